Context: an optimization exercise on an open-source flow, tuned for small area, a short achievable clock period and few clock cycles. The choices shown serve that exercise and are no tape-out recipe.
In this exercise RTL edits were held to simulation tests only and were not proved equivalent to the original.
Runs are listed by start time; runs that overlapped did not see each other's results, and the first one shown may already differ from the original design.
Not every run is shown, and edits may drop behaviour that the tests do not exercise.

$ cat design/flow/run.sh
#!/bin/bash
# synth_recipe.tcl (not shown) runs the flow's synth.tcl, then flattens the netlist and writes it again
# the make line also repeats each setting of config.mk as NAME=value (left out here)
make -C /OpenROAD-flow-scripts/flow DESIGN_CONFIG=/design/flow/config.mk WORK_HOME=/design/flow/orfs CLKGATE_MAP_FILE= SYNTH_SCRIPT=/design/flow/synth_recipe.tcl finish
$ cat design/flow/design.v
`default_nettype none
package flow_reasm_pkg;
    typedef struct packed {
        logic [3-1:0]  flow;
        logic [16-1:0]   seq;
        logic [8-1:0]   len;
        logic [8-1:0]   pkt_id;
    } seg_t;
    typedef struct packed {
        logic [16-1:0]   exp_seq;
        logic [4-1:0]  head;
        logic                   list_valid;
    } flow_entry_t;
    typedef struct packed {
        logic [16-1:0]   seq;
        logic [8-1:0]   len;
        logic [8-1:0]   pkt_id;
        logic [4-1:0]  next;
        logic                   last;
    } node_t;
    typedef enum logic [1:0] {
        REL_IN_ORDER,
        REL_REORDERED,
        REL_DROP
    } rel_kind_t;
    typedef struct packed {
        logic [8-1:0]   pkt_id;
        rel_kind_t              kind;
    } rel_t;
endpackage
`default_nettype wire
`default_nettype none
module flow_table (
    input  logic                         clk,
    input  logic                         rst,
    input  logic [3-1:0]        rd_flow,
    output flow_reasm_pkg::flow_entry_t  rd_entry,
    input  logic                         wr_en,
    input  logic [3-1:0]        wr_flow,
    input  flow_reasm_pkg::flow_entry_t  wr_entry
);
logic [16+4:0] entries [8];
assign rd_entry = entries[rd_flow];
always_ff @(posedge clk) begin
    if (rst) begin
        for (int i = 0; i < 8; i++) begin
            entries[i] <= '0;
        end
    end
    else if (wr_en) begin
        entries[wr_flow] <= wr_entry;
    end
end
endmodule
`default_nettype wire
`default_nettype none
module node_store (
    input  logic                     clk,
    input  logic                     rst,
    input  logic                     ins_start,
    input  logic [4-1:0]    ins_head,
    input  logic                     ins_list_valid,
    input  flow_reasm_pkg::node_t    ins_node,
    output logic                     ins_done,
    output logic                     ins_discard,
    output logic [4-1:0]    new_head,
    input  logic [4-1:0]    rd_ptr,
    output flow_reasm_pkg::node_t    rd_node,
    input  logic                     free_en,
    input  logic [4-1:0]    free_ptr
);
logic [16-1:0]  node_seq  [16];
logic [8-1:0]  node_len  [16];
logic [8-1:0]  node_pkt  [16];
logic [4-1:0] node_next [16];
logic                  node_last [16];
logic [16-1:0]  free_map;
logic                  busy;
logic                  list_r;
logic                  has_free_r;
logic                  prev_valid;
logic [4-1:0] head_r;
logic [4-1:0] alloc_r;
logic [4-1:0] cur_ptr;
logic [4-1:0] prev_ptr;
flow_reasm_pkg::node_t new_r;
flow_reasm_pkg::node_t cur_node;
flow_reasm_pkg::node_t link_node;
logic                  any_free;
logic [4-1:0] free_idx;
logic                  before_cur;
logic                  do_discard;
logic                  do_link;
logic                  patch_en;
logic [4-1:0] patch_ptr;
assign cur_node = {node_seq[cur_ptr], node_len[cur_ptr], node_pkt[cur_ptr],
                   node_next[cur_ptr], node_last[cur_ptr]};
assign rd_node  = {node_seq[rd_ptr], node_len[rd_ptr], node_pkt[rd_ptr],
                   node_next[rd_ptr], node_last[rd_ptr]};
always_comb begin
    any_free = 1'b0;
    free_idx = '0;
    for (int i = 16 - 1; i >= 0; i--) begin
        if (free_map[i]) begin
            any_free = 1'b1;
            free_idx = 4'(i);
        end
    end
end
assign before_cur = list_r && (cur_node.seq > new_r.seq);
assign do_discard = busy && (!has_free_r || (list_r && (cur_node.seq == new_r.seq)));
assign do_link    = busy && !do_discard && (!list_r || before_cur || cur_node.last);
assign patch_en  = list_r && !(before_cur && !prev_valid);
assign patch_ptr = before_cur ? prev_ptr : cur_ptr;
always_comb begin
    link_node      = new_r;
    link_node.next = cur_ptr;
    link_node.last = !before_cur;
end
always_ff @(posedge clk) begin
    if (rst) begin
        busy     <= 1'b0;
        ins_done <= 1'b0;
        free_map <= '1;
    end
    else begin
        ins_done <= do_discard || do_link;
        if (ins_start && !busy) begin
            busy <= 1'b1;
        end
        else if (do_discard || do_link) begin
            busy <= 1'b0;
        end
        if (do_link) begin
            free_map[alloc_r] <= 1'b0;
        end
        if (free_en) begin
            free_map[free_ptr] <= 1'b1;
        end
    end
end
always_ff @(posedge clk) begin
    if (ins_start && !busy) begin
        new_r      <= ins_node;
        head_r     <= ins_head;
        list_r     <= ins_list_valid;
        has_free_r <= any_free;
        alloc_r    <= free_idx;
        cur_ptr    <= ins_head;
        prev_valid <= 1'b0;
    end
    else if (busy && !do_discard && !do_link) begin
        prev_ptr   <= cur_ptr;
        prev_valid <= 1'b1;
        cur_ptr    <= cur_node.next;
    end
    if (do_discard || do_link) begin
        ins_discard <= do_discard;
        new_head    <= patch_en ? head_r : alloc_r;
    end
    if (do_link) begin
        node_seq[alloc_r]  <= link_node.seq;
        node_len[alloc_r]  <= link_node.len;
        node_pkt[alloc_r]  <= link_node.pkt_id;
        node_next[alloc_r] <= link_node.next;
        node_last[alloc_r] <= link_node.last;
        if (patch_en) begin
            node_next[patch_ptr] <= alloc_r;
            node_last[patch_ptr] <= 1'b0;
        end
    end
end
endmodule
`default_nettype wire
`default_nettype none
module reasm_ctrl (
    input  logic                         clk,
    input  logic                         rst,
    input  logic                         seg_valid,
    input  flow_reasm_pkg::seg_t         seg,
    output logic                         ready,
    input  logic                         out_almost_full,
    output logic                         rel_valid,
    output flow_reasm_pkg::rel_t         rel,
    output logic [3-1:0]        rd_flow,
    input  flow_reasm_pkg::flow_entry_t  rd_entry,
    output logic                         wr_en,
    output logic [3-1:0]        wr_flow,
    output flow_reasm_pkg::flow_entry_t  wr_entry,
    output logic                         ins_start,
    output logic [4-1:0]        ins_head,
    output logic                         ins_list_valid,
    output flow_reasm_pkg::node_t        ins_node,
    input  logic                         ins_done,
    input  logic                         ins_discard,
    input  logic [4-1:0]        new_head,
    output logic [4-1:0]        rd_ptr,
    input  flow_reasm_pkg::node_t        rd_node,
    output logic                         free_en,
    output logic [4-1:0]        free_ptr
);
typedef enum logic [2:0] {
    S_IDLE,
    S_COMPARE,
    S_INS_WAIT,
    S_CHAIN,
    S_WRBACK
} state_t;
state_t                      state;
flow_reasm_pkg::seg_t        cur_seg;
flow_reasm_pkg::flow_entry_t cur_entry;
logic                        walk_gap;
logic [16-1:0]        seg_end;
logic [16-1:0]        node_end;
logic                        chain_hit;
logic                        chain_go;
assign ready   = (state == S_IDLE) && !out_almost_full;
assign rd_flow = (state == S_IDLE) ? seg.flow : cur_seg.flow;
assign seg_end  = cur_seg.seq + 16'(cur_seg.len);
assign node_end = rd_node.seq + 16'(rd_node.len);
assign rd_ptr    = cur_entry.head;
assign chain_hit = cur_entry.list_valid && (rd_node.seq <= cur_entry.exp_seq);
assign chain_go  = (state == S_CHAIN) && chain_hit && !walk_gap && !out_almost_full;
assign free_en  = chain_go;
assign free_ptr = cur_entry.head;
assign ins_head       = cur_entry.head;
assign ins_list_valid = cur_entry.list_valid;
always_comb begin
    ins_node.seq    = cur_seg.seq;
    ins_node.len    = cur_seg.len;
    ins_node.pkt_id = cur_seg.pkt_id;
    ins_node.next   = '0;
    ins_node.last   = 1'b1;
end
assign wr_en    = (state == S_WRBACK);
assign wr_flow  = cur_seg.flow;
assign wr_entry = cur_entry;
always_ff @(posedge clk) begin
    if (rst) begin
        state     <= S_IDLE;
        rel_valid <= 1'b0;
        ins_start <= 1'b0;
        walk_gap  <= 1'b0;
    end
    else begin
        rel_valid <= 1'b0;
        ins_start <= 1'b0;
        case (state)
            S_IDLE: begin
                if (seg_valid && ready) begin
                    cur_seg   <= seg;
                    cur_entry <= rd_entry;
                    state     <= S_COMPARE;
                end
            end
            S_COMPARE: begin
                rel.pkt_id <= cur_seg.pkt_id;
                if (cur_seg.seq == cur_entry.exp_seq) begin
                    rel_valid         <= 1'b1;
                    rel.kind          <= flow_reasm_pkg::REL_IN_ORDER;
                    cur_entry.exp_seq <= seg_end;
                    walk_gap          <= 1'b1;
                    state <= cur_entry.list_valid ? S_CHAIN : S_WRBACK;
                end
                else if (cur_seg.seq > cur_entry.exp_seq) begin
                    ins_start <= 1'b1;
                    state     <= S_INS_WAIT;
                end
                else begin
                    rel_valid <= 1'b1;
                    rel.kind  <= flow_reasm_pkg::REL_DROP;
                    state     <= S_WRBACK;
                end
            end
            S_INS_WAIT: begin
                if (ins_done) begin
                    if (ins_discard) begin
                        rel_valid <= 1'b1;
                        rel.kind  <= flow_reasm_pkg::REL_DROP;
                    end
                    else begin
                        cur_entry.head       <= new_head;
                        cur_entry.list_valid <= 1'b1;
                    end
                    state <= S_WRBACK;
                end
            end
            S_CHAIN: begin
                walk_gap <= 1'b0;
                if (!chain_hit) begin
                    state <= S_WRBACK;
                end
                else if (chain_go) begin
                    rel_valid  <= 1'b1;
                    rel.pkt_id <= rd_node.pkt_id;
                    if (rd_node.seq == cur_entry.exp_seq) begin
                        rel.kind          <= flow_reasm_pkg::REL_REORDERED;
                        cur_entry.exp_seq <= node_end;
                    end
                    else begin
                        rel.kind <= flow_reasm_pkg::REL_DROP;
                    end
                    cur_entry.head       <= rd_node.next;
                    cur_entry.list_valid <= !rd_node.last;
                    walk_gap             <= 1'b1;
                end
            end
            S_WRBACK: begin
                state <= S_IDLE;
            end
            default: begin
                state <= S_IDLE;
            end
        endcase
    end
end
endmodule
`default_nettype wire
`default_nettype none
module flow_reassembly (
    input  logic                  clk,
    input  logic                  rst,
    input  logic                  seg_valid,
    input  flow_reasm_pkg::seg_t  seg,
    output logic                  ready,
    input  logic                  out_almost_full,
    output logic                  rel_valid,
    output flow_reasm_pkg::rel_t  rel
);
logic [3-1:0]       rd_flow;
flow_reasm_pkg::flow_entry_t rd_entry;
logic                        wr_en;
logic [3-1:0]       wr_flow;
flow_reasm_pkg::flow_entry_t wr_entry;
logic                        ins_start;
logic [4-1:0]       ins_head;
logic                        ins_list_valid;
flow_reasm_pkg::node_t       ins_node;
logic                        ins_done;
logic                        ins_discard;
logic [4-1:0]       new_head;
logic [4-1:0]       rd_ptr;
flow_reasm_pkg::node_t       rd_node;
logic                        free_en;
logic [4-1:0]       free_ptr;
flow_table u_flow_table (
    .clk      (clk),
    .rst      (rst),
    .rd_flow  (rd_flow),
    .rd_entry (rd_entry),
    .wr_en    (wr_en),
    .wr_flow  (wr_flow),
    .wr_entry (wr_entry)
);
node_store u_node_store (
    .clk            (clk),
    .rst            (rst),
    .ins_start      (ins_start),
    .ins_head       (ins_head),
    .ins_list_valid (ins_list_valid),
    .ins_node       (ins_node),
    .ins_done       (ins_done),
    .ins_discard    (ins_discard),
    .new_head       (new_head),
    .rd_ptr         (rd_ptr),
    .rd_node        (rd_node),
    .free_en        (free_en),
    .free_ptr       (free_ptr)
);
reasm_ctrl u_reasm_ctrl (
    .clk             (clk),
    .rst             (rst),
    .seg_valid       (seg_valid),
    .seg             (seg),
    .ready           (ready),
    .out_almost_full (out_almost_full),
    .rel_valid       (rel_valid),
    .rel             (rel),
    .rd_flow         (rd_flow),
    .rd_entry        (rd_entry),
    .wr_en           (wr_en),
    .wr_flow         (wr_flow),
    .wr_entry        (wr_entry),
    .ins_start       (ins_start),
    .ins_head        (ins_head),
    .ins_list_valid  (ins_list_valid),
    .ins_node        (ins_node),
    .ins_done        (ins_done),
    .ins_discard     (ins_discard),
    .new_head        (new_head),
    .rd_ptr          (rd_ptr),
    .rd_node         (rd_node),
    .free_en         (free_en),
    .free_ptr        (free_ptr)
);
endmodule
`default_nettype wire
$ cat design/flow/constraint.sdc
create_clock -name core_clock -period 7.0 [get_ports {clk}]
set_input_delay 1.4000 -clock core_clock [delete_from_list [all_inputs] [get_ports {clk}]]
set_output_delay 1.4000 -clock core_clock [all_outputs]
set_load 0.01 [all_outputs]
$ cat design/flow/config.mk
export PLATFORM = sky130hd
export DESIGN_NAME = flow_reassembly
export DESIGN_NICKNAME = flow_reassembly
export VERILOG_FILES = /design/flow/design.v
export SDC_FILE = /design/flow/constraint.sdc
export NUM_CORES = 4
export LEC_CHECK = 0
export CAP_MARGIN = 20
export CORE_MARGIN = 2
export CORE_UTILIZATION = 40
export SLEW_MARGIN = 20
==> summary.txt, run 1 <==
* Worst-case clock skew at ~0.040 ns
* Initial antenna violation count at 1
* RSZ-0062 raised after global routing: false
* I/O pins at 51
* Die W at around 330 µm
* Core area at around 0.11 mm²
* Largest net degree at the start of global routing at 67
* # DRC at 0
* Clock transition at the registers of the reported paths at around 0.06 ns
* Final worst setup slack at approximately 1.2 ns
* Most used cell, CP: mux4_2
* GRT overflow at 0
* Setup TNS at 0 ns
* Synth-to-layout area growth at 12.5%
* Inserted Diodes at 0
* Synth unique cells at 91
* Initial Util at 40.3%
* Number of setup buffers added after CTS at 0
* Post-synth ARST share at 0%
* Fin nets at around 2800
* Post-synthesis register bit count at 914
* Root Driver: clkbuf_16
* CP cell instances: buf_12 > mux4_2 > mux4_2 > ha_1 > a21oi_1 > a2111o_1 > nand4_1 > a31o_2 > nand2_1 > nor2_4 > buf_4
* CTS tree: done
* DR iter-0 viols at between 2000 and 3000
* Cell area after synthesis at 0.0425 mm²
* First-pass GRT wire length at roughly 170 mm
* Row count at ~120
* Yosys top cell by area: edfxtp_1
* Slew HR at roughly a quarter
* Crit-path leading delay family: compound AO/OA/AOI/OAI gates
* Syn nets at between 2000 and 3000
* Minimum clock period at around 5.8 ns
* Worst-Skew Late Latency at 0.70 ns
* Post-synth top area share at 61.1%
* CTS Buffer Depth at 3
* Final core occ at 45.4%
* Vias per cell at 6.09
* CP arrival at about 6.1 ns
* Critical Path RT at approximately 7.4 ns
* Outcome: timing/DRC/antenna clean
* Ys Warns at 3
* Vias at 25400
* Final Hold Fails at 0
* Die Ht at 330 µm
* PostCTS Resize Cnt at 0
* Max incr delay on CP at between 0.7 and 0.8 ns
* CTS Buf Count at 97
* Fmax at ~170 MHz
* Number of routed nets with antenna violations at 0
* Avg Synthesized Cell Area at 15.9 µm²
* Post-Syn Instances at around 2700
* Vias in the first global route at approximately 26000
* H-tree depth at 3
* Setup Crit Path Kind: reg -> reg
* Dominant cells by area after synthesis: edfxtp_1 (61%), mux4_2 (15%), dfxtp_1 (2.3%)
* Post-synth EDFFs at between 800 and 900
* Routability cong. at between 0.8 and 0.9
* Place WS at 0.987 ns
* Die ar. at 0.109 mm²
* Seq/Total Area, Yosys at 63.4%
* DR WL/cell at 27.2 µm
* Slew Limit Fails at 0
* Final cell count without fillers at 4176
* Max-cap violations at 0
* Share of cells above drive strength 1 at 23.8%
* First-pass iteration count of the detailed router at 25
* Hpwl dp at 71.5 mm
* GRT Overall Usage at between 20% and 30%
* Placed Cells incl. Taps at 4000
* Most common cell after layout, fill and taps aside: edfxtp_1
* Final number of setup-violating endpoints at 0
* Worst Path Buf+Inv at 2
* Critical Path Slowest Stage Cell: dfxtp_4
* Worst-margin pin slew at 1.13 ns
* PortBufs at 50
* CP max FO at 30
* CTS Hold Bufs at 0
* Top_reg_cell synth: edfxtp_1
* CTS Sinks at ~900
* Setup crit start kind: register
* HP Class: reg -> reg
* Final WL at 114 mm
* Reg2reg setup slack at 1.23 ns
* CP endpoint kind: register
* Period utilization at between 80% and 90%
* Most frequent cells in the layout: edfxtp_1 (865), mux4_2 (282), nand2_1 (252), nor3_1 (140), clkbuf_16 (98)
flip-flops by register name, summed over array words and instances (netlist names), 21 cells and up, named ones only:
name / flops
u_node_store.node_next: 64
u_node_store.new_r: 32
u_node_store.node_pkt: 128
u_flow_table.entries: 168
u_reasm_ctrl.cur_seg: 35
u_node_store.node_len: 128
u_node_store.node_seq: 256
u_reasm_ctrl.cur_entry: 21
cell families (layout without fill, tap and decap cells):
family | Yosys count | after routing | synth area share [%]
AOI/OAI and AO/OA | 305 | 305 | 5.01
xor gates and xnor gates | 28 | 28 | 0.577
adders and majority gates | 75 | 75 | 2.24
buffers and inverters | 251 | 366 | 2.45
DFF | 914 | 914 | 63.4
muxes | 367 | 367 | 17.5
and+or+nand+nor | 730 | 730 | 8.82
routing by layer:
layer,wire (µm),up-vias,track usage [%]
li1,-,10800,-
met4,2940,0,6.05
met2,54900,1108,34.3
met5,0,-,0
met1,47600,13300,29.3
met3,8290,189,3.40
synthesized netlist by cell type, types with 5 or more instances:
cell        n
o31ai_1     7
nand2b_1   15
ha_1       73
nand4_1    18
xnor2_1    16
nor3_4     13
dfxtp_1    49
nor2b_1    16
nand2_1   253
mux2i_1     6
a22oi_1    16
inv_1      46
nor2_1     71
nand3_1    58
clkbuf_1  136
or2_2      18
xor2_1     12
a211oi_1   22
a21o_1     13
buf_2      33
a311oi_1   35
a21oi_1    82
mux4_2    282
clkinv_1   19
o211ai_1   16
edfxtp_1  865
and2_1     26
nor4_1     42
a31oi_1    13
mux2_4     29
buf_4       5
and3_1     24
buf_1       7
mux2_2     47
nor3_1    146
o21ai_0    49
area by class of cell:
| class | count | area (µm²) |
|---|---|---|
| Clock buffer | 120 | 2540 |
| Clock inverter | 55 | 553 |
| Fill cell | 9023 | 57600 |
| Inverter | 67 | 251 |
| Multi-Input combinational cell | 1505 | 14700 |
| Sequential cell | 914 | 27000 |
| Tap cell | 1391 | 1740 |
| Timing Repair Buffer | 124 | 1110 |
stage by stage:
step | area, µm² | hold WS (ns)
finish | 47800 | 0.453
global placement | 44700 | 0.433
floorplan | 42500 | 0.424
CTS | 47800 | 0.452
global route | 47800 | 0.465
detailed placement | 44700 | 0.436
worst paths after layout:
kind,startpoint,endpoint,cells after the start
worst min register to register,u_reasm_ctrl.cur_seg[0],u_node_store.new_r[5],0
worst min-delay path,u_reasm_ctrl.cur_seg[0],u_node_store.new_r[5],0
worst max register to register,register,u_node_store.node_seq[5][0],11
worst max-delay path,register,u_node_store.node_seq[5][0],11
Testbench counts, summed over its fixed seeds: cycles 89,745.
Power of run 1 is not shown: the default activity estimate is doubtful for this run.
==> inputs of run 2 (changes only) <==
==> design/flow/design.v (replaced) <==
`default_nettype none
package flow_reasm_pkg;
    typedef struct packed {
        logic [3-1:0]  flow;
        logic [16-1:0]   seq;
        logic [8-1:0]   len;
        logic [8-1:0]   pkt_id;
    } seg_t;
    typedef struct packed {
        logic [16-1:0]   exp_seq;
        logic [4-1:0]  head;
        logic                   list_valid;
    } flow_entry_t;
    typedef struct packed {
        logic [16-1:0]   seq;
        logic [8-1:0]   len;
        logic [8-1:0]   pkt_id;
        logic [4-1:0]  next;
        logic                   last;
    } node_t;
    typedef enum logic [1:0] {
        REL_IN_ORDER,
        REL_REORDERED,
        REL_DROP
    } rel_kind_t;
    typedef struct packed {
        logic [8-1:0]   pkt_id;
        rel_kind_t              kind;
    } rel_t;
endpackage
`default_nettype wire
`default_nettype none
module flow_reassembly (
    input  logic                  clk,
    input  logic                  rst,
    input  logic                  seg_valid,
    input  flow_reasm_pkg::seg_t  seg,
    output logic                  ready,
    input  logic                  out_almost_full,
    output logic                  rel_valid,
    output flow_reasm_pkg::rel_t  rel
);
localparam int NF = 8;
localparam int NN = 16;
localparam int FW = 3;
localparam int NW = 4;
localparam int SW = 16;
localparam int PW = 8;
logic          hv;
logic [FW-1:0] h_flow;
logic [SW-1:0] h_seq;
logic [SW-1:0] h_end;
logic [PW-1:0] h_pkt;
logic [SW-1:0] exp_seq [NF];
logic [NN-1:0] pv;
logic [FW-1:0] pf [NN];
logic [SW-1:0] ps [NN];
logic [SW-1:0] pe [NN];
logic [PW-1:0] pp [NN];
logic [NW-1:0] pr [NN];
logic          ch_act;
logic [FW-1:0] ch_f;
logic [NN-1:0] cm;
logic [SW-1:0] e_h;
logic          h_eq, h_gt;
logic [NN-1:0] fm_h, lt_h, eq_h;
logic          dup, full;
logic [NN-1:0] alloc;
logic [NW-1:0] new_rank;
assign e_h  = exp_seq[h_flow];
assign h_eq = (h_seq == e_h);
assign h_gt = (h_seq > e_h);
always_comb begin
    for (int j = 0; j < NN; j++) begin
        fm_h[j] = pv[j] && (pf[j] == h_flow);
        lt_h[j] = ps[j] < h_seq;
        eq_h[j] = ps[j] == h_seq;
    end
end
assign dup  = |(fm_h & eq_h);
assign full = &pv;
logic [NN-1:0] below;
logic [1:0]    pc1 [8];
logic [2:0]    pc2 [4];
logic [3:0]    pc3 [2];
assign below = fm_h & lt_h;
always_comb begin
    for (int k = 0; k < 8; k++) pc1[k] = {1'b0, below[2*k]} + {1'b0, below[2*k+1]};
    for (int k = 0; k < 4; k++) pc2[k] = {1'b0, pc1[2*k]} + {1'b0, pc1[2*k+1]};
    for (int k = 0; k < 2; k++) pc3[k] = {1'b0, pc2[2*k]} + {1'b0, pc2[2*k+1]};
    new_rank = pc3[0] + pc3[1];
end
always_comb begin
    alloc = '0;
    for (int j = NN - 1; j >= 0; j--) begin
        if (!pv[j]) begin
            alloc    = '0;
            alloc[j] = 1'b1;
        end
    end
end
logic [NN-1:0] r0, r1;
logic [SW-1:0] m_seq, m_end, n_seq;
logic [PW-1:0] m_pkt;
logic          n_any, m_any;
always_comb begin
    m_seq = '0;
    m_end = '0;
    m_pkt = '0;
    n_seq = '0;
    for (int j = 0; j < NN; j++) begin
        r0[j]   = (ch_act ? cm[j] : fm_h[j]) && (pr[j] == NW'(0));
        r1[j]   = cm[j] && (pr[j] == NW'(1));
        m_seq   = m_seq | (ps[j] & {SW{r0[j]}});
        m_end   = m_end | (pe[j] & {SW{r0[j]}});
        m_pkt   = m_pkt | (pp[j] & {PW{r0[j]}});
        n_seq   = n_seq | (ps[j] & {SW{r1[j]}});
    end
end
assign m_any = |r0;
assign n_any = |r1;
logic [SW-1:0] e_f;
logic          m_eq;
logic [SW-1:0] e_ch;
logic          ch_go;
logic          ch_cont;
logic          start_ch;
assign e_f      = exp_seq[ch_f];
assign m_eq     = (m_seq == e_f);
assign e_ch     = m_eq ? m_end : e_f;
assign ch_go    = ch_act && !out_almost_full;
assign ch_cont  = n_any && (m_eq ? (n_seq <= m_end) : (n_seq <= e_f));
assign start_ch = m_any && (m_seq <= h_end);
logic pop;
logic ins;
always_comb begin
    if (!ch_act) begin
        pop = hv;
        ins = hv && h_gt && !dup && !full;
    end
    else begin
        ins = hv && (h_flow != ch_f) && h_gt && !dup && !full;
        pop = ins;
    end
end
assign ready = !out_almost_full && (!hv || pop);
always_ff @(posedge clk) begin
    if (rst) begin
        hv        <= 1'b0;
        ch_act    <= 1'b0;
        rel_valid <= 1'b0;
        pv        <= '0;
        for (int f = 0; f < NF; f++) exp_seq[f] <= '0;
    end
    else begin
        if (seg_valid && ready) hv <= 1'b1;
        else if (pop)           hv <= 1'b0;
        rel_valid <= ch_go || (!ch_act && hv && !ins);
        if (ch_act) begin
            if (ch_go) ch_act <= ch_cont;
        end
        else begin
            ch_act <= hv && h_eq && start_ch;
        end
        for (int f = 0; f < NF; f++) begin
            if (ch_go && ch_f == FW'(f))                         exp_seq[f] <= e_ch;
            else if (!ch_act && hv && h_eq && h_flow == FW'(f))  exp_seq[f] <= h_end;
        end
        for (int j = 0; j < NN; j++) begin
            if (ch_go && r0[j])       pv[j] <= 1'b0;
            else if (ins && alloc[j]) pv[j] <= 1'b1;
        end
    end
end
always_ff @(posedge clk) begin
    if (seg_valid && ready) begin
        h_flow <= seg.flow;
        h_seq  <= seg.seq;
        h_end  <= seg.seq + SW'(seg.len);
        h_pkt  <= seg.pkt_id;
    end
    if (!ch_act) begin
        ch_f <= h_flow;
        cm   <= fm_h;
    end
    else if (ch_go) begin
        cm <= cm & ~r0;
    end
    if (ch_act) begin
        rel.pkt_id <= m_pkt;
        rel.kind   <= m_eq ? flow_reasm_pkg::REL_REORDERED : flow_reasm_pkg::REL_DROP;
    end
    else begin
        rel.pkt_id <= h_pkt;
        rel.kind   <= h_eq ? flow_reasm_pkg::REL_IN_ORDER : flow_reasm_pkg::REL_DROP;
    end
    for (int j = 0; j < NN; j++) begin
        if (ins && alloc[j]) begin
            pf[j] <= h_flow;
            ps[j] <= h_seq;
            pe[j] <= h_end;
            pp[j] <= h_pkt;
            pr[j] <= new_rank;
        end
        else if (ch_go && cm[j]) begin
            pr[j] <= pr[j] - NW'(1);
        end
        else if (ins && fm_h[j] && !lt_h[j]) begin
            pr[j] <= pr[j] + NW'(1);
        end
    end
end
endmodule
`default_nettype wire
--- a/design/flow/config.mk
+++ b/design/flow/config.mk
@@ -10,2 +10,3 @@
 export CORE_UTILIZATION = 40
+export SETUP_SLACK_MARGIN = 1.5
 export SLEW_MARGIN = 20
==> run 2 against run 1 <==
  * Flip-flop and latch count up 57
  * Clock skew up 0.031 ns
  * Maximum frequency down 8.0%
  * Die area up 21%
  * First-iteration DRC count up 110%
  * Sequential share of layout area down 11 points
==> summary.txt, run 2 <==
* CP max FO at 16 (-47%)
* I/O pins at 51 (unchanged)
* CTS Buf Count at 107 (+10%)
* Post-route cell area at 0.0609 mm² (+27%)
* Final number of setup-violating endpoints at 0 (unchanged)
* Complex-gate fraction of the synthesized area at 16.6% (+12 points)
* Most frequent cell after synthesis: edfxtp_1
* Post-synth top area share at 47.4% (-14 points)
* Area after DPL at 0.0558 mm² (+25%)
* Worst R2R Path Depth at 26 (+15)
* CTS Buffer Depth at 3 (unchanged)
* Setup crit start kind: register
* GRT overflow at 0 (unchanged)
* CTS Sinks at 971 (+6.2%)
* PortBufs at 50 (unchanged)
* Post-synth EDFFs at 814 (-5.9%)
* GRT Overall Usage at 32.6% (+11 points)
* # DRC at 0 (unchanged)
* Routability cong. at 1.05 (+20%)
* Die W at 363 µm (+10%)
* Synth-to-layout area growth at 18.1%
* Largest net degree at the start of global routing at 96 (+43%)
* Hpwl dp at 150 mm (+110%)
* Reg-to-reg endpoint: pr[12][2]
* Synth cell count leaders: edfxtp_1 (814), ha_1 (397), nor2_1 (277), a22o_1 (167), dfxtp_1 (157)
* Dominant cells by area after synthesis: edfxtp_1 (47%), ha_1 (9.6%), dfxtp_1 (6.1%)
* Clock transition at the registers of the reported paths at 0.06 ns (about the same)
* Fin nets at 4894 (+73%)
* Filler cells at 11300 (+25%)
* Core area at 0.128 mm² (+21%)
* Simple-gate portion of the synthesized area at 10.2% (+1.4 points)
* CTS tree: done
* Syn nets at 4643 (+67%)
* DR iter-0 viols at 6291 (+110%)
* FF-to-FF Start: h_seq[1]
* Worst-Skew Late Latency at 0.77 ns (+0.07 ns)
* Vias in the first global route at 38300 (+49%)
* Cell area after synthesis at 0.0516 mm² (+21%)
* Fraction of the mapped netlist area in adder cells at 10.1% (+7.8 points)
* Final WL at 220 mm (+93%)
* Share of cells above drive strength 1 at 15.8% (-8.1 points)
* Slew HR at 15.3% (-8.8 points)
* Synth unique cells at 76 (-16%)
* Slew Limit Fails at 0 (unchanged)
* Hold Path Depth at 0 (unchanged)
* Root Driver: clkbuf_16
* First-pass GRT wire length at 302 mm (+78%)
* Final Hold Fails at 0 (unchanged)
* HP Class: reg -> reg
* Avg Synthesized Cell Area at 12.3 µm² (-23%)
* Initial Util at 40.4% (+0.068 points)
* Max-cap violations at 0 (unchanged)
* Post-synth ARST share at 0% (unchanged)
* Seq/Total Area, Yosys at 53.5% (-9.9 points)
* Number of routed nets with antenna violations at 0 (unchanged)
* Hold EP: ps[11][11]
* Yosys top cell by area: edfxtp_1
* H-tree depth at 3 (unchanged)
* Period utilization at 89.5% (+7.1 points)
* XOR/XNOR Fraction of Synth Area at 2.21% (+1.6 points)
* Hold Startpoint: h_seq[11]
* CP endpoint kind: register
* Top_reg_cell synth: edfxtp_1
* Setup TNS at 0 ns (unchanged)
* Die Ht at 363 µm (+10%)
* Critical Path RT at 7.46 ns (+0.09 ns)
* RSZ-0062 raised after global routing: true
* Die ar. at 0.132 mm² (+21%)
* Vias at 41200 (+62%)
* First-pass iteration count of the detailed router at 8 (-68%)
* Post-synthesis register bit count at 971 (+6.2%)
* Largest family of logic cells by synthesized area: compound AO/OA/AOI/OAI gates
* Ys Warns at 10 (+7)
* Top flop regs: pe: 256 flops, ps: 256 flops
* Most common cell after layout, fill and taps aside: edfxtp_1
* Initial antenna violation count at 18 (+17)
* Outcome: timing/DRC/antenna clean
* Area of the multi-input gates at 0.0235 mm² (+60%)
* CTS Hold Bufs at 0 (unchanged)
* Fmax at 160 MHz (-8.0%)
* Worst-margin pin slew at 1.26 ns (+0.135 ns)
* Multiplexer area fraction after synthesis at 4.70% (-13 points)
* Sequential cell area at 0.0276 mm² (+2.3%)
* DR WL/cell at 35.4 µm (+30%)
* CP arrival at 6.73 ns (+0.59 ns)
* Vias per cell at 6.63 (+8.8%)
* Setup Crit Path Kind: reg -> reg
* Minimum clock period at 6.27 ns (+0.500 ns)
* Post-Syn Instances at 4196 (+57%)
* Worst-case clock skew at 0.0710 ns (+0.0310 ns)
* Most frequent cells in the layout: edfxtp_1 (814), ha_1 (392), nor2_1 (258), buf_4 (237), a22o_1 (167)
* Reg2reg setup slack at 0.73 ns (-0.50 ns)
* Row count at 131 (+10%)
==> run 2: kinds of logic (layout without fill, tap and decap cells) <==
kind of cell / count (synthesis) / count (layout)
compound gates: 1136 / 1136
xor+xnor: 130 / 130
fa+ha+maj: 408 / 408
buf+inv: 348 / 690
flops: 971 / 971
mux: 196 / 196
other cells: 0 / 15
simple gates: 1007 / 1007
==> run 2: what timing repair did <==
action                                  in CTS  in global routing
setup buffers                               27                 40
gates resized for setup                     93                 87
endpoints found under the hold margin        0                  0
pin swaps                                   14                 37
cloned                                       5                  3
endpoints found under the setup margin     912                706
==> run 2: worst max path at each step <==
stage                end  cells past startpoint       from  slack, ns
6_report       pr[12][2]                     26   h_seq[1]       0.73
5_1_grt        pr[15][2]                     26   h_seq[1]       0.60
4_1_cts        pr[12][2]                     26   h_seq[1]       0.72
3_5_place_dp       ready                     16  h_flow[2]       0.13
3_3_place_gp       ready                     16  h_flow[2]       0.16
2_1_floorplan   pr[6][1]                     24   h_seq[1]       0.73
==> run 2: cell type report <==
type / count / share of cell area [%]
Antenna cell: 15 / 0.0616
Clock buffer: 133 / 4.72
Clock inverter: 67 / 1.20
Inverter: 135 / 0.918
Multi-Input combinational cell: 2877 / 38.6
Sequential cell: 971 / 45.3
Tap cell: 1662 / 3.41
Timing Repair Buffer: 354 / 5.85
Timing Repair inverter: 1 / 0.0144
==> run 2: per-stage QoR <==
stage | hold WS, ns | cells | util [%] | worst slack [ns]
after floorplan | 0.474 | 4196 | - | 0.733
after global placement | 0.481 | 5924 | 43.7 | 0.161
after detailed placement | 0.493 | 5925 | 43.7 | 0.127
after CTS | 0.509 | 6157 | 47.1 | 0.721
after global routing | 0.529 | 6202 | 47.7 | 0.598
final | 0.516 | 6215 | 47.7 | 0.732
==> run 2: per-layer routing <==
layer,wire (µm),GRT usage (%),vias up
li1,-,-,17100
met1,86100,43.1,20400
met2,93800,48.6,2983
met3,26200,9.52,721
met4,13600,16.2,8
met5,102,0,-
==> run 2: critical path: stages, from the launching register on <==
cell and delay, ns:
edfxtp_1 0.39, clkinvlp_4 0.18, buf_6 0.17, ha_4 0.20
nor2b_1 0.12, o21a_1 0.17, o21a_1 0.18, o21a_1 0.17
o21a_1 0.17, o21a_1 0.17, o21a_1 0.18, o21ai_2 0.15
a31oi_4 0.14, or3_4 0.37, fa_1 0.51, inv_1 0.05
fa_1 0.48, inv_1 0.06, fa_2 0.53, inv_2 0.04
fa_2 0.55, ha_4 0.14, inv_2 0.04, fa_2 0.37
xor2_4 0.16, buf_12 0.17, mux2i_1 0.08
Testbench counts for the RTL of run 2, summed over its fixed seeds: cycles 20,635.
Power of run 2 is not shown: the default activity estimate is doubtful for this run.
==> inputs of run 3 (changes only) <==
--- a/design/flow/design.v
+++ b/design/flow/design.v
@@ -48,2 +48,23 @@
 localparam int PW = 8;
+function automatic logic [1:0] cmp16(input logic [SW-1:0] a, input logic [SW-1:0] b);
+    logic [15:0] l0, e0;
+    logic [7:0]  l1, e1;
+    logic [3:0]  l2, e2;
+    logic [1:0]  l3, e3;
+    l0 = ~a & b;
+    e0 = ~(a ^ b);
+    for (int i = 0; i < 8; i++) begin
+        l1[i] = l0[2*i+1] | (e0[2*i+1] & l0[2*i]);
+        e1[i] = e0[2*i+1] & e0[2*i];
+    end
+    for (int i = 0; i < 4; i++) begin
+        l2[i] = l1[2*i+1] | (e1[2*i+1] & l1[2*i]);
+        e2[i] = e1[2*i+1] & e1[2*i];
+    end
+    for (int i = 0; i < 2; i++) begin
+        l3[i] = l2[2*i+1] | (e2[2*i+1] & l2[2*i]);
+        e3[i] = e2[2*i+1] & e2[2*i];
+    end
+    cmp16 = {l3[1] | (e3[1] & l3[0]), e3[1] & e3[0]};
+endfunction
 logic          hv;
@@ -53,2 +74,6 @@
 logic [PW-1:0] h_pkt;
+logic [SW-1:0] h_e;       
+logic [NN-1:0] h_lt;      
+logic [NN-1:0] h_qe;      
+logic [NN-1:0] fm_h;      
 logic [SW-1:0] exp_seq [NF];
@@ -63,5 +88,4 @@
 logic [NN-1:0] cm;
-logic [SW-1:0] e_h;
 logic          h_eq, h_gt;
-logic [NN-1:0] fm_h, lt_h, eq_h;
+logic [1:0]    hc;
 logic          dup, full;
@@ -69,13 +93,6 @@
 logic [NW-1:0] new_rank;
-assign e_h  = exp_seq[h_flow];
-assign h_eq = (h_seq == e_h);
-assign h_gt = (h_seq > e_h);
-always_comb begin
-    for (int j = 0; j < NN; j++) begin
-        fm_h[j] = pv[j] && (pf[j] == h_flow);
-        lt_h[j] = ps[j] < h_seq;
-        eq_h[j] = ps[j] == h_seq;
-    end
-end
-assign dup  = |(fm_h & eq_h);
+assign hc   = cmp16(h_e, h_seq);
+assign h_gt = hc[1];
+assign h_eq = hc[0];
+assign dup  = |(fm_h & h_qe);
 assign full = &pv;
@@ -85,3 +102,3 @@
 logic [3:0]    pc3 [2];
-assign below = fm_h & lt_h;
+assign below = fm_h & h_lt;
 always_comb begin
@@ -122,2 +139,3 @@
 logic [SW-1:0] e_f;
+logic [1:0]    mc, nc_end, nc_e, sc;
 logic          m_eq;
@@ -128,9 +146,14 @@
 assign e_f      = exp_seq[ch_f];
-assign m_eq     = (m_seq == e_f);
+assign mc       = cmp16(m_seq, e_f);
+assign m_eq     = mc[0];
 assign e_ch     = m_eq ? m_end : e_f;
+assign nc_end   = cmp16(m_end, n_seq);
+assign nc_e     = cmp16(e_f, n_seq);
 assign ch_go    = ch_act && !out_almost_full;
-assign ch_cont  = n_any && (m_eq ? (n_seq <= m_end) : (n_seq <= e_f));
-assign start_ch = m_any && (m_seq <= h_end);
+assign ch_cont  = n_any && (m_eq ? !nc_end[1] : !nc_e[1]);
+assign sc       = cmp16(h_end, m_seq);
+assign start_ch = m_any && !sc[1];
 logic pop;
 logic ins;
+logic h_in;
 always_comb begin
@@ -145,3 +168,26 @@
 end
+assign h_in  = !ch_act && hv && h_eq;
 assign ready = !out_almost_full && (!hv || pop);
+logic          take;
+logic [SW-1:0] e_sel;
+logic [1:0]    c_h;
+logic [NN-1:0] lt_nx, qe_nx;
+logic [NN-1:0] fm_nx;
+assign take  = seg_valid && ready;
+assign e_sel = exp_seq[seg.flow];
+assign c_h   = cmp16(h_seq, seg.seq);
+always_comb begin
+    for (int j = 0; j < NN; j++) begin
+        logic [1:0] c;
+        c = cmp16(ps[j], seg.seq);
+        lt_nx[j] = (ins && alloc[j]) ? c_h[1] : c[1];
+        qe_nx[j] = (ins && alloc[j]) ? c_h[0] : c[0];
+        if (ins && alloc[j])
+            fm_nx[j] = take ? (h_flow == seg.flow) : 1'b1;
+        else if (pv[j] && !(ch_go && r0[j]))
+            fm_nx[j] = take ? (pf[j] == seg.flow) : (pf[j] == h_flow);
+        else
+            fm_nx[j] = 1'b0;
+    end
+end
 always_ff @(posedge clk) begin
@@ -149,2 +195,3 @@
         hv        <= 1'b0;
+        fm_h      <= '0;
         ch_act    <= 1'b0;
@@ -155,4 +202,4 @@
     else begin
-        if (seg_valid && ready) hv <= 1'b1;
-        else if (pop)           hv <= 1'b0;
+        if (take)     hv <= 1'b1;
+        else if (pop) hv <= 1'b0;
         rel_valid <= ch_go || (!ch_act && hv && !ins);
@@ -162,8 +209,9 @@
         else begin
-            ch_act <= hv && h_eq && start_ch;
+            ch_act <= h_in && start_ch;
         end
         for (int f = 0; f < NF; f++) begin
-            if (ch_go && ch_f == FW'(f))                         exp_seq[f] <= e_ch;
-            else if (!ch_act && hv && h_eq && h_flow == FW'(f))  exp_seq[f] <= h_end;
-        end
+            if (ch_go && ch_f == FW'(f))         exp_seq[f] <= e_ch;
+            else if (h_in && h_flow == FW'(f))   exp_seq[f] <= h_end;
+        end
+        fm_h <= fm_nx;
         for (int j = 0; j < NN; j++) begin
@@ -175,3 +223,3 @@
 always_ff @(posedge clk) begin
-    if (seg_valid && ready) begin
+    if (take) begin
         h_flow <= seg.flow;
@@ -180,2 +228,10 @@
         h_pkt  <= seg.pkt_id;
+        h_lt   <= lt_nx;
+        h_qe   <= qe_nx;
+        if (ch_go && ch_f == seg.flow)       h_e <= e_ch;
+        else if (h_in && h_flow == seg.flow) h_e <= h_end;
+        else                                 h_e <= e_sel;
+    end
+    else if (ch_go && ch_f == h_flow) begin
+        h_e <= e_ch;
     end
@@ -207,3 +263,3 @@
         end
-        else if (ins && fm_h[j] && !lt_h[j]) begin
+        else if (ins && fm_h[j] && !h_lt[j]) begin
             pr[j] <= pr[j] + NW'(1);
--- a/design/flow/config.mk
+++ b/design/flow/config.mk
@@ -7,2 +7,3 @@
 export LEC_CHECK = 0
+export ABC_CLOCK_PERIOD_IN_PS = 4000
 export CAP_MARGIN = 20
@@ -10,3 +11,3 @@
 export CORE_UTILIZATION = 40
-export SETUP_SLACK_MARGIN = 1.5
+export SETUP_SLACK_MARGIN = 2.5
 export SLEW_MARGIN = 20
==> run 3 against run 2 <==
  * Count of clock-buffer cells in the layout increased by 22
  * Die area up 7.4%
  * Hold slack gained 0.010 ns
  * Critical path type unchanged
  * Still clean on timing, DRC and antenna
  * Sequential share of layout area up 1.5 points
  * Global-route usage is 2.0 points lower
  * Flip-flop and latch count rose by 64
==> summary.txt, run 3 <==
* PortBufs at 50 (unchanged)
* Placed Cells incl. Taps at 6589 (+11%)
* I/O pins at 51 (unchanged)
* Synth unique cells at 76 (unchanged)
* Filler cells at 12600 (+12%)
* FF-to-FF Start: pr[8][0]
* Top_reg_cell synth: edfxtp_1
* Reg-to-reg endpoint: ch_act
* CTS Buffer Depth at 3 (unchanged)
* CTS Sinks at 1035 (+6.6%)
* Die Ht at 376 µm (+3.6%)
* Yosys top cell by area: edfxtp_1
* Minimum clock period at 4.56 ns (-1.70 ns)
* Slew Limit Fails at 0 (unchanged)
* Post-synth top area share at 46.7% (-0.70 points)
* Synth-to-layout area growth at 13.3%
* Max-cap violations at 0 (unchanged)
* Reg2reg setup slack at 2.44 ns (+1.70 ns)
* HP Class: reg -> reg
* Routability cong. at 1.02 (-2.7%)
* Post-synthesis register bit count at 1035 (+6.6%)
* Largest net degree at the start of global routing at 65 (-32%)
* Top flop regs: pe: 256 flops, ps: 256 flops
* Worst-Skew Late Latency at 0.77 ns (about the same)
* Dominant cells by area after synthesis: edfxtp_1 (47%), ha_1 (9.3%), dfxtp_1 (6.2%)
* Final WL at 222 mm (+1.0%)
* Post-Syn Instances at 4846 (+15%)
* Vias at 44500 (+8.0%)
* Most common cell after layout, fill and taps aside: edfxtp_1
* Critical Path Slowest Stage Cell: or4_1
* GRT overflow at 0 (unchanged)
* Initial antenna violation count at 7 (-11)
* Worst-margin pin slew at 1.22 ns (-0.0461 ns)
* Fmax at 219 MHz (+37%)
* Setup crit start kind: register
* Root Driver: clkbuf_16
* First-pass iteration count of the detailed router at 12 (+4)
* DR WL/cell at 32.5 µm (-8.1%)
* CP max FO at 10 (-6)
* CP endpoint kind: register
* Setup TNS at 0 ns (unchanged)
* CTS Buf Count at 109 (+1.9%)
* Fin nets at 5403 (+10%)
* DR iter-0 viols at 7022 (+12%)
* Outcome: timing/DRC/antenna clean
* Hpwl dp at 147 mm (-2.1%)
* Most frequent cell after synthesis: edfxtp_1
* Seq/Total Area, Yosys at 52.9% (-0.54 points)
* # DRC at 0 (unchanged)
* Synth cell count leaders: edfxtp_1 (862), inv_1 (419), ha_1 (410), nand3_1 (312), nand2_1 (241)
* Row count at 136 (+3.8%)
* Hold EP: fm_h[11]
* H-tree depth at 3 (unchanged)
* Core area at 0.137 mm² (+7.7%)
* Die ar. at 0.142 mm² (+7.4%)
* Hold Startpoint: pv[11]
* Initial Util at 40.3% (-0.076 points)
* CP arrival at 5.18 ns (-1.55 ns)
* Slew HR at 18.3% (+2.9 points)
* Vias in the first global route at 42200 (+10%)
* Critical Path RT at 7.61 ns (+0.15 ns)
* RSZ-0062 raised after global routing: true
* Worst-case clock skew at 0.0757 ns (+0.00471 ns)
* Clock transition at the registers of the reported paths at 0.07 ns (about the same)
* Period utilization at 65.2% (-24 points)
* Worst R2R Path Depth at 14 (-46%)
* Die W at 376 µm (+3.6%)
* Post-synth EDFFs at 862 (+5.9%)
* First-pass GRT wire length at 312 mm (+3.1%)
* Max incr delay on CP at 0.51 ns (-0.04 ns)
* Syn nets at 5306 (+14%)
* Hold Path Depth at 2 (+2)
* Final cell count without fillers at 6835 (+10%)
* CP cell instances: ha_1 > nor4bb_4 > buf_4 > buf_4 > a22o_1 > a221oi_1 > nand4_1 > ha_1 > nand2_1 > or4_1 > a311oi_1 > nor4_1 > mux2i_1 > o31ai_4
* GRT Overall Usage at 30.6% (-2.0 points)
* CTS tree: done
* Share of cells above drive strength 1 at 12.0% (-3.7 points)
* Ys Warns at 10 (unchanged)
* Most frequent cells in the layout: edfxtp_1 (862), ha_1 (410), inv_1 (408), nand3_1 (312), nand2_1 (241)
* Vias per cell at 6.51 (-1.8%)
* Number of routed nets with antenna violations at 0 (unchanged)
* Post-synth ARST share at 0% (unchanged)
* Cell area after synthesis at 0.0554 mm² (+7.5%)
* Setup Crit Path Kind: reg -> reg
* Final Hold Fails at 0 (unchanged)
* Avg Synthesized Cell Area at 11.4 µm² (-6.9%)
* Final number of setup-violating endpoints at 0 (unchanged)
## run 3: layer usage
layer | part of all wire (%) | track usage [%] | vias up
met5 | 0.048 | 0 | -
met4 | 5.8 | 14.9 | 14
met3 | 13 | 9.93 | 792
met2 | 43 | 45.3 | 3216
met1 | 39 | 40.2 | 21800
li1 | - | - | 18700
## run 3: repair_timing
| item | in CTS | in global routing |
|---|---|---|
| setup buffers | 21 | 12 |
| gates resized for setup | 25 | 27 |
| endpoints found under the setup margin | 712 | 301 |
| hold buffers | 0 | 0 |
| endpoints found under the hold margin | 0 | 0 |
| pin swaps | 2 | 7 |
| gates cloned | 1 | 0 |
## run 3: how the worst max path moves through the flow
stage,start,end,cells past startpoint
after floorplan,h_seq[15],pr[15][2],10
after global placement,h_seq[1],ready,9
after detailed placement,h_seq[13],h_lt[3],11
after CTS,h_seq[0],ready,9
after global routing,h_e[11],ready,10
final,pr[8][0],ch_act,14
## run 3: per-stage QoR
stage	hold slack, ns	instance area (µm²)	setup WS [ns]	util (%)
final	0.526	62800	2.44	45.7
after global routing	0.544	62800	2.38	45.7
after CTS	0.512	62500	2.30	45.5
after detailed placement	0.506	58600	1.83	42.6
after global placement	0.499	58600	1.58	42.6
after floorplan	0.451	55400	2.51	-
## run 3: cell type report
| type | instances | area (µm²) | area share [%] |
|---|---|---|---|
| multi-input cells | 3125 | 23900 | 38.1 |
| clock inverters | 51 | 571 | 0.908 |
| repair buffers | 247 | 2050 | 3.26 |
| flip-flops and latches | 1035 | 29400 | 46.7 |
| inverters | 425 | 1630 | 2.59 |
| clock buffers | 155 | 3060 | 4.87 |
| well taps | 1794 | 2240 | 3.57 |
| diodes | 3 | 7.51 | 0.0120 |
## run 3: cells by family after synthesis
group | count (synthesis) | synth area share, %
xor+xnor | 137 | 2.16
buf+inv | 687 | 4.86
simple gates | 1253 | 11.8
mux | 111 | 2.74
compound gates | 1202 | 15.8
flops | 1035 | 52.9
fa+ha+maj | 421 | 9.65
## run 3: worst max-delay path, delay by kind of cell, from the launching register on
family | cells | cell delay (ns)
AOI/OAI and AO/OA | 4 | 1.27
buffers and inverters | 2 | 0.42
muxes | 1 | 0.29
adders and majority gates | 2 | 0.72
and+or+nand+nor | 5 | 1.26
DFF | 1 | 0.48
Testbench counts for the RTL of run 3, summed over its fixed seeds: cycles 20,635.
Power of run 3 is not shown: the default activity estimate is doubtful for this run.
==> inputs of run 4 (changes only) <==
--- a/design/flow/design.v
+++ b/design/flow/design.v
@@ -47,2 +47,3 @@
 localparam int SW = 16;
+localparam int LW = 8;
 localparam int PW = 8;
@@ -69,2 +70,17 @@
 endfunction
+function automatic logic [SW-1:0] add16(input logic [SW-1:0] a, input logic [LW-1:0] b);
+    logic [SW-1:0] g, p, gg, pp, c;
+    g  = a & {8'b0, b};
+    p  = a ^ {8'b0, b};
+    gg = g;
+    pp = p;
+    for (int d = 1; d < SW; d = d * 2) begin
+        for (int i = SW - 1; i >= d; i--) begin
+            gg[i] = gg[i] | (pp[i] & gg[i-d]);
+            pp[i] = pp[i] & pp[i-d];
+        end
+    end
+    c = {gg[SW-2:0], 1'b0};
+    add16 = p ^ c;
+endfunction
 logic          hv;
@@ -73,2 +89,3 @@
 logic [SW-1:0] h_end;
+logic [LW-1:0] h_len;
 logic [PW-1:0] h_pkt;
@@ -82,3 +99,3 @@
 logic [SW-1:0] ps [NN];
-logic [SW-1:0] pe [NN];
+logic [LW-1:0] pl [NN];
 logic [PW-1:0] pp [NN];
@@ -88,2 +105,3 @@
 logic [NN-1:0] cm;
+logic [SW-1:0] hd_end;    
 logic          h_eq, h_gt;
@@ -119,3 +137,4 @@
 logic [NN-1:0] r0, r1;
-logic [SW-1:0] m_seq, m_end, n_seq;
+logic [SW-1:0] m_seq, n_seq;
+logic [LW-1:0] m_len, n_len;
 logic [PW-1:0] m_pkt;
@@ -124,3 +143,4 @@
     m_seq = '0;
-    m_end = '0;
+    m_len = '0;
+    n_len = '0;
     m_pkt = '0;
@@ -131,3 +151,4 @@
         m_seq   = m_seq | (ps[j] & {SW{r0[j]}});
-        m_end   = m_end | (pe[j] & {SW{r0[j]}});
+        m_len   = m_len | (pl[j] & {LW{r0[j]}});
+        n_len   = n_len | (pl[j] & {LW{r1[j]}});
         m_pkt   = m_pkt | (pp[j] & {PW{r0[j]}});
@@ -148,4 +169,4 @@
 assign m_eq     = mc[0];
-assign e_ch     = m_eq ? m_end : e_f;
-assign nc_end   = cmp16(m_end, n_seq);
+assign e_ch     = m_eq ? hd_end : e_f;
+assign nc_end   = cmp16(hd_end, n_seq);
 assign nc_e     = cmp16(e_f, n_seq);
@@ -226,3 +247,4 @@
         h_seq  <= seg.seq;
-        h_end  <= seg.seq + SW'(seg.len);
+        h_end  <= add16(seg.seq, seg.len);
+        h_len  <= seg.len;
         h_pkt  <= seg.pkt_id;
@@ -238,7 +260,9 @@
     if (!ch_act) begin
-        ch_f <= h_flow;
-        cm   <= fm_h;
+        ch_f   <= h_flow;
+        cm     <= fm_h;
+        hd_end <= add16(m_seq, m_len);
     end
     else if (ch_go) begin
-        cm <= cm & ~r0;
+        cm     <= cm & ~r0;
+        hd_end <= add16(n_seq, n_len);
     end
@@ -256,3 +280,3 @@
             ps[j] <= h_seq;
-            pe[j] <= h_end;
+            pl[j] <= h_len;
             pp[j] <= h_pkt;
==> run 4 against run 3 <==
  * Non-clock buffer count rose by 134
  * Hold slack got worse by 0.017 ns
  * Register-to-register slack improved by 0.06 ns
  * Utilization rose by 1.5 points
  * Still clean on timing, DRC and antenna
  * Area after synthesis fell by 3.2%
  * First-iteration DRC count rose by 10%
  * Flip-flop and latch count fell by 104
  * Die area fell by 3.2%
==> summary.txt, run 4 <==
* Initial antenna violation count at 13 (+6)
* Worst Path Buf+Inv at 2 (unchanged)
* Cell area after synthesis at 0.0537 mm² (-3.2%)
* Worst R2R Path Depth at 16 (+2)
* CTS Hold Bufs at 0 (unchanged)
* Setup crit start kind: register
* Synth-to-layout area growth at 17.2%
* Placed Cells incl. Taps at 6669 (+1.2%)
* Worst-Skew Late Latency at 0.77 ns (about the same)
* Outcome: timing/DRC/antenna clean
* Most frequent cell after synthesis: edfxtp_1
* Final cell count without fillers at 7024 (+2.8%)
* Critical Path Slowest Stage Cell: edfxtp_1
* CP max FO at 11 (+1)
* Max-cap violations at 0 (unchanged)
* Die ar. at 0.137 mm² (-3.2%)
* Die W at 370 µm (-1.6%)
* Avg Synthesized Cell Area at 10.9 µm² (-5.1%)
* Post-synth ARST share at 0% (unchanged)
* Post-synth EDFFs at 758 (-12%)
* Critical Path RT at 5.60 ns (-2.01 ns)
* Vias in the first global route at 42700 (+1.0%)
* Final worst setup slack at 2.42 ns (-0.0165 ns)
* PortBufs at 50 (unchanged)
* Dominant cells by area after synthesis: edfxtp_1 (42%), ha_1 (9.9%), dfxtp_1 (6.5%)
* Top_reg_cell synth: edfxtp_1
* CP arrival at 3.18 ns (-2.00 ns)
* Share of cells above drive strength 1 at 15.0% (+3.0 points)
* CTS Sinks at 931 (-10%)
* Synth cell count leaders: edfxtp_1 (758), inv_1 (443), ha_1 (426), nand3_1 (273), nand2_1 (250)
* Hold Path Depth at 0 (-2)
* Largest net degree at the start of global routing at 57 (-12%)
* Die Ht at 370 µm (-1.6%)
* Post-synth top area share at 42.4% (-4.3 points)
* Row count at 134 (-1.5%)
* Synth unique cells at 77 (+1.3%)
* DR iter-0 viols at 7732 (+10%)
* Post-synthesis register bit count at 931 (-10%)
* Setup TNS at 0 ns (unchanged)
* Final Hold Fails at 0 (unchanged)
* CTS Buffer Depth at 3 (unchanged)
* Fin nets at 5641 (+4.4%)
* GRT Overall Usage at 33.9% (+3.3 points)
* Period utilization at 65.4% (+0.24 points)
* Largest reg by FF count: ps
* First-pass GRT wire length at 329 mm (+5.6%)
* Setup Crit Path Kind: reg -> out
* CTS Buf Count at 104 (-4.6%)
* Reg2reg setup slack at 2.50 ns (+0.06 ns)
* Yosys top cell by area: edfxtp_1
* Minimum clock period at 4.58 ns (+0.0165 ns)
* CP endpoint kind: output port
* Crit-path leading delay family: simple AND/OR/NAND/NOR gates
* Fmax at 218 MHz (-0.36%)
* Initial Util at 40.3% (-0.064 points)
* Hpwl dp at 164 mm (+12%)
* Max incr delay on CP at 0.40 ns (-0.11 ns)
* Hold EP: ps[15][9]
* Post-Syn Instances at 4945 (+2.0%)
* HP Class: reg -> reg
* Largest register FFs at ~260
* Clock transition at the registers of the reported paths at 0.06 ns (about the same)
* FF-to-FF Start: pr[15][0]
* Final WL at 240 mm (+8.3%)
* First-pass iteration count of the detailed router at 9 (-3)
* Vias at 46000 (+3.4%)
* Routability cong. at 1.04 (+1.6%)
* Number of routed nets with antenna violations at 0 (unchanged)
* Seq/Total Area, Yosys at 48.9% (-4.1 points)
* Worst-margin pin slew at 1.19 ns (-0.0248 ns)
* Place WS at 1.30 ns (-0.535 ns)
* DR WL/cell at 34.2 µm (+5.4%)
* Final number of setup-violating endpoints at 0 (unchanged)
* Most common cell after layout, fill and taps aside: edfxtp_1
* Root Driver: clkbuf_16
* Slew HR at 19.7% (+1.4 points)
* CTS tree: done
* Core area at 0.133 mm² (-3.1%)
* Filler cells at 12100 (-3.6%)
* Slew Limit Fails at 0 (unchanged)
* Reg-to-reg endpoint: h_e[12]
* CP cell instances: buf_8 > ha_4 > nand4_1 > nor4_4 > a221oi_2 > o21ai_2 > nand3b_1 > a31oi_4 > buf_2
* # DRC at 0 (unchanged)
* GRT overflow at 0 (unchanged)
* Ys Warns at 10 (unchanged)
* Worst-case clock skew at 0.0656 ns (-0.0101 ns)
* RSZ-0062 raised after global routing: true
* Worst setup path startpoint: h_seq[15]
* Vias per cell at 6.55 (+0.65%)
* Syn nets at 5423 (+2.2%)
* Hold Startpoint: h_seq[9]
* H-tree depth at 3 (unchanged)
* Most frequent cells in the layout: edfxtp_1 (758), inv_1 (436), ha_1 (420), buf_4 (277), nand3_1 (272)
* I/O pins at 51 (unchanged)
-- run 4: how the worst max path moves through the flow --
| stage | to | cells past startpoint |
|---|---|---|
| after floorplan | fm_h[11] | 12 |
| after global placement | h_e[11] | 15 |
| after detailed placement | h_e[11] | 15 |
| after CTS | ready | 9 |
| after global routing | ready | 9 |
| final | ready | 9 |
-- run 4: logic make-up (layout without fill, tap and decap cells) --
| family | after synthesis | count (layout) | synth area share [%] |
|---|---|---|---|
| other | 0 | 3 | 0 |
| flip-flops | 931 | 931 | 48.9 |
| adder cells (fa/ha/maj) | 439 | 439 | 10.4 |
| multiplexers | 143 | 143 | 3.17 |
| XOR/XNOR | 156 | 156 | 2.55 |
| AO/OA/AOI/OAI | 1250 | 1250 | 16.9 |
| buffers and inverters | 716 | 1024 | 5.18 |
| AND/OR/NAND/NOR | 1310 | 1310 | 13.0 |
-- run 4: metrics by stage --
stage	util [%]	hold WS [ns]	area (µm²)
2_1_floorplan	-	0.485	53700
3_3_place_gp	42.9	0.493	57200
3_5_place_dp	42.9	0.494	57200
4_1_cts	46.4	0.510	61800
5_1_grt	47.2	0.536	62900
6_report	47.2	0.509	62900
-- run 4: metal layers --
metal	GRT usage [%]	wire length (µm)	vias up	share of wire, %
li1	-	-	19200	-
met1	44.1	90700	22500	38
met2	49.4	101000	3510	42
met3	11.4	32600	864	14
met4	18.4	16300	22	6.8
met5	0	166	-	0.069
-- run 4: layout make-up --
cell class              instances  area (µm²)  area share (%)
diodes                          3        7.51          0.0119
clock buffers                 138        2840            4.52
clock inverters                58         711            1.13
inverters                     447        1680            2.67
multi-input cells            3298       25800            41.0
flip-flops and latches        931       26200            41.7
well taps                    1768        2210            3.52
repair buffers                381        3450            5.48
-- run 4: timing repair --
item | CTS | global route
cloned | 0 | 2
setup buffers | 63 | 91
setup endpoints to repair | 266 | 215
gates resized for setup | 124 | 77
pin swaps | 17 | 30
Testbench counts for the RTL of run 4, summed over its fixed seeds: cycles 20,635.
Power of run 4 is not shown: the default activity estimate is doubtful for this run.
==> inputs of run 5 (changes only) <==
--- a/design/flow/design.v
+++ b/design/flow/design.v
@@ -89,5 +89,5 @@
 logic [SW-1:0] h_end;
-logic [LW-1:0] h_len;
+logic          h_c8;      
 logic [PW-1:0] h_pkt;
-logic [SW-1:0] h_e;       
+logic [1:0]    hc;        
 logic [NN-1:0] h_lt;      
@@ -95,2 +95,4 @@
 logic [NN-1:0] fm_h;      
+logic          dup;       
+logic          g_has;     
 logic [SW-1:0] exp_seq [NF];
@@ -99,5 +101,7 @@
 logic [SW-1:0] ps [NN];
-logic [LW-1:0] pl [NN];
+logic [7:0]    pel [NN];  
+logic [NN-1:0] pec;       
 logic [PW-1:0] pp [NN];
 logic [NW-1:0] pr [NN];
+logic [NN-1:0] rz, ro;    
 logic          ch_act;
@@ -105,12 +109,14 @@
 logic [NN-1:0] cm;
+logic          ch_wait;   
+localparam int PD = 2;
+logic [PW+1:0] pq [PD];
+logic          p_rd, p_wr;
+logic [1:0]    p_cnt;
 logic [SW-1:0] hd_end;    
 logic          h_eq, h_gt;
-logic [1:0]    hc;
-logic          dup, full;
+logic          full;
 logic [NN-1:0] alloc;
 logic [NW-1:0] new_rank;
-assign hc   = cmp16(h_e, h_seq);
 assign h_gt = hc[1];
 assign h_eq = hc[0];
-assign dup  = |(fm_h & h_qe);
 assign full = &pv;
@@ -127,2 +133,21 @@
 end
+logic below_one;
+always_comb begin
+    logic [7:0] a1, m1;
+    logic [3:0] a2, m2;
+    logic [1:0] a3, m3;
+    for (int k = 0; k < 8; k++) begin
+        a1[k] = below[2*k] | below[2*k+1];
+        m1[k] = below[2*k] & below[2*k+1];
+    end
+    for (int k = 0; k < 4; k++) begin
+        a2[k] = a1[2*k] | a1[2*k+1];
+        m2[k] = m1[2*k] | m1[2*k+1] | (a1[2*k] & a1[2*k+1]);
+    end
+    for (int k = 0; k < 2; k++) begin
+        a3[k] = a2[2*k] | a2[2*k+1];
+        m3[k] = m2[2*k] | m2[2*k+1] | (a2[2*k] & a2[2*k+1]);
+    end
+    below_one = (a3[0] | a3[1]) & !(m3[0] | m3[1] | (a3[0] & a3[1]));
+end
 always_comb begin
@@ -138,3 +163,4 @@
 logic [SW-1:0] m_seq, n_seq;
-logic [LW-1:0] m_len, n_len;
+logic [7:0]    m_elo, n_elo;
+logic          m_ec, n_ec;
 logic [PW-1:0] m_pkt;
@@ -143,4 +169,6 @@
     m_seq = '0;
-    m_len = '0;
-    n_len = '0;
+    m_elo = '0;
+    n_elo = '0;
+    m_ec  = 1'b0;
+    n_ec  = 1'b0;
     m_pkt = '0;
@@ -148,7 +176,9 @@
     for (int j = 0; j < NN; j++) begin
-        r0[j]   = (ch_act ? cm[j] : fm_h[j]) && (pr[j] == NW'(0));
-        r1[j]   = cm[j] && (pr[j] == NW'(1));
+        r0[j]   = (ch_act ? cm[j] : fm_h[j]) && rz[j];
+        r1[j]   = cm[j] && ro[j];
         m_seq   = m_seq | (ps[j] & {SW{r0[j]}});
-        m_len   = m_len | (pl[j] & {LW{r0[j]}});
-        n_len   = n_len | (pl[j] & {LW{r1[j]}});
+        m_elo   = m_elo | (pel[j] & {8{r0[j]}});
+        n_elo   = n_elo | (pel[j] & {8{r1[j]}});
+        m_ec    = m_ec | (pec[j] & r0[j]);
+        n_ec    = n_ec | (pec[j] & r1[j]);
         m_pkt   = m_pkt | (pp[j] & {PW{r0[j]}});
@@ -172,3 +202,8 @@
 assign nc_e     = cmp16(e_f, n_seq);
-assign ch_go    = ch_act && !out_almost_full;
+logic          p_empty, p_full, waiting, running;
+assign p_empty  = (p_cnt == 2'd0);
+assign p_full   = (p_cnt == 2'(PD));
+assign waiting  = ch_act && ch_wait && !p_empty;
+assign running  = ch_act && !waiting;
+assign ch_go    = running && !out_almost_full;
 assign ch_cont  = n_any && (m_eq ? !nc_end[1] : !nc_e[1]);
@@ -176,17 +211,26 @@
 assign start_ch = m_any && !sc[1];
-logic pop;
-logic ins;
-logic h_in;
+logic h_hold;
+logic pop, ins, h_rel, direct, push, p_pop, h_in, start;
+assign h_hold = h_gt && !dup;
+assign p_pop  = !p_empty && (!ch_act || waiting);
 always_comb begin
-    if (!ch_act) begin
-        pop = hv;
-        ins = hv && h_gt && !dup && !full;
-    end
-    else begin
-        ins = hv && (h_flow != ch_f) && h_gt && !dup && !full;
-        pop = ins;
+    ins   = 1'b0;
+    h_rel = 1'b0;
+    if (hv) begin
+        if (!ch_act) begin
+            ins   = h_hold && !full;
+            h_rel = !ins;
+        end
+        else if (h_flow != ch_f) begin
+            if (h_hold) ins   = !full;
+            else        h_rel = running && !p_full && !(h_eq && g_has);
+        end
     end
 end
-assign h_in  = !ch_act && hv && h_eq;
-assign ready = !out_almost_full && (!hv || pop);
+assign pop    = ins || h_rel;
+assign direct = h_rel && !ch_act && p_empty;
+assign push   = h_rel && !direct;
+assign h_in   = h_rel && h_eq;
+assign start  = !ch_act && h_in && start_ch;
+assign ready  = !out_almost_full && (!hv || pop);
 logic          take;
@@ -199,2 +243,9 @@
 assign c_h   = cmp16(h_seq, seg.seq);
+logic [1:0]    c_es, c_hs, c_cs_end, c_cs_e, c_ch_end, c_ch_e;
+assign c_es     = cmp16(e_sel, seg.seq);
+assign c_hs     = cmp16(h_end, seg.seq);
+assign c_cs_end = cmp16(hd_end, seg.seq);
+assign c_cs_e   = cmp16(e_f, seg.seq);
+assign c_ch_end = cmp16(hd_end, h_seq);
+assign c_ch_e   = cmp16(e_f, h_seq);
 always_comb begin
@@ -217,3 +268,9 @@
         fm_h      <= '0;
+        dup       <= 1'b0;
+        g_has     <= 1'b0;
         ch_act    <= 1'b0;
+        ch_wait   <= 1'b0;
+        p_rd      <= '0;
+        p_wr      <= '0;
+        p_cnt     <= '0;
         rel_valid <= 1'b0;
@@ -225,9 +282,14 @@
         else if (pop) hv <= 1'b0;
-        rel_valid <= ch_go || (!ch_act && hv && !ins);
+        rel_valid <= ch_go || p_pop || direct;
         if (ch_act) begin
             if (ch_go) ch_act <= ch_cont;
+            ch_wait <= waiting;
         end
         else begin
-            ch_act <= h_in && start_ch;
+            ch_act  <= start;
+            ch_wait <= push;
         end
+        if (p_pop) p_rd <= !p_rd;
+        if (push)  p_wr <= !p_wr;
+        p_cnt <= p_cnt + 2'(push) - 2'(p_pop);
         for (int f = 0; f < NF; f++) begin
@@ -236,3 +298,5 @@
         end
-        fm_h <= fm_nx;
+        fm_h  <= fm_nx;
+        dup   <= |(fm_nx & (take ? qe_nx : h_qe));
+        g_has <= |fm_nx;
         for (int j = 0; j < NN; j++) begin
@@ -248,3 +312,3 @@
         h_end  <= add16(seg.seq, seg.len);
-        h_len  <= seg.len;
+        h_c8   <= ({1'b0, seg.seq[7:0]} + {1'b0, seg.len}) > 9'd255;
         h_pkt  <= seg.pkt_id;
@@ -252,8 +316,8 @@
         h_qe   <= qe_nx;
-        if (ch_go && ch_f == seg.flow)       h_e <= e_ch;
-        else if (h_in && h_flow == seg.flow) h_e <= h_end;
-        else                                 h_e <= e_sel;
+        if (ch_go && ch_f == seg.flow)       hc <= m_eq ? c_cs_end : c_cs_e;
+        else if (h_in && h_flow == seg.flow) hc <= c_hs;
+        else                                 hc <= c_es;
     end
     else if (ch_go && ch_f == h_flow) begin
-        h_e <= e_ch;
+        hc <= m_eq ? c_ch_end : c_ch_e;
     end
@@ -262,3 +326,3 @@
         cm     <= fm_h;
-        hd_end <= add16(m_seq, m_len);
+        hd_end <= {m_seq[15:8] + 8'(m_ec), m_elo};
     end
@@ -266,5 +330,6 @@
         cm     <= cm & ~r0;
-        hd_end <= add16(n_seq, n_len);
+        hd_end <= {n_seq[15:8] + 8'(n_ec), n_elo};
     end
-    if (ch_act) begin
+    if (push) pq[p_wr] <= {h_pkt, h_eq ? flow_reasm_pkg::REL_IN_ORDER : flow_reasm_pkg::REL_DROP};
+    if (running) begin
         rel.pkt_id <= m_pkt;
@@ -272,2 +337,5 @@
     end
+    else if (!p_empty) begin
+        rel <= pq[p_rd];
+    end
     else begin
@@ -280,5 +348,8 @@
             ps[j] <= h_seq;
-            pl[j] <= h_len;
+            pel[j] <= h_end[7:0];
+            pec[j] <= h_c8;
             pp[j] <= h_pkt;
             pr[j] <= new_rank;
+            rz[j] <= !(|below);
+            ro[j] <= below_one;
         end
@@ -286,2 +357,4 @@
             pr[j] <= pr[j] - NW'(1);
+            rz[j] <= ro[j];
+            ro[j] <= (pr[j] == NW'(2));
         end
@@ -289,2 +362,4 @@
             pr[j] <= pr[j] + NW'(1);
+            rz[j] <= 1'b0;
+            ro[j] <= rz[j];
         end
==> run 5 against run 4 <==
  * Clock skew increased by 0.045 ns
  * Non-clock buffer count decreased by 103
  * Cell area increased by 3.7%
  * Sequential share of layout area increased by 0.57 points
  * Routed wire length increased by 8.4%
  * First-iteration DRC count decreased by 1.1%
  * Setup slack improved by 0.068 ns
  * Global-route usage increased by 0.84 points
==> summary.txt, run 5 <==
* # DRC at 0 (unchanged)
* HP Class: reg -> reg
* CP endpoint kind: register
* Top_reg_cell synth: edfxtp_1
* DR iter-0 viols at 7644 (-1.1%)
* RSZ-0062 raised after global routing: true
* H-tree depth at 3 (unchanged)
* Largest register FFs at 256 (unchanged)
* Share of cells above drive strength 1 at 11.2% (-3.8 points)
* CTS Buffer Depth at 3 (unchanged)
* First-pass GRT wire length at 362 mm (+9.9%)
* CTS Buf Count at 111 (+6.7%)
* Row count at 139 (+3.7%)
* Die W at 383 µm (+3.4%)
* Worst-Skew Late Latency at 0.82 ns (+0.05 ns)
* Vias in the first global route at 47300 (+11%)
* Hpwl dp at 182 mm (+11%)
* Largest reg by FF count: ps
* Avg Synthesized Cell Area at 10.7 µm² (-1.6%)
* Post-synth EDFFs at 787 (+3.8%)
* Routability cong. at 1.08 (+4.3%)
* Dominant cells by area after synthesis: edfxtp_1 (41%), ha_1 (10%), dfxtp_1 (6.9%)
* CP cell instances: buf_12 > mux2_2 > and2_2 > a2111oi_4 > nand4_1 > xnor2_1 > nor4_2 > and4_1 > nand2_8 > mux2_4 > a211oi_2
* Setup TNS at 0 ns (unchanged)
* Filler cells at 13200 (+9.3%)
* Cell area after synthesis at 0.0574 mm² (+7.0%)
* Most frequent cell after synthesis: edfxtp_1
* GRT overflow at 0 (unchanged)
* Syn nets at 5912 (+9.0%)
* Max incr delay on CP at 0.53 ns (+0.13 ns)
* PortBufs at 50 (unchanged)
* Post-synthesis register bit count at 984 (+5.7%)
* Period utilization at 64.5% (-0.97 points)
* Slew Limit Fails at 0 (unchanged)
* Most common cell after layout, fill and taps aside: edfxtp_1
* Reg2reg setup slack at 2.49 ns (about the same)
* Vias per cell at 6.68 (+1.9%)
* Outcome: timing/DRC/antenna clean
* Post-Syn Instances at 5380 (+8.8%)
* Slew HR at 12.4% (-7.3 points)
* Core area at 0.143 mm² (+7.3%)
* Area of the multi-input gates at 0.0274 mm² (+6.2%)
* Worst R2R Path Depth at 11 (-5)
* I/O pins at 51 (unchanged)
* Max-cap violations at 0 (unchanged)
* First-pass iteration count of the detailed router at 9 (unchanged)
* Initial Util at 40.2% (-0.093 points)
* Most frequent cells in the layout: edfxtp_1 (787), ha_1 (466), inv_1 (420), nor2_1 (325), nand2_1 (260)
* Post-synth top area share at 41.2% (-1.3 points)
* Vias at 49900 (+8.4%)
* Die Ht at 383 µm (+3.4%)
* CTS Sinks at 984 (+5.7%)
* Worst-case clock skew at 0.111 ns (+0.0453 ns)
* Final number of setup-violating endpoints at 0 (unchanged)
* Die ar. at 0.147 mm² (+6.9%)
* Yosys top cell by area: edfxtp_1
* Synth cell count leaders: edfxtp_1 (787), ha_1 (466), inv_1 (425), nor2_1 (337), nand2_1 (263)
* Minimum clock period at 4.51 ns (-0.0678 ns)
* Fmax at 222 MHz (+1.5%)
* Setup crit start kind: register
* Number of routed nets with antenna violations at 0 (unchanged)
* CP arrival at 5.14 ns (+1.96 ns)
* CTS tree: done
* Fin nets at 5995 (+6.3%)
* Largest net degree at the start of global routing at 68 (+19%)
* Post-synth ARST share at 0% (unchanged)
* Seq/Total Area, Yosys at 48.0% (-0.85 points)
* Reg-to-reg endpoint: exp_seq[1][8]
* Worst-margin pin slew at 1.31 ns (+0.122 ns)
* Critical Path RT at 7.63 ns (+2.03 ns)
* Hold Startpoint: h_seq[1]
* Sequential cell area at 0.0276 mm² (+5.2%)
* GRT Overall Usage at 34.7% (+0.84 points)
* CTS Hold Bufs at 0 (unchanged)
* Synth-to-layout area growth at 13.6%
* CP max FO at 23 (+12)
* Critical Path Slowest Stage Cell: a2111oi_4
* Ys Warns at 10 (unchanged)
* Initial antenna violation count at 11 (-2)
* Clock transition at the registers of the reported paths at 0.07 ns (about the same)
* Final WL at 261 mm (+8.4%)
* Synth unique cells at 85 (+10%)
* FF-to-FF Start: ch_act
* Final Hold Fails at 0 (unchanged)
* Setup Crit Path Kind: reg -> reg
* DR WL/cell at 34.9 µm (+1.9%)
* Root Driver: clkbuf_16
* Hold Path Depth at 0 (unchanged)
* Hold EP: ps[1][1]
## run 5: logic make-up after synthesis
logic type | synth area share [%]
flops | 48.0
mux | 2.36
buf+inv | 5.06
fa+ha+maj | 11.1
compound gates | 19.2
simple gates | 12.1
xor+xnor | 2.17
## run 5: metal layers
layer | global-route usage, % | routed length [µm] | up-vias
met5 | 0 | 96 | -
met3 | 9.98 | 32200 | 884
li1 | - | - | 20700
met1 | 45.2 | 101000 | 24700
met2 | 51.1 | 109000 | 3614
met4 | 20.8 | 18300 | 5
## run 5: cell type report
| cell class | instances | area share [%] |
|---|---|---|
| sequential | 984 | 42.3 |
| inverter | 446 | 2.59 |
| timing repair buffer | 278 | 3.59 |
| tap | 1903 | 3.65 |
| clock inverter | 75 | 1.34 |
| multi-input combinational | 3642 | 41.9 |
| antenna | 10 | 0.0384 |
| clock buffer | 130 | 4.59 |
## run 5: worst max-delay path by stage
stage | slack [ns] | cells after the start | to | start
after CTS | 2.51 | 7 | ready | ch_act
after detailed placement | 1.27 | 10 | exp_seq[3][1] | ch_act
after global routing | 2.45 | 17 | hc[1] | ch_f[1]
final | 2.49 | 11 | exp_seq[1][8] | ch_act
after global placement | 1.25 | 10 | exp_seq[3][1] | ch_act
after floorplan | 2.43 | 11 | dup | h_flow[2]
## run 5: repair_timing
item,CTS,global route
setup buffers,17,10
setup endpoints to repair,174,162
gates cloned,0,0
endpoints found under the hold margin,0,0
pin swaps,11,4
resized for setup,31,41
## run 5: worst max-delay path, delay by kind of cell (launching register included)
family | cells | cell delay [ns]
flops | 1 | 0.39
buf+inv | 1 | 0.18
mux | 2 | 0.95
xor+xnor | 1 | 0.30
compound gates | 2 | 0.75
simple gates | 5 | 1.70
## run 5: per-stage QoR
step	area (µm²)	util (%)	hold WS, ns	setup slack, ns	std cells
after floorplan	57500	-	0.435	2.43	5380
after global placement	60800	42.5	0.434	1.25	7224
after detailed placement	60800	42.5	0.442	1.27	7225
after CTS	65000	45.4	0.456	2.51	7447
after global routing	65200	45.6	0.470	2.45	7459
final	65200	45.6	0.453	2.49	7468
Testbench counts for the RTL of run 5, summed over its fixed seeds: cycles 19,600.
Power of run 5 is not shown: the default activity estimate is doubtful for this run.
==> inputs of run 6 (changes only) <==
--- a/design/flow/design.v
+++ b/design/flow/design.v
@@ -116,3 +116,3 @@
 logic          h_eq, h_gt;
-logic          full;
+logic          full;      
 logic [NN-1:0] alloc;
@@ -121,3 +121,2 @@
 assign h_eq = hc[0];
-assign full = &pv;
 logic [NN-1:0] below;
@@ -277,2 +276,3 @@
         pv        <= '0;
+        full      <= 1'b0;
         for (int f = 0; f < NF; f++) exp_seq[f] <= '0;
@@ -305,2 +305,3 @@
         end
+        full <= ch_go ? 1'b0 : (full || (ins && (pv | alloc) == '1));
     end
--- a/design/flow/config.mk
+++ b/design/flow/config.mk
@@ -11,2 +11,4 @@
 export CORE_UTILIZATION = 40
+export CTS_CLUSTER_DIAMETER = 100
+export CTS_CLUSTER_SIZE = 20
 export SETUP_SLACK_MARGIN = 2.5
==> run 6 against run 5 <==
  * Utilization fell by 0.75 points
  * Non-clock buffer count rose by 67
  * Critical path depth rose by 2
  * Critical endpoint is now ch_act
  * Register-to-register slack better by 0.02 ns
  * Cell count shrank 1.6%
  * Still clean
==> summary.txt, run 6 <==
* CP arrival at 5.12 ns (-0.02 ns)
* Synth cell count leaders: edfxtp_1 (787), ha_1 (466), inv_1 (440), nand2_1 (394), a21oi_1 (308)
* Worst-case clock skew at 0.107 ns (-0.00400 ns)
* Worst setup path startpoint: cm[7]
* Die ar. at 0.146 mm² (-0.56%)
* Row count at 138 (-0.72%)
* Initial Util at 40.3% (+0.16 points)
* CTS Sinks at 985 (+0.10%)
* Minimum clock period at 4.49 ns (-0.0209 ns)
* GRT Overall Usage at 35.9% (+1.2 points)
* Setup Crit Path Kind: reg -> reg
* PortBufs at 50 (unchanged)
* Filler cells at 13300 (+0.51%)
* Dominant cells by area after synthesis: edfxtp_1 (41%), ha_1 (10%), dfxtp_1 (6.9%)
* Die Ht at 382 µm (-0.28%)
* CTS Buf Count at 60 (-46%)
* Synth-to-layout area growth at 11.3%
* Slew HR at 8.79% (-3.6 points)
* Core area at 0.142 mm² (-0.96%)
* CP max FO at 24 (+4.3%)
* Yosys top cell by area: edfxtp_1
* Avg Synthesized Cell Area at 10.8 µm² (+1.0%)
* I/O pins at 51 (unchanged)
* First-pass iteration count of the detailed router at 6 (-3)
* Fin nets at 5942 (-0.88%)
* Setup TNS at 0 ns (unchanged)
* Most frequent cells in the layout: edfxtp_1 (787), ha_1 (466), inv_1 (432), nand2_1 (391), a21oi_1 (307)
* Worst Path Buf+Inv at 2 (+1)
* Number of routed nets with antenna violations at 0 (unchanged)
* Cell area after synthesis at 0.0571 mm² (-0.57%)
* Outcome: timing/DRC/antenna clean
* Synth unique cells at 87 (+2.4%)
* Syn nets at 5827 (-1.4%)
* Placed Cells incl. Taps at 7151 (-1.0%)
* Root Driver: clkbuf_16
* RSZ-0062 raised after global routing: false
* Vias in the first global route at 45700 (-3.4%)
* Final number of setup-violating endpoints at 0 (unchanged)
* Ys Warns at 10 (unchanged)
* Max-cap violations at 0 (unchanged)
* Largest register FFs at 256 (unchanged)
* CTS Buffer Depth at 3 (unchanged)
* CP endpoint kind: register
* First-pass GRT wire length at 368 mm (+1.9%)
* DR WL/cell at 36.7 µm (+5.2%)
* Top_reg_cell synth: edfxtp_1
* Largest reg by FF count: ps
* Post-synth top area share at 41.4% (+0.24 points)
* Clock transition at the registers of the reported paths at 0.10 ns (+0.03 ns)
* Critical Path Slowest Stage Cell: edfxtp_1
* CTS Hold Bufs at 0 (unchanged)
* Initial antenna violation count at 25 (+14)
* Slew Limit Fails at 0 (unchanged)
* CTS tree: done
* FF-to-FF Start: cm[7]
* Setup crit start kind: register
* Seq/Total Area, Yosys at 48.3% (+0.31 points)
* Final WL at 270 mm (+3.5%)
* Max incr delay on CP at 0.55 ns (+0.02 ns)
* Vias per cell at 6.66 (-0.39%)
* Crit-path leading delay family: compound AO/OA/AOI/OAI gates
* Final Hold Fails at 0 (unchanged)
* Most used cell, CP: nor2_1
* Routability cong. at 1.06 (-2.6%)
* Largest net degree at the start of global routing at 112 (+65%)
* Fmax at 223 MHz (+0.46%)
* Worst-margin pin slew at 1.35 ns (+0.0400 ns)
* CP cell instances: and2_1 > buf_4 > a22oi_1 > nand3_1 > nor2_1 > inv_1 > ha_1 > nand4_1 > nor2_1 > a211oi_1 > o2111ai_1 > a311o_1 > a41oi_1
* Post-synth ARST share at 0% (unchanged)
* Period utilization at 64.2% (-0.30 points)
* H-tree depth at 2 (-1)
* HP Class: reg -> reg
* DR iter-0 viols at 7795 (+2.0%)
* Hpwl dp at 185 mm (+1.7%)
* Critical Path RT at 7.63 ns (about the same)
* Worst-Skew Late Latency at 0.78 ns (-0.04 ns)
* Final cell count without fillers at 7352 (-1.6%)
* Share of cells above drive strength 1 at 10.0% (-1.2 points)
* GRT overflow at 0 (unchanged)
* Die W at 382 µm (-0.28%)
* Most common cell after layout, fill and taps aside: edfxtp_1
* Most frequent cell after synthesis: edfxtp_1
* Post-Syn Instances at 5295 (-1.6%)
* Hold Startpoint: h_qe[5]
* Post-synthesis register bit count at 985 (+0.10%)
* Post-synth EDFFs at 787 (unchanged)
* Vias at 48900 (-1.9%)
* # DRC at 0 (unchanged)
-- run 6: cell count changes after synthesis, sizes merged, moves of 28 or more --
cell / previous run / this run
a211oi: 283 / 145
nand2: 264 / 394
and3: 141 / 12
mux2i: 63 / 191
a221oi: 83 / 156
a21oi: 254 / 308
nand3: 149 / 97
o22ai: 43 / 91
nor2: 337 / 299
clkbuf: 249 / 212
a2111oi: 50 / 18
mux2: 46 / 18
-- run 6: timing repair --
item                                    CTS  global route
resized for setup                        18            42
gates cloned                              1             2
endpoints found under the setup margin  219           199
pin swaps                                11            15
setup buffers                            39            44
-- run 6: logic make-up (layout without fill, tap and decap cells) --
group                    Yosys count  in the layout  share of synthesized area [%]
flip-flops                       985            985                           48.3
multiplexers                     225            225                           4.80
other                              0              7                              0
XOR/XNOR                         151            151                           2.32
AO/OA/AOI/OAI                   1442           1442                           17.7
AND/OR/NAND/NOR                 1254           1255                           10.6
adder cells (fa/ha/maj)          494            494                           11.2
buffers and inverters            744            903                           5.12
-- run 6: routing by layer --
layer  vias up  part of all wire [%]  GRT usage (%)
li1      20200                     -              -
met1     24100                    38           46.3
met2      3604                    42           52.5
met3       967                    12           10.3
met4        22                   8.0           23.1
met5         -                 0.061              0
-- run 6: worst min-delay path: stages, from the launching register on --
cell	delay (ns)
dfxtp_1	0.32
nand2_1	0.08
nand2_1	0.06
-- run 6: cell type report --
class / instances / area (µm²) / share of cell area (%)
antenna: 7 / 17.5 / 0.0276
clock buffer: 91 / 1640 / 2.58
clock inverter: 16 / 255 / 0.402
inverter: 451 / 1710 / 2.70
multi-input combinational: 3567 / 27000 / 42.5
sequential: 985 / 27600 / 43.4
tap: 1890 / 2360 / 3.72
timing repair buffer: 345 / 2950 / 4.64
-- run 6: path summary, 6_finish.rpt --
path	endpoint	slack, ns	depth (start not counted)
setup / recovery	ch_act	2.51	13
hold / removal	h_qe[5]	0.48	2
setup reg to reg	ch_act	2.51	13
hold reg to reg	h_qe[5]	0.48	2
-- run 6: per-stage QoR --
| step | setup WS [ns] | util (%) | area, µm² | hold slack [ns] |
|---|---|---|---|---|
| after global placement | 1.46 | 42.8 | 60500 | 0.455 |
| final | 2.51 | 44.9 | 63600 | 0.485 |
| after CTS | 2.44 | 44.5 | 62900 | 0.480 |
| after global routing | 2.48 | 44.9 | 63500 | 0.525 |
| after detailed placement | 1.49 | 42.8 | 60500 | 0.457 |
| after floorplan | 2.54 | - | 57100 | 0.428 |
Testbench counts for the RTL of run 6, summed over its fixed seeds: cycles 19,600.
Power of run 6 is not shown: the default activity estimate is doubtful for this run.
==> inputs of run 7 (changes only) <==
--- a/design/flow/design.v
+++ b/design/flow/design.v
@@ -105,3 +105,2 @@
 logic [NW-1:0] pr [NN];
-logic [NN-1:0] rz, ro;    
 logic          ch_act;
@@ -132,21 +131,2 @@
 end
-logic below_one;
-always_comb begin
-    logic [7:0] a1, m1;
-    logic [3:0] a2, m2;
-    logic [1:0] a3, m3;
-    for (int k = 0; k < 8; k++) begin
-        a1[k] = below[2*k] | below[2*k+1];
-        m1[k] = below[2*k] & below[2*k+1];
-    end
-    for (int k = 0; k < 4; k++) begin
-        a2[k] = a1[2*k] | a1[2*k+1];
-        m2[k] = m1[2*k] | m1[2*k+1] | (a1[2*k] & a1[2*k+1]);
-    end
-    for (int k = 0; k < 2; k++) begin
-        a3[k] = a2[2*k] | a2[2*k+1];
-        m3[k] = m2[2*k] | m2[2*k+1] | (a2[2*k] & a2[2*k+1]);
-    end
-    below_one = (a3[0] | a3[1]) & !(m3[0] | m3[1] | (a3[0] & a3[1]));
-end
 always_comb begin
@@ -175,4 +155,4 @@
     for (int j = 0; j < NN; j++) begin
-        r0[j]   = (ch_act ? cm[j] : fm_h[j]) && rz[j];
-        r1[j]   = cm[j] && ro[j];
+        r0[j]   = (ch_act ? cm[j] : fm_h[j]) && (pr[j] == NW'(0));
+        r1[j]   = cm[j] && (pr[j] == NW'(1));
         m_seq   = m_seq | (ps[j] & {SW{r0[j]}});
@@ -353,4 +333,2 @@
             pr[j] <= new_rank;
-            rz[j] <= !(|below);
-            ro[j] <= below_one;
         end
@@ -358,4 +336,2 @@
             pr[j] <= pr[j] - NW'(1);
-            rz[j] <= ro[j];
-            ro[j] <= (pr[j] == NW'(2));
         end
@@ -363,4 +339,2 @@
             pr[j] <= pr[j] + NW'(1);
-            rz[j] <= 1'b0;
-            ro[j] <= rz[j];
         end
==> run 7 against run 6 <==
  * Still clean
  * Setup slack worse by 0.13 ns
  * Global-route usage down 3.5 points
  * Register-to-register slack worse by 0.03 ns
  * Area after synthesis down 4.2%
  * Clock skew down 0.048 ns
  * Cell area down 5.0%
  * Die area down 4.1%
  * Non-clock buffer count down 79
  * Largest cell class unchanged
==> summary.txt, run 7 <==
* Initial antenna violation count at 9 (-64%)
* GRT Overall Usage at 32.4% (-3.5 points)
* GR peak layer: met2
* Ys Warns at 10 (unchanged)
* Die Ht at 374 µm (-2.1%)
* DR WL/cell at 33.5 µm (-8.8%)
* PortBufs at 50 (unchanged)
* Worst Path Buf+Inv at 2 (unchanged)
* Syn nets at 5656 (-2.9%)
* Most common cell after layout, fill and taps aside: edfxtp_1
* Minimum clock period at 4.63 ns (+0.133 ns)
* Final number of setup-violating endpoints at 0 (unchanged)
* Synth cell count leaders: edfxtp_1 (755), ha_1 (496), inv_1 (440), a21oi_1 (299), nand2_1 (288)
* Critical Path RT at 7.64 ns (about the same)
* I/O pins at 51 (unchanged)
* Dominant cells by area after synthesis: edfxtp_1 (41%), ha_1 (11%), dfxtp_1 (7.2%)
* CTS tree: done
* CP arrival at 5.26 ns (+0.14 ns)
* CP endpoint kind: register
* Vias per cell at 6.72 (+1.0%)
* Final worst setup slack at 2.37 ns (-0.133 ns)
* Root Driver: clkbuf_16
* Seq/Total Area, Yosys at 48.7% (+0.34 points)
* Initial Util at 40.3% (about the same)
* Grt met2 use at 46.5% (-6.0 points)
* Max-cap violations at 0 (unchanged)
* Cell area after synthesis at 0.0547 mm² (-4.2%)
* Fin nets at 5737 (-3.5%)
* Setup TNS at 0 ns (unchanged)
* HP Class: reg -> reg
* Final WL at 235 mm (-13%)
* Post-synthesis register bit count at 953 (-3.2%)
* Period utilization at 66.1% (+1.9 points)
* CTS Sinks at 953 (-3.2%)
* Slew Limit Fails at 0 (unchanged)
* Yosys top cell by area: edfxtp_1
* Max incr delay on CP at 0.93 ns (+0.38 ns)
* CTS Hold Bufs at 0 (unchanged)
* Worst-Skew Late Latency at 0.76 ns (-0.02 ns)
* Vias in the first global route at 43500 (-4.9%)
* Hpwl dp at 161 mm (-13%)
* # DRC at 0 (unchanged)
* Largest reg by FF count: ps
* CP max FO at 12 (-50%)
* DR iter-0 viols at 8375 (+7.4%)
* Critical Path Slowest Stage Cell: nor4_1
* Synth-to-layout area growth at 10.4%
* Top_reg_cell synth: edfxtp_1
* Crit-path leading delay family: buffers and inverters
* Die ar. at 0.140 mm² (-4.1%)
* Post-synth ARST share at 0% (unchanged)
* Die W at 374 µm (-2.1%)
* Fmax at 216 MHz (-2.9%)
* Sequential cell area at 0.0266 mm² (-3.5%)
* Final cell count without fillers at 7014 (-4.6%)
* GRT overflow at 0 (unchanged)
* Place WS at 1.39 ns (-0.101 ns)
* Area of the multi-input gates at 0.0259 mm² (-4.1%)
* CTS Buf Count at 54 (-10%)
* Final core occ at 44.5% (-0.36 points)
* Largest net degree at the start of global routing at 73 (-35%)
* Number of routed nets with antenna violations at 0 (unchanged)
* First-pass GRT wire length at 328 mm (-11%)
* Vias at 47200 (-3.6%)
* Row count at 135 (-2.2%)
* Clock transition at the registers of the reported paths at 0.09 ns (about the same)
* H-tree depth at 2 (unchanged)
* CP cell instances: clkdlybuf4s50_1 > buf_4 > ha_1 > nand4_1 > nor4_1 > nand2_1 > o211ai_1 > o21ai_0 > o22ai_1 > a2111oi_0 > a31oi_1
* Filler cells at 12600 (-5.2%)
* Core area at 0.136 mm² (-4.2%)
* Most frequent cell after synthesis: edfxtp_1
* Worst-case clock skew at 0.0588 ns (-0.0482 ns)
* Avg Synthesized Cell Area at 10.7 µm² (-0.69%)
* Routability cong. at 1.12 (+6.3%)
* Final Hold Fails at 0 (unchanged)
* Setup Crit Path Kind: in -> reg
* Most frequent cells in the layout: edfxtp_1 (755), ha_1 (496), inv_1 (434), a21oi_1 (296), nand2_1 (285)
* Synth unique cells at 76 (-13%)
* Largest register FFs at 256 (unchanged)
* CTS Buffer Depth at 3 (unchanged)
* Post-synth top area share at 41.4% (+0.041 points)
* RSZ-0062 raised after global routing: true
* Outcome: timing/DRC/antenna clean
* Share of cells above drive strength 1 at 8.89% (-1.2 points)
* Met3 Resource Use GR at 9.36% (-0.97 points)
* Worst-margin pin slew at 1.11 ns (-0.248 ns)
* Met1 Usage GRT at 43.1% (-3.2 points)
* Placed Cells incl. Taps at 6861 (-4.1%)
* Post-Syn Instances at 5110 (-3.5%)
* First-pass iteration count of the detailed router at 10 (+4)
* Slew HR at 26.3% (+18 points)
* Setup crit start kind: input port
* Post-synth EDFFs at 755 (-4.1%)
-- run 7: final timing paths --
path	from	end	depth (start not counted)	slack, ns
worst max-delay path	seg[28]	dup	11	2.37
worst min-delay path	ch_wait	ch_wait	2	0.47
worst max register to register	ch_f[1]	hc[1]	18	2.48
worst min register to register	ch_wait	ch_wait	2	0.47
-- run 7: final cells by class --
class | count | share of cell area [%]
sequential | 953 | 44.1
multi-input combinational | 3464 | 42.9
timing repair buffer | 266 | 3.79
tap | 1781 | 3.69
inverter | 452 | 2.84
clock buffer | 84 | 2.43
clock inverter | 9 | 0.211
antenna | 5 | 0.0207
-- run 7: layer usage --
layer,part of all wire [%],up-vias
li1,-,19600
met2,41,3744
met5,0.069,-
met3,13,979
met1,38,22900
met4,7.8,10
-- run 7: kinds of logic (layout without fill, tap and decap cells) --
family | count (synthesis) | after routing | share of synthesized area, %
AND/OR/NAND/NOR | 1301 | 1302 | 12.1
adder cells (fa/ha/maj) | 507 | 507 | 11.7
AO/OA/AOI/OAI | 1391 | 1391 | 17.6
other | 0 | 5 | 0
multiplexers | 127 | 127 | 2.78
XOR/XNOR | 137 | 137 | 2.19
buffers and inverters | 694 | 811 | 4.85
flip-flops | 953 | 953 | 48.7
-- run 7: timing repair --
action                                 4_1_cts  5_1_grt
gates resized for setup                     43       53
setup endpoints to repair                  252      178
cloned                                       0        1
setup buffers                               16       38
pin swaps                                    3        5
endpoints found under the hold margin        0        0
-- run 7: tightest hold or removal path, delay by kind of cell (launching register included) --
family / cells / cell delay [ns]
flops: 1 / 0.32
compound gates: 1 / 0.05
simple gates: 1 / 0.05
-- run 7: stage by stage --
stage / hold WS [ns] / instance area, µm²
after detailed placement: 0.465 / 57900
final: 0.473 / 60400
after global placement: 0.460 / 57900
after global routing: 0.519 / 60400
after floorplan: 0.429 / 54700
after CTS: 0.480 / 59900
Testbench counts for the RTL of run 7, summed over its fixed seeds: cycles 19,600.
Power of run 7 is not shown: the default activity estimate is doubtful for this run.
==> inputs of run 8 (changes only) <==
--- a/design/flow/config.mk
+++ b/design/flow/config.mk
@@ -13,3 +13,3 @@
 export CTS_CLUSTER_SIZE = 20
-export SETUP_SLACK_MARGIN = 2.5
+export SETUP_SLACK_MARGIN = 2.9
 export SLEW_MARGIN = 20
==> run 8 against run 7 <==
  * Cell area rose by 2.9%
  * Critical path type is now reg -> reg
  * Highest routed layer unchanged
  * Utilization rose by 1.3 points
  * Cell count rose by 1.6%
  * Still clean
  * Global-route usage rose by 1.0 points
  * Routed wire length rose by 4.5%
  * First-iteration DRC count rose by 4.7%
  * Die area did not move
  * Register-to-register slack improved by 0.33 ns
  * Hold slack improved by 0.011 ns
  * Flip-flop and latch count did not move
==> summary.txt, run 8 <==
* Outcome: timing/DRC/antenna clean
* Top_reg_cell synth: edfxtp_1
* Met1 Usage GRT at 45.6% (+2.5 points)
* Post-synthesis register bit count at 953 (unchanged)
* Dominant cells by area after synthesis: edfxtp_1 (41%), ha_1 (11%), dfxtp_1 (7.2%)
* GRT Overall Usage at 33.5% (+1.0 points)
* Vias in the first global route at 44000 (+1.2%)
* Post-synth EDFFs at 755 (unchanged)
* Met3 Resource Use GR at 8.69% (-0.67 points)
* CP max FO at 26 (+14)
* Cell area after synthesis at 0.0547 mm² (unchanged)
* # DRC at 0 (unchanged)
* Largest reg by FF count: ps
* Initial Util at 40.3% (unchanged)
* Setup TNS at 0 ns (unchanged)
* Grt met2 use at 48.1% (+1.6 points)
* Filler cells at 12500 (-0.65%)
* CTS Sinks at 953 (unchanged)
* Synth-to-layout area growth at 13.6%
* CP cell instances: buf_4 > ha_1 > nand2_1 > nor3_2 > buf_4 > a22o_1 > a221oi_1 > and3_1 > nand4_1 > ha_1 > nand4_1 > a311oi_2 > o41a_1 > o22ai_2
* H-tree depth at 2 (unchanged)
* Die W at 374 µm (unchanged)
* Largest register FFs at 256 (unchanged)
* Slew Limit Fails at 0 (unchanged)
* PortBufs at 50 (unchanged)
* First-pass iteration count of the detailed router at 9 (-1)
* Final number of setup-violating endpoints at 0 (unchanged)
* CTS Buffer Depth at 3 (unchanged)
* CTS tree: done
* Most frequent cell after synthesis: edfxtp_1
* CP endpoint kind: register
* First-pass GRT wire length at 337 mm (+2.6%)
* Yosys top cell by area: edfxtp_1
* Most common cell after layout, fill and taps aside: edfxtp_1
* Number of routed nets with antenna violations at 0 (unchanged)
* Share of cells above drive strength 1 at 12.8% (+3.9 points)
* Post-Syn Instances at 5110 (unchanged)
* Period utilization at 59.8% (-6.3 points)
* Row count at 135 (unchanged)
* Minimum clock period at 4.19 ns (-0.439 ns)
* Seq/Total Area, Yosys at 48.7% (unchanged)
* Post-synth top area share at 41.4% (unchanged)
* Fin nets at 5851 (+2.0%)
* Slew HR at 23.2% (-3.1 points)
* CP arrival at 4.75 ns (-0.51 ns)
* GR peak layer: met2
* Worst-Skew Late Latency at 0.74 ns (-0.02 ns)
* Max-cap violations at 0 (unchanged)
* Final WL at 245 mm (+4.5%)
* Worst-case clock skew at 0.0269 ns (-0.0319 ns)
* Routability cong. at 1.05 (-6.4%)
* Final core occ at 45.8% (+1.3 points)
* HP Class: reg -> reg
* Core area at 0.136 mm² (unchanged)
* CTS Buf Count at 55 (+1.9%)
* Critical Path RT at 7.56 ns (-0.08 ns)
* Critical Path Slowest Stage Cell: a311oi_2
* Most frequent cells in the layout: edfxtp_1 (755), ha_1 (493), inv_1 (427), a21oi_1 (297), nand2_1 (282)
* Post-synth ARST share at 0% (unchanged)
* Vias per cell at 6.71 (-0.17%)
* Hpwl dp at 164 mm (+1.6%)
* Max incr delay on CP at 0.53 ns (-0.40 ns)
* Root Driver: clkbuf_16
* DR iter-0 viols at 8770 (+4.7%)
* Initial antenna violation count at 8 (-1)
* DR WL/cell at 34.4 µm (+2.9%)
* Ys Warns at 10 (unchanged)
* Worst Path Buf+Inv at 2 (unchanged)
* Die Ht at 374 µm (unchanged)
* Fmax at 239 MHz (+10%)
* Vias at 47800 (+1.4%)
* Synth unique cells at 76 (unchanged)
* Clock transition at the registers of the reported paths at 0.10 ns (about the same)
* Synth cell count leaders: edfxtp_1 (755), ha_1 (496), inv_1 (440), a21oi_1 (299), nand2_1 (288)
* CTS Hold Bufs at 0 (unchanged)
* RSZ-0062 raised after global routing: true
* GRT overflow at 0 (unchanged)
* Crit-path leading delay family: compound AO/OA/AOI/OAI gates
* Setup Crit Path Kind: reg -> reg
* Worst-margin pin slew at 1.15 ns (+0.0400 ns)
* Die ar. at 0.140 mm² (unchanged)
* Final Hold Fails at 0 (unchanged)
* I/O pins at 51 (unchanged)
* Setup crit start kind: register
* Largest net degree at the start of global routing at 83 (+14%)
* Syn nets at 5656 (unchanged)
* Avg Synthesized Cell Area at 10.7 µm² (unchanged)
## run 8: cell counts after synthesis
Identical to the previous run, type by type.
## run 8: final timing paths
check,startpoint,endpoint,slack (ns),depth (start not counted)
worst max register to register,pr[8][0],ch_act,2.81,14
worst min register to register,ch_wait,ch_wait,0.48,2
worst max-delay path,pr[8][0],ch_act,2.81,14
worst min-delay path,ch_wait,ch_wait,0.48,2
## run 8: routing by layer
| layer | up-vias | part of all wire (%) |
|---|---|---|
| met5 | - | 0.027 |
| met4 | 10 | 7.2 |
| met3 | 936 | 13 |
| met2 | 3826 | 41 |
| met1 | 23300 | 39 |
| li1 | 19800 | - |
## run 8: final cells by class
class,instances,area (µm²),area share [%]
tap,1781,2230,3.58
clock inverter,11,135,0.217
clock buffer,84,1500,2.41
sequential,953,26700,42.9
inverter,452,1730,2.78
multi-input combinational,3467,26400,42.5
antenna,3,7.51,0.0121
timing repair buffer,376,3470,5.58
## run 8: worst min-delay path, cell delays in order, from the launching register on
cell and delay, ns:
dfxtp_1 0.33, nand2_1 0.06, a211oi_1 0.05
## run 8: cells by family (layout without fill, tap and decap cells)
logic type	after synthesis	after routing	share of synthesized area [%]
AO/OA/AOI/OAI	1391	1391	17.6
XOR/XNOR	137	137	2.19
adder cells (fa/ha/maj)	507	507	11.7
buffers and inverters	694	923	4.85
flip-flops	953	953	48.7
multiplexers	127	127	2.78
other	0	3	0
AND/OR/NAND/NOR	1301	1305	12.1
## run 8: timing repair
action | CTS | global route
gates cloned | 3 | 6
gates resized for setup | 143 | 133
setup buffers | 82 | 80
pin swaps | 17 | 28
setup endpoints to repair | 384 | 210
hold endpoints to repair | 0 | 0
## run 8: per-stage QoR
stage	area [µm²]	std cells	hold slack (ns)	setup slack, ns
2_1_floorplan	54800	5110	0.429	2.89
3_3_place_gp	57900	6857	0.457	1.31
3_5_place_dp	57900	6858	0.464	1.19
4_1_cts	61000	7038	0.486	2.89
5_1_grt	62200	7124	0.510	2.74
6_report	62200	7127	0.485	2.81
Power of run 8 is not shown: the default activity estimate is doubtful for this run.

port drivers added, routing unchanged:
The results above use ideal ports. As a check the final layouts listed here were re-extracted and re-timed, cells and wires unchanged. Step 1 sets driving cells, clkbuf_16 on the clock port and buf_2 on the other inputs (assumed; they add their load-dependent delay and slew). Step 2 also shifts input and output timing later by t, the mid clock arrival at the registers, as if the neighbouring blocks saw the same clock. Three values: ideal ports, drivers, drivers and shift; two values: the first two.
run	t (ns)	slack for setup (ns)	slew at the worst register clock pin (ns)	worst data-port slew with drivers (ns)	pins driven straight from the clock port
run 1	0.749	1.232 / 1.232 / 1.232	0.07 / 0.07	0.06	1
run 2	0.823	0.732 / 0.732 / 0.732	0.07 / 0.07	0.06	1
run 3	0.812	2.436 / 2.436 / 1.722	0.07 / 0.07	0.05	1
run 4	0.817	2.419 / 2.342 / 1.716	0.07 / 0.07	0.07	1
run 5	0.847	2.487 / 2.487 / 1.708	0.08 / 0.08	0.26	1
run 6	0.812	2.508 / 2.508 / 1.823	0.10 / 0.10	0.05	1
run 7	0.808	2.374 / 2.428 / 1.620	0.10 / 0.10	0.04	1
run 8	0.808	2.813 / 2.813 / 2.134	0.10 / 0.10	0.05	1
After both steps setup and hold are still met in every run listed. For run 5, which loses most, drivers alone change the setup slack by 0.000 ns; drivers and shift together by -0.779 ns.
